This is an optimization exercise on Yosys and OpenROAD, whose aim is small area and a short achievable clock period, not a production implementation.
The RTL was checked by simulation tests, not by an equivalence proof against the original design.
Order is by start time. A run may have started before the one above it ended, and the first run may already hold edits.
Some runs may be left out. An edit can pass the tests and still lose a function that they never use.

===== flow/config.mk =====
export PLATFORM = sky130hd
export DESIGN_NAME = ex_stage
export DESIGN_NICKNAME = ex_stage
export VERILOG_FILES = /design/flow/design.v
export SDC_FILE = /design/flow/constraint.sdc
export NUM_CORES = 4
export LEC_CHECK = 0
export ABC_CLOCK_PERIOD_IN_PS = 6000
export CAP_MARGIN = 20
export CORE_MARGIN = 2
export CORE_UTILIZATION = 40
export SETUP_SLACK_MARGIN = 0.4
export SLEW_MARGIN = 20

===== flow/constraint.sdc =====
create_clock -name core_clock -period 10.0 [get_ports {clock}]
set_input_delay 2.0000 -clock core_clock [delete_from_list [all_inputs] [get_ports {clock}]]
set_output_delay 2.0000 -clock core_clock [all_outputs]
set_load 0.01 [all_outputs]

===== flow/design.v =====
`default_nettype none
package ex_pkg;
  typedef struct packed {
    logic [5:0]         opcode;
    logic [4:0]         ra;
    logic [4:0]         rb;
    logic signed [15:0] disp;    
  } ex_mem_fmt_t;
  typedef struct packed {
    logic [5:0]         opcode;  
    logic [4:0]         ra;
    logic signed [20:0] disp;    
  } ex_br_fmt_t;
  typedef struct packed {
    logic [5:0]         opcode;
    logic [4:0]         ra;
    logic [7:0]         lit;     
    logic               lit_flag;
    logic [6:0]         func;
    logic [4:0]         rc;
  } ex_opr_fmt_t;
  typedef union packed {
    logic [32-1:0] raw;
    ex_mem_fmt_t         mem;
    ex_br_fmt_t          br;
    ex_opr_fmt_t         opr;
  } ex_ir_t;
endpackage
`default_nettype wire
`timescale 1ns/1ps
`default_nettype none
module operand_select (
  input  wire logic [64-1:0] npc,         
  input  wire ex_pkg::ex_ir_t        ir,
  input  wire logic [64-1:0] rega,
  input  wire logic [64-1:0] regb,
  input  wire logic [2-1:0]  opa_select,
  input  wire logic [2-1:0]  opb_select,
  output logic      [64-1:0] opa,
  output logic      [64-1:0] opb
);
  logic [64-1:0] mem_disp;
  logic [64-1:0] br_disp;
  logic [64-1:0] alu_imm;
  assign mem_disp = {{(64-16){ir.mem.disp[15]}}, ir.mem.disp};
  assign br_disp  = {{(64-23){ir.br.disp[20]}}, ir.br.disp, 2'b00};   
  assign alu_imm  = {{(64-8){1'b0}}, ir.opr.lit};
  always_comb
  begin
    case (opa_select)
      2'd0:     opa = rega;
      2'd1: opa = mem_disp;
      2'd2:      opa = npc;
      2'd3:     opa = ~64'h3;   
    endcase
  end
  always_comb
  begin
    case (opb_select)
      2'd0:    opb = regb;
      2'd1: opb = alu_imm;
      2'd2: opb = br_disp;
      default:            opb = 64'hbaadbeefdeadbeef;   
    endcase
  end
endmodule
`default_nettype wire
`timescale 1ns/1ps
`default_nettype none
module alu (
  input  wire logic [64-1:0] opa,
  input  wire logic [64-1:0] opb,
  input  wire logic [64-1:0] rega,    
  input  wire logic [5-1:0] func,
  input  wire ex_pkg::ex_ir_t        ir,
  output logic      [64-1:0] result,
  output logic                       brcond
);
  logic [5:0] shamt;
  logic       lt_u;
  logic       lt_s;
  logic       eq;
  logic       cond_raw;
  assign shamt = opb[5:0];                    
  assign lt_u  = (opa < opb);
  assign lt_s  = ($signed(opa) < $signed(opb));
  assign eq    = (opa == opb);
  always_comb
  begin
    case (func)
      5'd0:   result = opa + opb;
      5'd1:   result = opa - opb;
      5'd2:    result = opa & opb;
      5'd3:    result = opa & ~opb;
      5'd4:    result = opa | opb;
      5'd5:  result = opa | ~opb;
      5'd6:    result = opa ^ opb;
      5'd7:    result = ~(opa ^ opb);
      5'd8:    result = opa >> shamt;
      5'd9:    result = opa << shamt;
      5'd10:    result = $signed(opa) >>> shamt;   
      5'd11: result = {{(64-1){1'b0}}, lt_u};
      5'd12:  result = {{(64-1){1'b0}}, eq};
      5'd13:  result = {{(64-1){1'b0}}, lt_s};
      5'd14:  result = {{(64-1){1'b0}}, lt_s | eq};
      default:        result = 64'hbaadbeefdeadbeef;   
    endcase
  end
  always_comb
  begin
    case (ir.br.opcode[1:0])
      2'd0: cond_raw = ~rega[0];                        
      2'd1: cond_raw = (rega == '0);                    
      2'd2: cond_raw = rega[64-1];              
      2'd3: cond_raw = rega[64-1] | (rega == '0);   
    endcase
  end
  assign brcond = cond_raw ^ ir.br.opcode[2];
endmodule
`default_nettype wire
`timescale 1ns/1ps
`default_nettype none
module pipe_mult #(
  parameter int MULT_STAGES = 8   
) (
  input  wire logic                     clock,
  input  wire logic                     reset,
  input  wire logic [64-1:0]    mplier,
  input  wire logic [64-1:0]    mcand,
  input  wire logic                     valid,
  input  wire logic [6-1:0] dest,
  input  wire logic [64-1:0]    npc,
  output logic      [64-1:0]    product,
  output logic                          valid_out,
  output logic      [6-1:0] dest_out,
  output logic      [64-1:0]    npc_out
);
  localparam int SLICE_W = 64 / MULT_STAGES;   
  logic [64-1:0]    psum_q   [0:MULT_STAGES-1];
  logic [64-1:0]    mcand_q  [0:MULT_STAGES-1];
  logic [64-1:0]    mplier_q [0:MULT_STAGES-1];
  logic                     valid_q  [0:MULT_STAGES-1];
  logic [6-1:0] dest_q   [0:MULT_STAGES-1];
  logic [64-1:0]    npc_q    [0:MULT_STAGES-1];
  always_ff @(posedge clock)
  begin
    psum_q[0]   <= mcand * mplier[SLICE_W-1:0];   
    mcand_q[0]  <= mcand << SLICE_W;
    mplier_q[0] <= mplier >> SLICE_W;
    dest_q[0]   <= dest;
    npc_q[0]    <= npc;
    for (int i = 1; i < MULT_STAGES; i++)
    begin
      psum_q[i]   <= psum_q[i-1] + mcand_q[i-1] * mplier_q[i-1][SLICE_W-1:0];
      mcand_q[i]  <= mcand_q[i-1] << SLICE_W;     
      mplier_q[i] <= mplier_q[i-1] >> SLICE_W;
      dest_q[i]   <= dest_q[i-1];
      npc_q[i]    <= npc_q[i-1];
    end
  end
  always_ff @(posedge clock)
  begin
    if (reset)
    begin
      for (int i = 0; i < MULT_STAGES; i++)
      begin
        valid_q[i] <= 1'b0;
      end
    end
    else
    begin
      valid_q[0] <= valid;
      for (int i = 1; i < MULT_STAGES; i++)
      begin
        valid_q[i] <= valid_q[i-1];
      end
    end
  end
  assign product   = psum_q[MULT_STAGES-1];
  assign valid_out = valid_q[MULT_STAGES-1];
  assign dest_out  = dest_q[MULT_STAGES-1];
  assign npc_out   = npc_q[MULT_STAGES-1];
endmodule
`default_nettype wire
`timescale 1ns/1ps
`default_nettype none
module ex_stage (
  input  wire logic                     clock,
  input  wire logic                     reset,
  input  wire logic [64-1:0]    alu_npc,
  input  wire ex_pkg::ex_ir_t           alu_ir,
  input  wire logic [64-1:0]    alu_rega,
  input  wire logic [64-1:0]    alu_regb,
  input  wire logic [6-1:0] alu_dest,
  input  wire logic [2-1:0]     alu_opa_select,
  input  wire logic [2-1:0]     alu_opb_select,
  input  wire logic [5-1:0]    alu_func,
  input  wire logic                     rd_mem,
  input  wire logic                     wr_mem,
  input  wire logic                     cond_branch,
  input  wire logic                     uncond_branch,
  input  wire logic                     alu_valid,
  input  wire logic [64-1:0]    mul_npc,
  input  wire ex_pkg::ex_ir_t           mul_ir,
  input  wire logic [64-1:0]    mul_rega,
  input  wire logic [64-1:0]    mul_regb,
  input  wire logic [6-1:0] mul_dest,
  input  wire logic [2-1:0]     mul_opa_select,
  input  wire logic [2-1:0]     mul_opb_select,
  input  wire logic                     mul_valid,
  output logic      [64-1:0]    alu_npc_out,
  output logic      [64-1:0]    alu_result_out,
  output logic      [64-1:0]    take_branch_target,
  output logic                          take_branch,
  output logic                          rd_mem_out,
  output logic                          wr_mem_out,
  output logic                          alu_valid_out,
  output logic      [6-1:0] alu_dest_out,
  output logic      [64-1:0]    mul_npc_out,
  output logic      [64-1:0]    mul_product,
  output logic                          mul_valid_out,
  output logic      [6-1:0] mul_dest_out
);
  logic [64-1:0] int_opa, int_opb;
  logic [64-1:0] int_result;
  logic                  int_brcond;
  logic [64-1:0] mul_opa, mul_opb;
  operand_select int_ops (.npc(alu_npc), .ir(alu_ir), .rega(alu_rega), .regb(alu_regb),
                          .opa_select(alu_opa_select), .opb_select(alu_opb_select),
                          .opa(int_opa), .opb(int_opb));
  alu int_alu (.opa(int_opa), .opb(int_opb), .rega(alu_rega), .func(alu_func), .ir(alu_ir),
               .result(int_result), .brcond(int_brcond));
  assign alu_valid_out      = alu_valid;
  assign alu_npc_out        = alu_npc;
  assign alu_result_out     = !alu_valid    ? '0 :
                              uncond_branch ? alu_npc :      
                                              int_result;
  assign take_branch_target = alu_valid ? int_result : '0;   
  assign take_branch        = alu_valid & (uncond_branch | (cond_branch & int_brcond));
  assign rd_mem_out         = alu_valid & rd_mem;
  assign wr_mem_out         = alu_valid & wr_mem;
  assign alu_dest_out       = (rd_mem | wr_mem) ? 6'd31 : alu_dest;   
  operand_select mul_ops (.npc(mul_npc), .ir(mul_ir), .rega(mul_rega), .regb(mul_regb),
                          .opa_select(mul_opa_select), .opb_select(mul_opb_select),
                          .opa(mul_opa), .opb(mul_opb));
  pipe_mult #(.MULT_STAGES(8)) mult (
    .clock(clock), .reset(reset), .mplier(mul_opa), .mcand(mul_opb),
    .valid(mul_valid), .dest(mul_dest), .npc(mul_npc),
    .product(mul_product), .valid_out(mul_valid_out),
    .dest_out(mul_dest_out), .npc_out(mul_npc_out));
endmodule
`default_nettype wire

===== flow/run.sh =====
#!/bin/bash
# synth_recipe.tcl (not shown) runs the flow's synth.tcl, then flattens the netlist and writes it again
# the make line also repeats each setting of config.mk as NAME=value (left out here)
make -C /OpenROAD-flow-scripts/flow DESIGN_CONFIG=/design/flow/config.mk WORK_HOME=/design/flow/orfs CLKGATE_MAP_FILE= SYNTH_SCRIPT=/design/flow/synth_recipe.tcl finish

==> results of run 1 <==
## Yosys cell counts (117+ instances only)
library cell and n:
o21bai_1 132, clkbuf_1 509, nand2b_1 117, a211oi_1 139, o21ai_0 434, inv_1 1459
xnor2_1 453, dfxtp_1 1528, nand3_1 144, ha_1 704, a21oi_1 898, mux2i_1 222
a21o_1 296, o21ai_1 121, and2_1 1026, nand2_1 1497, nor2_1 904, xor2_1 160
fa_1 1449
## state kept, by name, summed over array words and instances, names as in the netlist
signal / flops
mult.mplier_q: 224
mult.mcand_q: 224
mult.dest_q: 48
mult.npc_q: 512
mult.psum_q: 512
mult.valid_q: 8
## worst max-delay path: cells and delay by family
family                   cells  cell delay [ns]
AO/OA/AOI/OAI               10             2.13
adder cells (fa/ha/maj)      1             0.26
buffers and inverters        8             1.87
multiplexers                 2             0.59
AND/OR/NAND/NOR              4             0.78
## how the worst max path moves through the flow
| stage | startpoint | end | slack (ns) | depth (start not counted) |
|---|---|---|---|---|
| 2_1_floorplan | alu_opb_select[0] | alu_result_out[62] | 0.47 | 24 |
| 3_3_place_gp | alu_opb_select[0] | alu_result_out[62] | -0.77 | 23 |
| 3_5_place_dp | alu_opb_select[0] | alu_result_out[51] | -0.76 | 25 |
| 4_1_cts | alu_opb_select[0] | alu_result_out[48] | 0.24 | 28 |
| 5_1_grt | alu_rega[0] | alu_result_out[54] | 0.28 | 26 |
| 6_report | alu_ir[9] | alu_result_out[54] | 0.32 | 25 |
## per-stage QoR
step / cells / hold WS [ns] / TNS [ns] / area, sq um / utilization [%]
floorplan: 13800 / 0.310 / 0 / 124000 / -
global placement: 19000 / 0.309 / -9.19 / 142000 / 45.9
detailed placement: 19000 / 0.312 / -9.55 / 142000 / 45.9
CTS: 19300 / 0.275 / 0 / 148000 / 47.9
global route: 19300 / 0.287 / 0 / 148000 / 48.1
finish: 19300 / 0.276 / 0 / 148000 / 48.1
## kinds of logic (layout without fill, tap and decap cells)
| family | Yosys count | in the layout | share of synthesized area [%] |
|---|---|---|---|
| DFF | 1528 | 1528 | 24.7 |
| and+or+nand+nor | 4182 | 4182 | 16.1 |
| other | 0 | 18 | 0 |
| AOI/OAI and AO/OA | 2871 | 2871 | 14.8 |
| buffers and inverters | 2165 | 3509 | 6.79 |
| adders and majority gates | 2153 | 2153 | 30.5 |
| muxes | 333 | 333 | 2.81 |
| xor gates and xnor gates | 613 | 613 | 4.33 |
## final cells by class
cell class	instances	area share (%)
multi-input cells	10200	57.9
flip-flops and latches	1528	20.6
repair buffers	1739	10.4
inverters	1479	3.75
well taps	4120	3.47
clock buffers	215	3.09
clock inverters	76	0.680
diodes	18	0.0303
## routing by layer
layer,track usage [%],vias up
li1,-,47900
met1,36.1,50900
met2,43.9,3913
met3,4.83,840
met4,14.4,12
met5,0,-
## what timing repair did
item                                   in CTS  in global routing
setup buffers                              11                 12
endpoints found under the hold margin       0                  0
setup endpoints to repair                  73                 79
resized for setup                         124                114
pin swaps                                  22                 36
==> impl_metrics.json, run 1 <==
{
  "min_period_over_period_pct": 96.8,
  "num_rows": 204,
  "cts_sinks": 1528,
  "cpPeakStageDelay_ns": 0.47,
  "die_h_microns": 561,
  "slowest_stage": "clkdlybuf4s50_1",
  "path_class": "in2out",
  "num_vias": 104000,
  "hold_path_end": "mult.psum_q[2][13]",
  "antenna_found_initial": 31,
  "rsz0062_at_grt": "true",
  "reg2reg_from": "mult.mcand_q[0][12]",
  "vias_per_cell": 5.36,
  "fin_skew_ns": 0.0825,
  "setup_slack_ns": 0.325,
  "worstMarginPinSlew_ns": 1.16,
  "regArea_sq_um": 30600,
  "multi_input_area_sq_um": 86000,
  "grt_max_degree": 132,
  "routedWlPerCell_microns": 23.0,
  "wl_met2_mm": 197,
  "nets": 17700,
  "outcome": "complete, no violations",
  "yosys_warnings": 9,
  "r2r_slack_ns": 0.94,
  "ant_nets": 0,
  "netlist_top_cells_area": "dfxtp_1, fa_1, ha_1, and2_1, nand2_1",
  "syn_to_final_growth_pct": 19.7,
  "fin_crit_ns": 9.68,
  "grt-ovfl-total": 0,
  "arrival_ns": 7.68,
  "root_buffer": "clkbuf_16",
  "grt_pass1_wl_mm": 662,
  "r2r.worst_path.cells": 34,
  "final_max_slew_viol_count": 0,
  "drc": 0,
  "start_util_pct": 40.2,
  "die_width_microns": 561,
  "worst_path_most_repeated_cell": "buf_4",
  "min_path_type": "reg2reg",
  "yosysSeqAreaShare_pct": 24.7,
  "dp_hpwl_mm": 359,
  "drv_cap": 0,
  "hold_depth": 0,
  "synthDistinctLibCells": 92,
  "cts_tree": "done",
  "synth_largest_area_cell": "dfxtp_1",
  "post_synth.cell_area_avg_sq_um": 8.96,
  "synth_seq_cells": 1528,
  "h-tree-depth": 4,
  "gp_congestion": 1.07,
  "synth_ff_type": "dfxtp_1",
  "finalHoldViolCount": 0,
  "yosysTopAreaCellShare_pct": 24.7,
  "hold_buffers": 0,
  "clkTransAtPathRegs_ns": 0.06,
  "ios": 818,
  "crit_fanout": 4,
  "drt-initial-drc-count": 8937,
  "required_ns": 8.00,
  "clk_latency_ns": 0.87,
  "slew_headroom_pct": 21.6,
  "cts_buffer_depth": 4,
  "core_sq_um": 309000,
  "reg2reg_to": "mult.psum_q[1][63]",
  "grt_usage_pct": 27.7,
  "async_flop_share_pct": 0,
  "synth-edff-count": 0,
  "setup_viol": 0,
  "wl_met1_mm": 187,
  "wl_met3_mm": 33.2,
  "final_layout_size_suffix_gt1_share_pct": 10.3,
  "grt_pass1_vias": 104000,
  "port_buffers": 798,
  "start_kind": "input port",
  "top_layer": "met5",
  "cp-end-kind": "primary output",
  "layout_common_cells": "dfxtp_1, nand2_1, inv_1",
  "layout_commonest_cell": "dfxtp_1",
  "min-delay-start": "mult.psum_q[1][13]",
  "fillers": 29800,
  "dp_slack_ns": -0.759,
  "syn_area_sq_um": 124000,
  "routed_wirelength_mm": 445,
  "cts_made_buffers": 169,
  "fmaxAchievable_ghz": 0.103,
  "fp.dieArea_sq_um": 314000,
  "drt_pass1_iterations": 9,
  "synthCells": 13800
}
Power of run 1 is left out: the tool's default activity adds up to more than one toggle a clock period on the data nets, which glitch-free logic cannot reach.
## Run 2: large edit since run 1, in outline
flow/design.v: 252 -> 2883 lines; modules unchanged: 1
  alu: edited, 50 -> 98 lines
  pipe_mult: edited, 61 -> 67 lines
  add64_bk: new, 31 lines
  mult64_cs: new, 2534 lines, shown in part
  mult_fa: new, 7 lines
  mult_ha: new, 7 lines
  booth_sel: new, 6 lines
  ex_stage: edited, 65 -> 57 lines
==> module alu as of run 2 <==
module alu (
  input  wire logic [64-1:0]    npc,
  input  wire ex_pkg::ex_ir_t           ir,
  input  wire logic [64-1:0]    rega,
  input  wire logic [64-1:0]    regb,
  input  wire logic [2-1:0]     opa_select,
  input  wire logic [2-1:0]     opb_select,
  input  wire logic [5-1:0]    func,
  input  wire logic                     valid,
  input  wire logic                     uncond_branch,
  input  wire logic                     cond_branch,
  output logic      [64-1:0]    result_out,     
  output logic      [64-1:0]    target_out,     
  output logic                          take_branch
);
  localparam int W = 64;
  logic [W-1:0] opa, opb;
  logic [W-1:0] mem_disp, br_disp, alu_imm;
  logic         sub;
  logic [W:0]   sum;         
  logic         lt_u, lt_s, eq;
  logic         left, arith;
  logic [W-1:0] sh_in, sh_out, sh_out_rev;
  logic [5:0]   shamt;
  logic [W-1:0] result;
  logic         cond_raw, brcond;
  assign mem_disp = {{(W-16){ir.mem.disp[15]}}, ir.mem.disp};
  assign br_disp  = {{(W-23){ir.br.disp[20]}}, ir.br.disp, 2'b00};
  assign alu_imm  = {{(W-8){1'b0}}, ir.opr.lit};
  always_comb
  begin
    case (opa_select)
      2'd0:     opa = rega;
      2'd1: opa = mem_disp;
      2'd2:      opa = npc;
      default:             opa = ~64'h3;
    endcase
    case (opb_select)
      2'd0:     opb = regb;
      2'd1:  opb = alu_imm;
      2'd2:  opb = br_disp;
      default:             opb = 64'hbaadbeefdeadbeef;
    endcase
  end
  assign sub  = func[0] | func[3];
  assign sum  = {1'b0, opa} + {1'b0, opb ^ {W{sub}}} + {{W{1'b0}}, sub};
  assign lt_u = ~sum[W];           
  assign lt_s = (opa[W-1] ^ opb[W-1]) ? opa[W-1] : lt_u;
  assign eq   = (opa == opb);
  assign shamt = opb[5:0];
  assign left  = func[0];
  assign arith = func[1] & opa[W-1];
  always_comb
  begin
    for (int i = 0; i < W; i++)
    begin
      sh_in[i]      = left ? opa[W-1-i] : opa[i];
      sh_out_rev[i] = sh_out[W-1-i];
    end
  end
  assign sh_out = {{W{arith}}, sh_in} >> shamt;
  always_comb
  begin
    case (func)
      5'd0,
      5'd1:   result = sum[W-1:0];
      5'd2:    result = opa & opb;
      5'd3:    result = opa & ~opb;
      5'd4:    result = opa | opb;
      5'd5:  result = opa | ~opb;
      5'd6:    result = opa ^ opb;
      5'd7:    result = ~(opa ^ opb);
      5'd8,
      5'd10:    result = sh_out;
      5'd9:    result = sh_out_rev;
      5'd11: result = {{(W-1){1'b0}}, lt_u};
      5'd12:  result = {{(W-1){1'b0}}, eq};
      5'd13:  result = {{(W-1){1'b0}}, lt_s};
      5'd14:  result = {{(W-1){1'b0}}, lt_s | eq};
      default:        result = 64'hbaadbeefdeadbeef;
    endcase
  end
  always_comb
  begin
    case (ir.br.opcode[1:0])
      2'd0: cond_raw = ~rega[0];                    
      2'd1: cond_raw = (rega == '0);                
      2'd2: cond_raw = rega[W-1];                   
      2'd3: cond_raw = rega[W-1] | (rega == '0);    
    endcase
  end
  assign brcond = cond_raw ^ ir.br.opcode[2];
  assign result_out  = !valid        ? '0  :
                       uncond_branch ? npc :     
                                       result;
  assign target_out  = valid ? result : '0;
  assign take_branch = valid & (uncond_branch | (cond_branch & brcond));
endmodule
==> module pipe_mult as of run 2 <==
module pipe_mult #(
  parameter int MULT_STAGES = 8    
) (
  input  wire logic                     clock,
  input  wire logic                     reset,
  input  wire logic [64-1:0]    mplier,
  input  wire logic [64-1:0]    mcand,
  input  wire logic                     valid,
  input  wire logic [6-1:0] dest,
  input  wire logic [64-1:0]    npc,
  output logic      [64-1:0]    product,
  output logic                          valid_out,
  output logic      [6-1:0] dest_out,
  output logic      [64-1:0]    npc_out
);
  logic [64-1:0]    mplier_q, mcand_q;
  logic [64-1:0]    row_a, row_b;
  logic [64-1:0]    row_a_q, row_b_q;
  logic [64-1:0]    prod_q   [2:MULT_STAGES-1];
  logic                     valid_q  [0:MULT_STAGES-1];
  logic [6-1:0] dest_q   [0:MULT_STAGES-1];
  logic [64-1:0]    npc_q    [0:MULT_STAGES-1];
  logic [64-1:0]    prod;
  mult64_cs tree (.x(mcand_q), .y(mplier_q), .ra(row_a), .rb(row_b));
  add64_bk  cpa  (.a(row_a_q), .b(row_b_q), .s(prod));
  always_ff @(posedge clock)
  begin
    mplier_q  <= mplier;
    mcand_q   <= mcand;
    row_a_q   <= row_a;
    row_b_q   <= row_b;
    prod_q[2] <= prod;
    dest_q[0] <= dest;
    npc_q[0]  <= npc;
    for (int i = 1; i < MULT_STAGES; i++)
    begin
      dest_q[i] <= dest_q[i-1];
      npc_q[i]  <= npc_q[i-1];
    end
    for (int i = 3; i < MULT_STAGES; i++)
    begin
      prod_q[i] <= prod_q[i-1];
    end
  end
  always_ff @(posedge clock)
  begin
    if (reset)
    begin
      for (int i = 0; i < MULT_STAGES; i++)
      begin
        valid_q[i] <= 1'b0;
      end
    end
    else
    begin
      valid_q[0] <= valid;
      for (int i = 1; i < MULT_STAGES; i++)
      begin
        valid_q[i] <= valid_q[i-1];
      end
    end
  end
  assign product   = prod_q[MULT_STAGES-1];
  assign valid_out = valid_q[MULT_STAGES-1];
  assign dest_out  = dest_q[MULT_STAGES-1];
  assign npc_out   = npc_q[MULT_STAGES-1];
endmodule
==> module add64_bk as of run 2 <==
module add64_bk (
  input  wire logic [63:0] a,
  input  wire logic [63:0] b,
  output logic      [63:0] s
);
  logic [63:0] p, g, gg, pp;
  assign p = a ^ b;
  assign g = a & b;
  always_comb
  begin
    gg = g;
    pp = p;
    for (int d = 1; d < 64; d = d * 2)
    begin
      for (int i = 2 * d - 1; i < 64; i = i + 2 * d)
      begin
        gg[i] = gg[i] | (pp[i] & gg[i-d]);
        pp[i] = pp[i] & pp[i-d];
      end
    end
    for (int d = 16; d >= 1; d = d / 2)
    begin
      for (int i = 3 * d - 1; i < 64; i = i + 2 * d)
      begin
        gg[i] = gg[i] | (pp[i] & gg[i-d]);
        pp[i] = pp[i] & pp[i-d];
      end
    end
  end
  assign s = p ^ {gg[62:0], 1'b0};
endmodule
==> module mult64_cs as of run 2, first 22 of 2534 lines <==
module mult64_cs (
  input  wire logic [63:0] x,    
  input  wire logic [63:0] y,    
  output logic      [63:0] ra,
  output logic      [63:0] rb
);
  logic [31:0] one, two, neg;
  logic pp0_0, pp0_1, pp0_2, pp0_3, pp0_4, pp0_5, pp0_6, pp0_7, pp0_8, pp0_9, pp0_10, pp0_11;
  logic pp0_12, pp0_13, pp0_14, pp0_15, pp0_16, pp0_17, pp0_18, pp0_19, pp0_20, pp0_21, pp0_22, pp0_23;
  logic pp0_24, pp0_25, pp0_26, pp0_27, pp0_28, pp0_29, pp0_30, pp0_31, pp0_32, pp0_33, pp0_34, pp0_35;
  logic pp0_36, pp0_37, pp0_38, pp0_39, pp0_40, pp0_41, pp0_42, pp0_43, pp0_44, pp0_45, pp0_46, pp0_47;
  logic pp0_48, pp0_49, pp0_50, pp0_51, pp0_52, pp0_53, pp0_54, pp0_55, pp0_56, pp0_57, pp0_58, pp0_59;
  logic pp0_60, pp0_61, pp0_62, pp0_63, pp1_0, pp1_1, pp1_2, pp1_3, pp1_4, pp1_5, pp1_6, pp1_7;
  logic pp1_8, pp1_9, pp1_10, pp1_11, pp1_12, pp1_13, pp1_14, pp1_15, pp1_16, pp1_17, pp1_18, pp1_19;
  logic pp1_20, pp1_21, pp1_22, pp1_23, pp1_24, pp1_25, pp1_26, pp1_27, pp1_28, pp1_29, pp1_30, pp1_31;
  logic pp1_32, pp1_33, pp1_34, pp1_35, pp1_36, pp1_37, pp1_38, pp1_39, pp1_40, pp1_41, pp1_42, pp1_43;
  logic pp1_44, pp1_45, pp1_46, pp1_47, pp1_48, pp1_49, pp1_50, pp1_51, pp1_52, pp1_53, pp1_54, pp1_55;
  logic pp1_56, pp1_57, pp1_58, pp1_59, pp1_60, pp1_61, pp2_0, pp2_1, pp2_2, pp2_3, pp2_4, pp2_5;
  logic pp2_6, pp2_7, pp2_8, pp2_9, pp2_10, pp2_11, pp2_12, pp2_13, pp2_14, pp2_15, pp2_16, pp2_17;
  logic pp2_18, pp2_19, pp2_20, pp2_21, pp2_22, pp2_23, pp2_24, pp2_25, pp2_26, pp2_27, pp2_28, pp2_29;
  logic pp2_30, pp2_31, pp2_32, pp2_33, pp2_34, pp2_35, pp2_36, pp2_37, pp2_38, pp2_39, pp2_40, pp2_41;
  logic pp2_42, pp2_43, pp2_44, pp2_45, pp2_46, pp2_47, pp2_48, pp2_49, pp2_50, pp2_51, pp2_52, pp2_53;
==> module mult_fa as of run 2 <==
module mult_fa (
  input  wire logic a, b, ci,
  output logic      s, c
);
  assign s = a ^ b ^ ci;
  assign c = (a & b) | (a & ci) | (b & ci);
endmodule
==> module mult_ha as of run 2 <==
module mult_ha (
  input  wire logic a, b,
  output logic      s, c
);
  assign s = a ^ b;
  assign c = a & b;
endmodule
==> module booth_sel as of run 2 <==
module booth_sel (
  input  wire logic one, two, neg, xi, xm,
  output logic      pp
);
  assign pp = ((one & xi) | (two & xm)) ^ neg;
endmodule
==> module ex_stage, changes in run 2 <==
@@ -36,23 +36,15 @@
   output logic      [6-1:0] mul_dest_out
 );
-  logic [64-1:0] int_opa, int_opb;
-  logic [64-1:0] int_result;
-  logic                  int_brcond;
   logic [64-1:0] mul_opa, mul_opb;
-  operand_select int_ops (.npc(alu_npc), .ir(alu_ir), .rega(alu_rega), .regb(alu_regb),
-                          .opa_select(alu_opa_select), .opb_select(alu_opb_select),
-                          .opa(int_opa), .opb(int_opb));
-  alu int_alu (.opa(int_opa), .opb(int_opb), .rega(alu_rega), .func(alu_func), .ir(alu_ir),
-               .result(int_result), .brcond(int_brcond));
-  assign alu_valid_out      = alu_valid;
-  assign alu_npc_out        = alu_npc;
-  assign alu_result_out     = !alu_valid    ? '0 :
-                              uncond_branch ? alu_npc :      
-                                              int_result;
-  assign take_branch_target = alu_valid ? int_result : '0;   
-  assign take_branch        = alu_valid & (uncond_branch | (cond_branch & int_brcond));
-  assign rd_mem_out         = alu_valid & rd_mem;
-  assign wr_mem_out         = alu_valid & wr_mem;
-  assign alu_dest_out       = (rd_mem | wr_mem) ? 6'd31 : alu_dest;   
+  alu int_lane (.npc(alu_npc), .ir(alu_ir), .rega(alu_rega), .regb(alu_regb),
+                .opa_select(alu_opa_select), .opb_select(alu_opb_select), .func(alu_func),
+                .valid(alu_valid), .uncond_branch(uncond_branch), .cond_branch(cond_branch),
+                .result_out(alu_result_out), .target_out(take_branch_target),
+                .take_branch(take_branch));
+  assign alu_valid_out = alu_valid;
+  assign alu_npc_out   = alu_npc;
+  assign rd_mem_out    = alu_valid & rd_mem;
+  assign wr_mem_out    = alu_valid & wr_mem;
+  assign alu_dest_out  = (rd_mem | wr_mem) ? 6'd31 : alu_dest;   
   operand_select mul_ops (.npc(mul_npc), .ir(mul_ir), .rega(mul_rega), .regb(mul_regb),
                           .opa_select(mul_opa_select), .opb_select(mul_opb_select),
removed: flow/run.sh
==> flow/flow/run.sh (new file) <==
#!/bin/bash
# The standard layout (standard.sh), with two changes:
# - the buffers that buffer_ports puts on every input and output port are
#   plain buf_1 cells (timing repair still upsizes the ones on critical paths)
#   instead of the larger delay-buffer cell it picks by default;
# - before floorplanning, flow/downsize.tcl downsizes the booth selector cells
#   that synthesis oversized.
set -euo pipefail
here=$(pwd)
export BUFFER_PORTS_ARGS="-buffer_cell sky130_fd_sc_hd__buf_1"
export PRE_FLOORPLAN_TCL="$here/flow/downsize.tcl"
bash standard.sh > standard.log 2>&1
==> flow/flow/downsize.tcl (new file) <==
set db [ord::get_db]
set small [$db findMaster sky130_fd_sc_hd__a22oi_1]
set n 0
foreach inst [[ord::get_db_block] getInsts] {
  if { [[$inst getMaster] getName] eq "sky130_fd_sc_hd__a22oi_2" } {
    $inst swapMaster $small
    incr n
  }
}
puts "downsize.tcl: swapped $n a22oi_2 cells for a22oi_1"
==> flow/standard.sh (new file) <==
#!/bin/bash
# synth_recipe.tcl (not shown) runs the flow's synth.tcl, then flattens the netlist and writes it again
# the make line also repeats each setting of config.mk as NAME=value (left out here)
make -C /OpenROAD-flow-scripts/flow DESIGN_CONFIG=/design/flow/config.mk WORK_HOME=/design/flow/orfs CLKGATE_MAP_FILE= SYNTH_SCRIPT=/design/flow/synth_recipe.tcl "${@:-finish}"
--- a/flow/config.mk
+++ b/flow/config.mk
@@ -9,5 +9,6 @@
 export CAP_MARGIN = 20
 export CORE_MARGIN = 2
-export CORE_UTILIZATION = 40
-export SETUP_SLACK_MARGIN = 0.4
+export CORE_UTILIZATION = 65
+export SETUP_SLACK_MARGIN = 3.0
 export SLEW_MARGIN = 20
+export SYNTH_HIERARCHICAL = 1
==> impl_metrics.json, run 2 <==
{
  "dpl_cell_area_sq_um": 93900,
  "hold_buffers": 0,
  "cts_made_buffers": 107,
  "gp_congestion": 1.19,
  "h-tree-depth": 3,
  "outcome": "did not finish",
  "dp_slack_ns": 0.713,
  "num_rows": 133,
  "die_h_microns": 368,
  "root_buffer": "clkbuf_16",
  "yosys_warnings": 14,
  "lastStage": "global routing (5_1_grt)",
  "start_util_pct": 65.5,
  "cts_buffer_depth": 3,
  "tool.error": "[ERROR GRT-0116] Global routing finished with congestion. Check the congestion regions in the DRC Viewer.",
  "dp_hpwl_mm": 312,
  "grt_max_degree": 79,
  "synthCells": 8066,
  "dp_cells": 10600,
  "port_buffers": 798,
  "ios": 818,
  "die_width_microns": 368
}
==> run 2: how the worst min path moves through the flow <==
stage | from | end | cells after the start
after CTS | mult.npc_q[2][61] | mult.npc_q[3][61] | 0
after floorplan | mult.dest_q[0][0] | mult.dest_q[1][0] | 0
after global placement | mult.npc_q[0][62] | mult.npc_q[1][62] | 0
after detailed placement | mult.npc_q[4][57] | mult.npc_q[5][57] | 0
==> run 2: what timing repair did <==
action	in CTS
cloned	16
pin swaps	166
resized for setup	855
setup buffers	173
setup endpoints to repair	128
==> run 2: per-stage QoR <==
stage	hold WS (ns)	util, %
floorplan	0.310	-
global placement	0.309	71.4
detailed placement	0.312	71.4
CTS	0.295	78.5
==> run 3: changes to the inputs <==
--- a/flow/config.mk
+++ b/flow/config.mk
@@ -9,5 +9,5 @@
 export CAP_MARGIN = 20
 export CORE_MARGIN = 2
-export CORE_UTILIZATION = 65
+export CORE_UTILIZATION = 50
 export SETUP_SLACK_MARGIN = 3.0
 export SLEW_MARGIN = 20
==> impl_metrics.json, run 3 <==
{
  "r2r.worst_path.cells": 14,
  "synthCells": 8066,
  "vias_per_cell": 6.92,
  "regMostFlops": "mult.npc_q",
  "cts_tree": "done",
  "drv_cap": 0,
  "startpoint": "alu_opa_select[0]",
  "slowest_stage": "nand4_1",
  "largest_register_ffs": 512,
  "layout_commonest_cell": "xnor2_1",
  "antenna_found_initial": 36,
  "h-tree-depth": 3,
  "arrival_ns": 6.39,
  "root_buffer": "clkbuf_16",
  "r2r_slack_ns": 3.06,
  "hold_buffers": 0,
  "setup_viol": 0,
  "drt-initial-drc-count": 13600,
  "clk_latency_ns": 0.80,
  "worst_path_most_repeated_cell": "buf_6",
  "clkTransAtPathRegs_ns": 0.06,
  "start_kind": "input port",
  "final_layout_size_suffix_gt1_share_pct": 22.5,
  "die_width_microns": 419,
  "start_util_pct": 50.3,
  "num_rows": 152,
  "grt_pass1_wl_mm": 589,
  "yosys_warnings": 14,
  "fin_crit_ns": 8.39,
  "grt_usage_pct": 47.1,
  "grt_max_degree": 65,
  "crit_fanout": 6,
  "nets": 10800,
  "setup_tns_ns": 0,
  "core_sq_um": 171000,
  "grt_pass1_vias": 79800,
  "port_buffers": 798,
  "min_path_type": "reg2reg",
  "fp.dieArea_sq_um": 176000,
  "rsz0062_at_grt": "true",
  "grt-ovfl-total": 0,
  "layout_common_cells": "xnor2_1, dfxtp_1, a22oi_1",
  "num_vias": 80600,
  "finalHoldViolCount": 0,
  "outcome": "complete, no violations",
  "required_ns": 8.00,
  "routed_wirelength_mm": 425,
  "dp_hpwl_mm": 295,
  "cpPeakStageDelay_ns": 0.50,
  "cts_sinks": 1208,
  "cts_buffer_depth": 3,
  "hold_depth": 0,
  "reg2reg_from": "mult.mplier_q[15]",
  "drc": 0,
  "ant_nets": 0,
  "crit_chain": "clkbuf_16, buf_16, mux2_4, mux2_4, or2_4, nand2_4, fa_2, nor2b_4, o31a_1, buf_6, o2111ai_4, nand3_4, a21boi_4, o21ai_4, buf_6, nor3_4, a2111o_1, nand4_1, o211a_1, buf_6",
  "die_h_microns": 419,
  "reg2reg_to": "mult.row_b_q[60]",
  "cts_made_buffers": 112,
  "routedWlPerCell_microns": 36.5,
  "drt_pass1_iterations": 10,
  "worstMarginPinSlew_ns": 1.31,
  "crit_path_end": "alu_result_out[54]",
  "fin_skew_ns": 0.0519,
  "min_period_over_period_pct": 83.9,
  "top_regs": "mult.npc_q x512, mult.prod_q x384",
  "slew_headroom_pct": 13.0,
  "gp_congestion": 1.14,
  "fmaxAchievable_ghz": 0.119,
  "cp-end-kind": "primary output",
  "fillers": 13900,
  "path_class": "in2out",
  "ios": 818,
  "final_max_slew_viol_count": 0
}
[run 3: worst min-delay path by stage]
| stage | startpoint | endpoint | slack, ns |
|---|---|---|---|
| after floorplan | mult.dest_q[0][0] | mult.dest_q[1][0] | 0.31 |
| after global placement | mult.npc_q[3][11] | mult.npc_q[4][11] | 0.31 |
| after detailed placement | mult.prod_q[4][36] | mult.prod_q[5][36] | 0.31 |
| after CTS | mult.prod_q[3][36] | mult.prod_q[4][36] | 0.28 |
| after global routing | mult.prod_q[3][36] | mult.prod_q[4][36] | 0.30 |
| final | mult.prod_q[3][36] | mult.prod_q[4][36] | 0.29 |
[run 3: metrics by stage]
stage	instance area (sq um)	instances	setup slack [ns]	util [%]	hold WS, ns
3_5_place_dp	94200	11100	0.832	55.0	0.312
5_1_grt	107000	11600	1.68	62.4	0.297
2_1_floorplan	87900	8098	2.54	-	0.310
6_report	107000	11700	1.61	62.5	0.293
3_3_place_gp	94200	11100	0.823	55.0	0.310
4_1_cts	104000	11500	1.83	60.9	0.283
[run 3: worst max-delay path, delay by kind of cell]
family / cells / cell delay, ns
compound gates: 6 / 1.65
simple gates: 6 / 1.18
buf+inv: 5 / 0.70
mux: 2 / 0.60
fa+ha+maj: 1 / 0.23
[run 3: routing by layer]
layer	GRT usage (%)	vias to the layer above	wire length (microns)
met5	6.86	-	2060
met4	28.1	44	33000
met3	22.0	2150	66300
met2	65.3	7373	171000
met1	58.6	39800	153000
li1	-	31300	-
[run 3: cell type report]
cell class	count	area, sq um	share of cell area, %
repair buffers	1506	10400	9.76
inverters	111	444	0.415
well taps	2310	2890	2.70
clock inverters	55	733	0.685
multi-input cells	6273	64900	60.6
flip-flops and latches	1208	24300	22.7
clock buffers	156	3250	3.04
diodes	40	100	0.0935
[run 3: timing repair]
action	4_1_cts	5_1_grt
setup endpoints to repair	128	128
gates resized for setup	864	439
gates cloned	15	2
pin swaps	206	188
setup buffers	207	85
Power of run 3 is not shown: the default activity estimate is doubtful for this run.
## Run 4: large edit since run 3, in outline
flow/design.v: 2883 -> 3167 lines; modules unchanged: 6
  alu: edited, 98 -> 74 lines
  alu_shift: new, 38 lines
  sh_mux2: new, 6 lines
  sh_ao4: new, 7 lines
  alu_rest: new, 70 lines
  ks_add64: new, 52 lines
  sel_dec: new, 9 lines
  sub_dec: new, 6 lines
  op_bit: new, 15 lines
  ks_xor: new, 6 lines
  ks_inv: new, 6 lines
  ks_pg: new, 7 lines
  ks_pg0: new, 7 lines
  ks_black_n: new, 7 lines
  ks_gray_n: new, 6 lines
  ks_black_p: new, 7 lines
  ks_gray_p: new, 6 lines
  sh_pick: new, 6 lines
  res_bit: new, 6 lines
  res_bit0: new, 6 lines
  alu_brcond: new, 17 lines
  pipe_mult: edited, 67 -> 69 lines
  mult64_cs: edited, 2534 -> 2531 lines, shown in part
  mult64_fin: new, 19 lines
==> module alu as of run 4 <==
module alu (
  input  wire logic [64-1:0]    npc,
  input  wire ex_pkg::ex_ir_t           ir,
  input  wire logic [64-1:0]    rega,
  input  wire logic [64-1:0]    regb,
  input  wire logic [2-1:0]     opa_select,
  input  wire logic [2-1:0]     opb_select,
  input  wire logic [5-1:0]    func,
  input  wire logic                     valid,
  input  wire logic                     uncond_branch,
  input  wire logic                     cond_branch,
  output logic      [64-1:0]    result_out,     
  output logic      [64-1:0]    target_out,     
  output logic                          take_branch
);
  localparam int W = 64;
  logic [W-1:0] opa, opb, opbx, sum;
  logic         sub, cout;
  logic [W-1:0] rest_r, rest_t;     
  logic [W-1:0] sh_out;             
  logic [W-1:0] shv_r, shv_t;       
  logic         sr_r, sr_t, sl_r, sl_t;
  logic         add_r, add_t;       
  logic         ltu_r, ltu_t;       
  logic         brcond;
  logic [W-1:0] mem_disp, br_disp, alu_imm;
  logic [3:0]   ea [0:7];    
  logic [3:0]   eb [0:7];
  logic [7:0]   subg;        
  assign mem_disp = {{(W-16){ir.mem.disp[15]}}, ir.mem.disp};
  assign br_disp  = {{(W-23){ir.br.disp[20]}}, ir.br.disp, 2'b00};
  assign alu_imm  = {{(W-8){1'b0}}, ir.opr.lit};
  for (genvar g = 0; g < 8; g++)
  begin : g_lane
    sel_dec da (.s(opa_select), .e(ea[g]));
    sel_dec db (.s(opb_select), .e(eb[g]));
    sub_dec ds (.f0(func[0]), .f3(func[3]), .sub(subg[g]));
  end
  for (genvar i = 0; i < W; i++)
  begin : g_op
    op_bit #(.C3(i >= 2 ? 1 : 0), .Z1(0), .Z2(0))
      a (.d0(rega[i]), .d1(mem_disp[i]), .d2(npc[i]), .e(ea[i/8]), .y(opa[i]));
    op_bit #(.C3((64'hbaadbeefdeadbeef >> i) & 1), .Z1(i >= 8 ? 1 : 0), .Z2(i < 2 ? 1 : 0))
      b (.d0(regb[i]), .d1(alu_imm[i]), .d2(br_disp[i]), .e(eb[i/8]), .y(opb[i]));
  end
  assign sub = subg[0];
  for (genvar i = 0; i < W; i++)
  begin : g_bx
    ks_xor x (.a(opb[i]), .b(subg[i/8]), .y(opbx[i]));
  end
  ks_add64 add (.a(opa), .b(opbx), .cin(sub), .sum(sum), .cout(cout));
  alu_shift sh (.a(opa), .shamt(opb[5:0]), .func(func), .y(sh_out));
  alu_rest rest (.opa(opa), .opb(opb), .npc(npc), .func(func), .valid(valid),
                 .uncond_branch(uncond_branch),
                 .rest_r(rest_r), .rest_t(rest_t), .add_r(add_r), .add_t(add_t),
                 .ltu_r(ltu_r), .ltu_t(ltu_t),
                 .sr_r(sr_r), .sr_t(sr_t), .sl_r(sl_r), .sl_t(sl_t));
  for (genvar i = 0; i < W; i++)
  begin : g_sh
    sh_pick r (.a(sh_out[i]), .ga(sr_r), .b(sh_out[W-1-i]), .gb(sl_r), .y(shv_r[i]));
    sh_pick t (.a(sh_out[i]), .ga(sr_t), .b(sh_out[W-1-i]), .gb(sl_t), .y(shv_t[i]));
  end
  res_bit0 r0 (.s(sum[0]), .sel(add_r), .c(cout), .csel(ltu_r), .h(shv_r[0]), .o(rest_r[0]),
               .y(result_out[0]));
  res_bit0 t0 (.s(sum[0]), .sel(add_t), .c(cout), .csel(ltu_t), .h(shv_t[0]), .o(rest_t[0]),
               .y(target_out[0]));
  for (genvar i = 1; i < W; i++)
  begin : g_res
    res_bit r (.s(sum[i]), .sel(add_r), .h(shv_r[i]), .o(rest_r[i]), .y(result_out[i]));
    res_bit t (.s(sum[i]), .sel(add_t), .h(shv_t[i]), .o(rest_t[i]), .y(target_out[i]));
  end
  alu_brcond br (.rega(rega), .cond(ir.br.opcode[2:0]), .brcond(brcond));
  assign take_branch = valid & (uncond_branch | (cond_branch & brcond));
endmodule
==> module alu_shift as of run 4 <==
module alu_shift (
  input  wire logic [64-1:0] a,
  input  wire logic [5:0]            shamt,
  input  wire logic [5-1:0] func,
  output logic      [64-1:0] y
);
  localparam int W = 64;
  logic         left, fill;
  logic [3:0]   s1, s4, s16;
  logic [W-1:0] x, y1, y4;
  assign left = func[0];
  assign fill = func[1] & a[W-1];
  for (genvar k = 0; k < 4; k++)
  begin : g_dec
    assign s1[k]  = (shamt[1:0] == k);
    assign s4[k]  = (shamt[3:2] == k);
    assign s16[k] = (shamt[5:4] == k);
  end
  for (genvar i = 0; i < W; i++)
  begin : g_bit
    sh_mux2 r (.a(a[i]), .b(a[W-1-i]), .s(left), .y(x[i]));
    sh_ao4 l1 (.a0(x[i]),
               .a1(i + 1 < W ? x[i+1] : fill),
               .a2(i + 2 < W ? x[i+2] : fill),
               .a3(i + 3 < W ? x[i+3] : fill),
               .s(s1), .y(y1[i]));
    sh_ao4 l4 (.a0(y1[i]),
               .a1(i + 4 < W ? y1[i+4] : fill),
               .a2(i + 8 < W ? y1[i+8] : fill),
               .a3(i + 12 < W ? y1[i+12] : fill),
               .s(s4), .y(y4[i]));
    sh_ao4 l16 (.a0(y4[i]),
                .a1(i + 16 < W ? y4[i+16] : fill),
                .a2(i + 32 < W ? y4[i+32] : fill),
                .a3(i + 48 < W ? y4[i+48] : fill),
                .s(s16), .y(y[i]));
  end
endmodule
==> module sh_mux2 as of run 4 <==
module sh_mux2 (
  input  wire logic a, b, s,
  output logic      y
);
  assign y = s ? b : a;
endmodule
==> module sh_ao4 as of run 4 <==
module sh_ao4 (
  input  wire logic       a0, a1, a2, a3,
  input  wire logic [3:0] s,    
  output logic            y
);
  assign y = (a0 & s[0]) | (a1 & s[1]) | (a2 & s[2]) | (a3 & s[3]);
endmodule
==> module alu_rest as of run 4 <==
module alu_rest (
  input  wire logic [64-1:0] opa,
  input  wire logic [64-1:0] opb,
  input  wire logic [64-1:0] npc,
  input  wire logic [5-1:0] func,
  input  wire logic                  valid,
  input  wire logic                  uncond_branch,
  output logic      [64-1:0] rest_r,    
  output logic      [64-1:0] rest_t,    
  output logic                       add_r,
  output logic                       add_t,
  output logic                       ltu_r,     
  output logic                       ltu_t,
  output logic                       sr_r,      
  output logic                       sr_t,
  output logic                       sl_r,      
  output logic                       sl_t
);
  localparam int W = 64;
  logic [W-1:0] other;
  logic         eq, x, cmp_known, ltu_sel;
  logic         is_add, is_ult, is_eq, is_lt, is_le, is_sr, is_sl;
  assign is_add = (func == 5'd0) | (func == 5'd1);
  assign is_ult = (func == 5'd11);
  assign is_eq  = (func == 5'd12);
  assign is_lt  = (func == 5'd13);
  assign is_le  = (func == 5'd14);
  assign is_sr  = (func == 5'd8) | (func == 5'd10);
  assign is_sl  = (func == 5'd9);
  always_comb
  begin
    case (func)
      5'd2:    other = opa & opb;
      5'd3:    other = opa & ~opb;
      5'd4:    other = opa | opb;
      5'd5:  other = opa | ~opb;
      5'd6:    other = opa ^ opb;
      5'd7:    other = ~(opa ^ opb);
      5'd8,
      5'd10,
      5'd9,
      5'd0,
      5'd1,
      5'd11,
      5'd12,
      5'd13,
      5'd14:  other = '0;
      default:        other = 64'hbaadbeefdeadbeef;
    endcase
  end
  assign eq        = (opa == opb);
  assign x         = opa[W-1] ^ opb[W-1];
  assign ltu_sel   = is_ult | ((is_lt | is_le) & ~x);
  assign cmp_known = ((is_lt | is_le) & x & opa[W-1]) | ((is_le | is_eq) & eq);
  always_comb
  begin
    rest_r = {W{valid}} & (uncond_branch ? npc : other);
    rest_t = {W{valid}} & other;
    rest_r[0] = valid & (uncond_branch ? npc[0] : (other[0] | cmp_known));
    rest_t[0] = valid & (other[0] | cmp_known);
  end
  assign add_r = valid & ~uncond_branch & is_add;
  assign add_t = valid & is_add;
  assign ltu_r = valid & ~uncond_branch & ltu_sel;
  assign ltu_t = valid & ltu_sel;
  assign sr_r  = valid & ~uncond_branch & is_sr;
  assign sr_t  = valid & is_sr;
  assign sl_r  = valid & ~uncond_branch & is_sl;
  assign sl_t  = valid & is_sl;
endmodule
==> module ks_add64 as of run 4 <==
module ks_add64 (
  input  wire logic [63:0] a,
  input  wire logic [63:0] b,
  input  wire logic        cin,
  output logic      [63:0] sum,
  output logic             cout
);
  logic [63:0] p0;
  logic [63:0] gl [0:6];    
  logic [63:0] pl [0:6];    
  for (genvar i = 0; i < 64; i++)
  begin : g_pg
    if (i == 0) begin : g_c
      ks_pg0 u (.a(a[0]), .b(b[0]), .c(cin), .p(p0[0]), .g(gl[0][0]));
    end else begin : g_n
      ks_pg u (.a(a[i]), .b(b[i]), .p(p0[i]), .g(gl[0][i]));
    end
  end
  assign pl[0] = p0;
  for (genvar k = 1; k <= 6; k++)
  begin : g_lvl
    localparam int D = 1 << (k - 1);
    for (genvar i = 0; i < 64; i++)
    begin : g_bit
      if (i < D) begin : g_pass
        ks_inv u (.a(gl[k-1][i]), .y(gl[k][i]));
        assign pl[k][i] = 1'b0;    
      end else if (i < 2 * D) begin : g_gray
        if (k % 2 == 1) begin : g_n
          ks_gray_n u (.gh(gl[k-1][i]), .ph(pl[k-1][i]), .gl(gl[k-1][i-D]), .g(gl[k][i]));
        end else begin : g_p
          ks_gray_p u (.gh(gl[k-1][i]), .ph(pl[k-1][i]), .gl(gl[k-1][i-D]), .g(gl[k][i]));
        end
        assign pl[k][i] = 1'b0;    
      end else begin : g_black
        if (k % 2 == 1) begin : g_n
          ks_black_n u (.gh(gl[k-1][i]), .ph(pl[k-1][i]), .gl(gl[k-1][i-D]), .pl(pl[k-1][i-D]),
                        .g(gl[k][i]), .p(pl[k][i]));
        end else begin : g_p
          ks_black_p u (.gh(gl[k-1][i]), .ph(pl[k-1][i]), .gl(gl[k-1][i-D]), .pl(pl[k-1][i-D]),
                        .g(gl[k][i]), .p(pl[k][i]));
        end
      end
    end
  end
  ks_xor s0 (.a(p0[0]), .b(cin), .y(sum[0]));
  for (genvar i = 1; i < 64; i++)
  begin : g_sum
    ks_xor s (.a(p0[i]), .b(gl[6][i-1]), .y(sum[i]));
  end
  assign cout = gl[6][63];
endmodule
==> module sel_dec as of run 4 <==
module sel_dec (
  input  wire logic [1:0] s,
  output logic      [3:0] e
);
  assign e[0] = (s == 2'd0);
  assign e[1] = (s == 2'd1);
  assign e[2] = (s == 2'd2);
  assign e[3] = (s == 2'd3);
endmodule
==> module sub_dec as of run 4 <==
module sub_dec (
  input  wire logic f0, f3,
  output logic      sub
);
  assign sub = f0 | f3;
endmodule
==> module op_bit as of run 4 <==
module op_bit #(
  parameter int C3 = 0,
  parameter int Z1 = 0,
  parameter int Z2 = 0
) (
  input  wire logic       d0, d1, d2,
  input  wire logic [3:0] e,
  output logic            y
);
  logic t1, t2, t3;
  assign t1 = (Z1 != 0) ? 1'b0 : (d1 & e[1]);
  assign t2 = (Z2 != 0) ? 1'b0 : (d2 & e[2]);
  assign t3 = (C3 != 0) ? e[3] : 1'b0;
  assign y  = (d0 & e[0]) | t1 | t2 | t3;
endmodule
==> module ks_xor as of run 4 <==
module ks_xor (
  input  wire logic a, b,
  output logic      y
);
  assign y = a ^ b;
endmodule
==> module ks_inv as of run 4 <==
module ks_inv (
  input  wire logic a,
  output logic      y
);
  assign y = ~a;
endmodule
==> module ks_pg as of run 4 <==
module ks_pg (
  input  wire logic a, b,
  output logic      p, g
);
  assign p = a ^ b;
  assign g = a & b;
endmodule
==> module ks_pg0 as of run 4 <==
module ks_pg0 (
  input  wire logic a, b, c,
  output logic      p, g
);
  assign p = a ^ b;
  assign g = (a & b) | (c & (a ^ b));
endmodule
==> module ks_black_n as of run 4 <==
module ks_black_n (
  input  wire logic gh, ph, gl, pl,
  output logic      g, p
);
  assign g = ~(gh | (ph & gl));
  assign p = ~(ph & pl);
endmodule
==> module ks_gray_n as of run 4 <==
module ks_gray_n (
  input  wire logic gh, ph, gl,
  output logic      g
);
  assign g = ~(gh | (ph & gl));
endmodule
==> module ks_black_p as of run 4 <==
module ks_black_p (
  input  wire logic gh, ph, gl, pl,
  output logic      g, p
);
  assign g = ~(gh & (ph | gl));
  assign p = ~(ph | pl);
endmodule
==> module ks_gray_p as of run 4 <==
module ks_gray_p (
  input  wire logic gh, ph, gl,
  output logic      g
);
  assign g = ~(gh & (ph | gl));
endmodule
==> module sh_pick as of run 4 <==
module sh_pick (
  input  wire logic a, ga, b, gb,
  output logic      y
);
  assign y = (a & ga) | (b & gb);
endmodule
==> module res_bit as of run 4 <==
module res_bit (
  input  wire logic s, sel, h, o,
  output logic      y
);
  assign y = (s & sel) | h | o;
endmodule
==> module res_bit0 as of run 4 <==
module res_bit0 (
  input  wire logic s, sel, c, csel, h, o,
  output logic      y
);
  assign y = (s & sel) | (~c & csel) | h | o;
endmodule
==> module alu_brcond as of run 4 <==
module alu_brcond (
  input  wire logic [64-1:0] rega,
  input  wire logic [2:0]            cond,    
  output logic                       brcond
);
  logic raw;
  always_comb
  begin
    case (cond[1:0])
      2'd0: raw = ~rega[0];                                 
      2'd1: raw = (rega == '0);                             
      2'd2: raw = rega[64-1];                       
      2'd3: raw = rega[64-1] | (rega == '0);        
    endcase
  end
  assign brcond = raw ^ cond[2];
endmodule
==> module pipe_mult, changes in run 4 <==
@@ -17,4 +17,5 @@
   logic [64-1:0]    row_a, row_b;
   logic [64-1:0]    row_a_q, row_b_q;
+  logic [23:0]              row_c, row_c_q;    
   logic [64-1:0]    prod_q   [2:MULT_STAGES-1];
   logic                     valid_q  [0:MULT_STAGES-1];
@@ -22,6 +23,6 @@
   logic [64-1:0]    npc_q    [0:MULT_STAGES-1];
   logic [64-1:0]    prod;
-  mult64_cs tree (.x(mcand_q), .y(mplier_q), .ra(row_a), .rb(row_b));
-  add64_bk  cpa  (.a(row_a_q), .b(row_b_q), .s(prod));
+  mult64_cs  tree (.x(mcand_q), .y(mplier_q), .ra(row_a), .rb(row_b), .rc(row_c));
+  mult64_fin fin  (.ra(row_a_q), .rb(row_b_q), .rc(row_c_q), .p(prod));
   always_ff @(posedge clock)
   begin
@@ -30,4 +31,5 @@
     row_a_q   <= row_a;
     row_b_q   <= row_b;
+    row_c_q   <= row_c;
     prod_q[2] <= prod;
     dest_q[0] <= dest;
==> module mult64_cs, changes in run 4, first 31 of 1310 lines <==
@@ -3,5 +3,6 @@
   input  wire logic [63:0] y,    
   output logic      [63:0] ra,
-  output logic      [63:0] rb
+  output logic      [63:0] rb,
+  output logic      [23:0] rc
 );
   logic [31:0] one, two, neg;
@@ -255,9 +256,5 @@
   logic s1909, k1910, s1911, k1912, s1913, k1914, s1915, k1916, s1917, k1918, s1919, k1920;
   logic s1921, k1922, s1923, k1924, s1925, k1926, s1927, k1928, s1929, k1930, s1931, k1932;
-  logic s1933, k1934, s1935, k1936, s1937, k1938, s1939, k1940, s1941, k1942, s1943, k1944;
-  logic s1945, k1946, s1947, k1948, s1949, k1950, s1951, k1952, s1953, k1954, s1955, k1956;
-  logic s1957, k1958, s1959, k1960, s1961, k1962, s1963, k1964, s1965, k1966, s1967, k1968;
-  logic s1969, k1970, s1971, k1972, s1973, k1974, s1975, k1976, s1977, k1978, s1979, k1980;
-  logic s1981, k1982, s1983, k1984;
+  logic s1933, k1934, s1935, k1936;
   assign one[0] = y[0] ^ 1'b0;
   assign two[0] = (y[1] & ~y[0] & ~1'b0) | (~y[1] & y[0] & 1'b0);
@@ -1811,597 +1808,573 @@
   mult_fa f359 (.a(s789), .b(k754), .ci(s791), .s(s795), .c(k796));
   mult_fa f360 (.a(k756), .b(s793), .ci(s795), .s(s797), .c(k798));
-  mult_ha h38 (.a(k758), .b(s797), .s(s799), .c(k800));
-  mult_fa f361 (.a(pp0_41), .b(pp1_39), .ci(pp2_37), .s(s801), .c(k802));
-  mult_fa f362 (.a(pp3_35), .b(pp4_33), .ci(pp5_31), .s(s803), .c(k804));
-  mult_fa f363 (.a(pp6_29), .b(pp7_27), .ci(pp8_25), .s(s805), .c(k806));
-  mult_fa f364 (.a(pp9_23), .b(pp10_21), .ci(pp11_19), .s(s807), .c(k808));
-  mult_fa f365 (.a(pp12_17), .b(pp13_15), .ci(pp14_13), .s(s809), .c(k810));
-  mult_fa f366 (.a(pp15_11), .b(pp16_9), .ci(pp17_7), .s(s811), .c(k812));
-  mult_fa f367 (.a(pp18_5), .b(pp19_3), .ci(pp20_1), .s(s813), .c(k814));
-  mult_fa f368 (.a(k762), .b(k764), .ci(k766), .s(s815), .c(k816));
==> module mult64_fin as of run 4 <==
module mult64_fin (
  input  wire logic [63:0] ra,
  input  wire logic [63:0] rb,
  input  wire logic [23:0] rc,
  output logic      [63:0] p
);
  logic [63:0] u, v;
  assign u[39:0] = ra[39:0];
  assign v[40:0] = {1'b0, rb[39:0]};
  genvar i;
  for (i = 40; i < 64; i++) begin : g_fa
    if (i < 63) begin : g_c
      mult_fa f (.a(ra[i]), .b(rb[i]), .ci(rc[i-40]), .s(u[i]), .c(v[i+1]));
    end else begin : g_s
      assign u[i] = ra[i] ^ rb[i] ^ rc[i-40];
    end
  end
  add64_bk cpa (.a(u), .b(v), .s(p));
endmodule
--- a/flow/flow/run.sh
+++ b/flow/flow/run.sh
@@ -5,8 +5,11 @@
 #   instead of the larger delay-buffer cell it picks by default;
 # - before floorplanning, flow/downsize.tcl downsizes the booth selector cells
-#   that synthesis oversized.
+#   that synthesis oversized;
+# - before pin placement, flow/io.tcl keeps the integer lane's ports together
+#   on two edges.
 set -euo pipefail
 here=$(pwd)
 export BUFFER_PORTS_ARGS="-buffer_cell sky130_fd_sc_hd__buf_1"
 export PRE_FLOORPLAN_TCL="$here/flow/downsize.tcl"
+export PRE_IO_PLACEMENT_TCL="$here/flow/io.tcl"
 bash standard.sh > standard.log 2>&1
==> flow/flow/io.tcl (new file) <==
# Run before place_pins (PRE_IO_PLACEMENT_TCL): keep the integer lane's ports
# together on the left edge and the left part of the bottom edge, so that its
# combinational paths from input ports to output ports stay short. The
# multiply lane's ports, whose paths start or end at registers, take the rest.
proc ports_matching { patterns } {
  set names {}
  foreach p $patterns {
    foreach port [get_ports $p] {
      lappend names [get_full_name $port]
    }
  }
  return $names
}
set die [[ord::get_db_block] getDieArea]
set w [expr { [ord::dbu_to_microns [$die dx]] }]
set left_pins [ports_matching {alu_rega[*] alu_regb[*] alu_result_out[*] take_branch_target[*]}]
set bottom_pins [ports_matching {alu_npc[*] alu_ir[*] alu_dest[*] alu_opa_select[*] alu_opb_select[*]
  alu_func[*] rd_mem wr_mem cond_branch uncond_branch alu_valid
  alu_npc_out[*] take_branch rd_mem_out wr_mem_out alu_valid_out alu_dest_out[*]}]
set_io_pin_constraint -pin_names $left_pins -region left:*
set_io_pin_constraint -pin_names $bottom_pins -region bottom:0-[expr { int($w * 0.6) }]
puts "io.tcl: [llength $left_pins] ports on the left edge, [llength $bottom_pins] on the bottom edge up to [expr { int($w * 0.6) }] um"
--- a/flow/config.mk
+++ b/flow/config.mk
@@ -13,2 +13,3 @@
 export SLEW_MARGIN = 20
 export SYNTH_HIERARCHICAL = 1
+export TNS_END_PERCENT = 0
==> impl_metrics.json, run 4 <==
{
  "outcome": "complete, no violations",
  "cts_made_buffers": 114,
  "layout_common_cells": "a22oi_1, dfxtp_1, xnor2_1",
  "start_kind": "input port",
  "setup_tns_ns": 0,
  "regMostFlops": "mult.npc_q",
  "top_regs": "mult.npc_q x512, mult.prod_q x384",
  "min_period_over_period_pct": 77.4,
  "root_buffer": "clkbuf_16",
  "num_vias": 85200,
  "cpPeakStageDelay_ns": 0.72,
  "grt_usage_pct": 53.2,
  "clkTransAtPathRegs_ns": 0.07,
  "grt_pass1_wl_mm": 666,
  "drv_cap": 0,
  "cp-end-kind": "primary output",
  "final_layout_size_suffix_gt1_share_pct": 21.2,
  "num_rows": 153,
  "die_width_microns": 423,
  "gp_congestion": 1.13,
  "worstMarginPinSlew_ns": 1.36,
  "die_h_microns": 423,
  "h-tree-depth": 3,
  "layout_commonest_cell": "a22oi_1",
  "clk_latency_ns": 0.82,
  "min_path_type": "reg2reg",
  "fillers": 14400,
  "required_ns": 8.00,
  "slew_headroom_pct": 9.12,
  "dp_cells": 11200,
  "fin_skew_ns": 0.114,
  "setup_viol": 0,
  "core_sq_um": 174000,
  "antenna_found_initial": 65,
  "grt_max_degree": 69,
  "finalHoldViolCount": 0,
  "nets": 10800,
  "path_buf_inv": 2,
  "routed_wirelength_mm": 495,
  "dp_hpwl_mm": 346,
  "slowest_stage": "clkdlybuf4s15_1",
  "ios": 818,
  "crit_chain": "clkdlybuf4s15_1, a22oi_2, nand2_2, mux2_4, a22oi_1, nand2_2, a22oi_2, nand2_2, a22oi_2, nand2_4, a22o_1, a211o_1, buf_6",
  "routedWlPerCell_microns": 42.6,
  "yosys_warnings": 22,
  "crit_fanout": 5,
  "drt_pass1_iterations": 17,
  "drt-initial-drc-count": 15400,
  "rsz0062_at_grt": "true",
  "synthCells": 8091,
  "vias_per_cell": 7.33,
  "start_util_pct": 50.4,
  "cts_tree": "done",
  "syn_area_sq_um": 87900,
  "fp.dieArea_sq_um": 179000,
  "port_buffers": 798,
  "path_class": "in2out",
  "cts_buffer_depth": 3,
  "cp_top_family": "compound AO/OA/AOI/OAI gates",
  "grt-ovfl-total": 0,
  "hold_buffers": 0,
  "fin_crit_ns": 7.74,
  "grt_pass1_vias": 83000,
  "syn_to_final_growth_pct": 19.5,
  "post_synth.cell_area_avg_sq_um": 10.9,
  "ant_nets": 0,
  "cts_sinks": 1232,
  "final_max_slew_viol_count": 0,
  "fmaxAchievable_ghz": 0.129,
  "drc": 0,
  "finalNonFillerCells": 11600,
  "arrival_ns": 5.74,
  "largest_register_ffs": 512
}
==> run 4: layout make-up <==
class | count | area, sq um | area share, %
well taps | 2325 | 2910 | 2.77
multi-input cells | 6453 | 65900 | 62.8
flip-flops and latches | 1232 | 24800 | 23.6
inverters | 127 | 484 | 0.461
repair buffers | 1219 | 6820 | 6.49
diodes | 48 | 120 | 0.114
clock buffers | 155 | 3190 | 3.04
clock inverters | 57 | 863 | 0.822
==> run 4: final timing paths <==
path                                   startpoint                 end  slack, ns  cells after the start
worst min register to register  mult.npc_q[3][51]   mult.npc_q[4][51]       0.27                      0
worst max-delay path                  alu_npc[29]  alu_result_out[34]       2.26                     13
worst max register to register   mult.mplier_q[9]    mult.row_c_q[21]       2.86                     14
worst min-delay path            mult.npc_q[3][51]   mult.npc_q[4][51]       0.27                      0
==> run 4: worst register-to-register path, delay by kind of cell, from the launching register on <==
kind / cells / cell delay (ns)
compound gates: 2 / 0.44
xor+xnor: 1 / 0.28
fa+ha+maj: 8 / 3.43
buf+inv: 2 / 1.79
flops: 1 / 0.72
simple gates: 1 / 0.30
==> run 4: metal layers <==
layer	wire, microns	vias to the layer above	GRT usage (%)
li1	-	31500	-
met1	167000	41600	62.3
met2	199000	8870	75.4
met3	72000	3150	22.6
met4	56300	47	43.7
met5	527	-	1.77
==> run 4: timing repair <==
action,4_1_cts,5_1_grt
setup buffers,46,98
hold endpoints to repair,0,0
gates cloned,5,9
endpoints found under the setup margin,128,130
resized for setup,676,472
pin swaps,96,196
==> run 4: stage by stage <==
step	area, sq um	setup WS, ns	hold WS (ns)	utilization, %
detailed placement	94600	1.20	0.312	54.2
finish	105000	2.26	0.270	60.2
global placement	94600	1.23	0.310	54.2
CTS	102000	2.42	0.269	58.4
global route	105000	2.30	0.269	60.2
floorplan	88200	2.78	0.310	-
Power of run 4 is not shown: the default activity estimate is doubtful for this run.
==> run 5: changes to the inputs <==
--- a/flow/design.v
+++ b/flow/design.v
@@ -86,7 +86,6 @@
   logic [W-1:0] opa, opb, opbx, sum;
   logic         sub, cout;
-  logic [W-1:0] rest_r, rest_t;     
+  logic [W-1:0] rest_rn, rest_tn;   
   logic [W-1:0] sh_out;             
-  logic [W-1:0] shv_r, shv_t;       
   logic         sr_r, sr_t, sl_r, sl_t;
   logic         add_r, add_t;       
@@ -97,4 +96,7 @@
   logic [3:0]   eb [0:7];
   logic [7:0]   subg;        
+  logic [7:0]   subn;        
+  logic [7:0]   ir20x;       
+  logic [W-1:0] regbx, immx, brx, kx;    
   assign mem_disp = {{(W-16){ir.mem.disp[15]}}, ir.mem.disp};
   assign br_disp  = {{(W-23){ir.br.disp[20]}}, ir.br.disp, 2'b00};
@@ -104,5 +106,24 @@
     sel_dec da (.s(opa_select), .e(ea[g]));
     sel_dec db (.s(opb_select), .e(eb[g]));
-    sub_dec ds (.f0(func[0]), .f3(func[3]), .sub(subg[g]));
+    sub_dec ds (.f0(func[0]), .f3(func[3]), .sub(subg[g]), .subn(subn[g]));
+    ks_xor  xs (.a(ir.br.disp[20]), .b(subg[g]), .y(ir20x[g]));
+  end
+  for (genvar i = 0; i < W; i++)
+  begin : g_opbx
+    ks_xor xr (.a(regb[i]), .b(subg[i/8]), .y(regbx[i]));
+    if (i < 8) begin : g_imm
+      ks_xor xi (.a(alu_imm[i]), .b(subg[i/8]), .y(immx[i]));
+    end else begin : g_imm0
+      assign immx[i] = subg[i/8];
+    end
+    if (i < 2) begin : g_br0
+      assign brx[i] = subg[i/8];
+    end else if (i < 23) begin : g_br
+      ks_xor xb (.a(br_disp[i]), .b(subg[i/8]), .y(brx[i]));
+    end else begin : g_brs
+      assign brx[i] = ir20x[i/8];
+    end
+    assign kx[i] = ((64'hbaadbeefdeadbeef >> i) & 1) ? subn[i/8] : subg[i/8];
+    op_bit4 bx (.d0(regbx[i]), .d1(immx[i]), .d2(brx[i]), .d3(kx[i]), .e(eb[i/8]), .y(opbx[i]));
   end
   for (genvar i = 0; i < W; i++)
@@ -114,28 +135,21 @@
   end
   assign sub = subg[0];
-  for (genvar i = 0; i < W; i++)
-  begin : g_bx
-    ks_xor x (.a(opb[i]), .b(subg[i/8]), .y(opbx[i]));
-  end
   ks_add64 add (.a(opa), .b(opbx), .cin(sub), .sum(sum), .cout(cout));
   alu_shift sh (.a(opa), .shamt(opb[5:0]), .func(func), .y(sh_out));
   alu_rest rest (.opa(opa), .opb(opb), .npc(npc), .func(func), .valid(valid),
                  .uncond_branch(uncond_branch),
-                 .rest_r(rest_r), .rest_t(rest_t), .add_r(add_r), .add_t(add_t),
+                 .rest_rn(rest_rn), .rest_tn(rest_tn), .add_r(add_r), .add_t(add_t),
                  .ltu_r(ltu_r), .ltu_t(ltu_t),
                  .sr_r(sr_r), .sr_t(sr_t), .sl_r(sl_r), .sl_t(sl_t));
-  for (genvar i = 0; i < W; i++)
-  begin : g_sh
-    sh_pick r (.a(sh_out[i]), .ga(sr_r), .b(sh_out[W-1-i]), .gb(sl_r), .y(shv_r[i]));
-    sh_pick t (.a(sh_out[i]), .ga(sr_t), .b(sh_out[W-1-i]), .gb(sl_t), .y(shv_t[i]));
-  end
-  res_bit0 r0 (.s(sum[0]), .sel(add_r), .c(cout), .csel(ltu_r), .h(shv_r[0]), .o(rest_r[0]),
-               .y(result_out[0]));
-  res_bit0 t0 (.s(sum[0]), .sel(add_t), .c(cout), .csel(ltu_t), .h(shv_t[0]), .o(rest_t[0]),
-               .y(target_out[0]));
+  res_bit0 r0 (.s(sum[0]), .sel(add_r), .c(cout), .csel(ltu_r), .a(sh_out[0]), .ga(sr_r),
+               .b(sh_out[W-1]), .gb(sl_r), .on(rest_rn[0]), .y(result_out[0]));
+  res_bit0 t0 (.s(sum[0]), .sel(add_t), .c(cout), .csel(ltu_t), .a(sh_out[0]), .ga(sr_t),
+               .b(sh_out[W-1]), .gb(sl_t), .on(rest_tn[0]), .y(target_out[0]));
   for (genvar i = 1; i < W; i++)
   begin : g_res
-    res_bit r (.s(sum[i]), .sel(add_r), .h(shv_r[i]), .o(rest_r[i]), .y(result_out[i]));
-    res_bit t (.s(sum[i]), .sel(add_t), .h(shv_t[i]), .o(rest_t[i]), .y(target_out[i]));
+    res_bit r (.s(sum[i]), .sel(add_r), .a(sh_out[i]), .ga(sr_r), .b(sh_out[W-1-i]), .gb(sl_r),
+               .on(rest_rn[i]), .y(result_out[i]));
+    res_bit t (.s(sum[i]), .sel(add_t), .a(sh_out[i]), .ga(sr_t), .b(sh_out[W-1-i]), .gb(sl_t),
+               .on(rest_tn[i]), .y(target_out[i]));
   end
   alu_brcond br (.rega(rega), .cond(ir.br.opcode[2:0]), .brcond(brcond));
@@ -150,22 +164,27 @@
   localparam int W = 64;
   logic         left, fill;
-  logic [3:0]   s1, s4, s16;
-  logic [W-1:0] x, y1, y4;
+  logic [7:0]   s1;         
+  logic [3:0]   s4, s16;
+  logic [W-1:0] y1, y4;
   assign left = func[0];
   assign fill = func[1] & a[W-1];
   for (genvar k = 0; k < 4; k++)
   begin : g_dec
-    assign s1[k]  = (shamt[1:0] == k);
-    assign s4[k]  = (shamt[3:2] == k);
-    assign s16[k] = (shamt[5:4] == k);
+    assign s1[k]   = ~left & (shamt[1:0] == k);
+    assign s1[4+k] =  left & (shamt[1:0] == k);
+    assign s4[k]   = (shamt[3:2] == k);
+    assign s16[k]  = (shamt[5:4] == k);
   end
   for (genvar i = 0; i < W; i++)
   begin : g_bit
-    sh_mux2 r (.a(a[i]), .b(a[W-1-i]), .s(left), .y(x[i]));
-    sh_ao4 l1 (.a0(x[i]),
-               .a1(i + 1 < W ? x[i+1] : fill),
-               .a2(i + 2 < W ? x[i+2] : fill),
-               .a3(i + 3 < W ? x[i+3] : fill),
-               .s(s1), .y(y1[i]));
+    sh_ao8 l1 (.d({i + 3 < W ? a[W-1-(i+3)] : fill,
+                   i + 2 < W ? a[W-1-(i+2)] : fill,
+                   i + 1 < W ? a[W-1-(i+1)] : fill,
+                   a[W-1-i],
+                   i + 3 < W ? a[i+3] : fill,
+                   i + 2 < W ? a[i+2] : fill,
+                   i + 1 < W ? a[i+1] : fill,
+                   a[i]}),
+               .e(s1), .y(y1[i]));
     sh_ao4 l4 (.a0(y1[i]),
                .a1(i + 4 < W ? y1[i+4] : fill),
@@ -180,9 +199,10 @@
   end
 endmodule
-module sh_mux2 (
-  input  wire logic a, b, s,
-  output logic      y
+module sh_ao8 (
+  input  wire logic [7:0] d,
+  input  wire logic [7:0] e,    
+  output logic            y
 );
-  assign y = s ? b : a;
+  assign y = |(d & e);
 endmodule
 module sh_ao4 (
@@ -200,6 +220,6 @@
   input  wire logic                  valid,
   input  wire logic                  uncond_branch,
-  output logic      [64-1:0] rest_r,    
-  output logic      [64-1:0] rest_t,    
+  output logic      [64-1:0] rest_rn,   
+  output logic      [64-1:0] rest_tn,   
   output logic                       add_r,
   output logic                       add_t,
@@ -247,4 +267,5 @@
   assign ltu_sel   = is_ult | ((is_lt | is_le) & ~x);
   assign cmp_known = ((is_lt | is_le) & x & opa[W-1]) | ((is_le | is_eq) & eq);
+  logic [W-1:0] rest_r, rest_t;
   always_comb
   begin
@@ -254,4 +275,6 @@
     rest_t[0] = valid & (other[0] | cmp_known);
   end
+  assign rest_rn = ~rest_r;
+  assign rest_tn = ~rest_t;
   assign add_r = valid & ~uncond_branch & is_add;
   assign add_t = valid & is_add;
@@ -326,7 +349,15 @@
 module sub_dec (
   input  wire logic f0, f3,
-  output logic      sub
+  output logic      sub, subn
 );
-  assign sub = f0 | f3;
+  assign sub  = f0 | f3;
+  assign subn = ~(f0 | f3);
+endmodule
+module op_bit4 (
+  input  wire logic       d0, d1, d2, d3,
+  input  wire logic [3:0] e,
+  output logic            y
+);
+  assign y = (d0 & e[0]) | (d1 & e[1]) | (d2 & e[2]) | (d3 & e[3]);
 endmodule
 module op_bit #(
@@ -361,6 +392,12 @@
   output logic      p, g
 );
-  assign p = a ^ b;
-  assign g = a & b;
+  ks_xor x (.a(a), .b(b), .y(p));
+  ks_and n (.a(a), .b(b), .y(g));
+endmodule
+module ks_and (
+  input  wire logic a, b,
+  output logic      y
+);
+  assign y = a & b;
 endmodule
 module ks_pg0 (
@@ -397,21 +434,15 @@
   assign g = ~(gh & (ph | gl));
 endmodule
-module sh_pick (
-  input  wire logic a, ga, b, gb,
-  output logic      y
-);
-  assign y = (a & ga) | (b & gb);
-endmodule
 module res_bit (
-  input  wire logic s, sel, h, o,
+  input  wire logic s, sel, a, ga, b, gb, on,
   output logic      y
 );
-  assign y = (s & sel) | h | o;
+  assign y = (s & sel) | (a & ga) | (b & gb) | ~on;
 endmodule
 module res_bit0 (
-  input  wire logic s, sel, c, csel, h, o,
+  input  wire logic s, sel, c, csel, a, ga, b, gb, on,
   output logic      y
 );
-  assign y = (s & sel) | (~c & csel) | h | o;
+  assign y = (s & sel) | (~c & csel) | (a & ga) | (b & gb) | ~on;
 endmodule
 module alu_brcond (
--- a/flow/config.mk
+++ b/flow/config.mk
@@ -9,6 +9,7 @@
 export CAP_MARGIN = 20
 export CORE_MARGIN = 2
-export CORE_UTILIZATION = 50
-export SETUP_SLACK_MARGIN = 3.0
+export CORE_UTILIZATION = 55
+export CTS_BUF_LIST = sky130_fd_sc_hd__clkbuf_4 sky130_fd_sc_hd__clkbuf_8
+export SETUP_SLACK_MARGIN = 3.5
 export SLEW_MARGIN = 20
 export SYNTH_HIERARCHICAL = 1
==> impl_metrics.json, run 5 <==
{
  "outcome": "did not finish",
  "lastStage": "global routing (5_1_grt)",
  "tool.error": "[ERROR GRT-0116] Global routing finished with congestion. Check the congestion regions in the DRC Viewer.",
  "post_synth.cell_area_avg_sq_um": 10.5,
  "port_buffers": 798,
  "syn_area_sq_um": 90200,
  "die_width_microns": 409,
  "num_rows": 148,
  "cts_buffer_depth": 3,
  "grt_max_degree": 87,
  "start_util_pct": 55.4,
  "dp_hpwl_mm": 369,
  "h-tree-depth": 4,
  "cts_made_buffers": 183,
  "root_buffer": "clkbuf_8",
  "dp_slack_ns": 1.04,
  "gp_congestion": 1.11,
  "yosys_warnings": 22,
  "hold_buffers": 0,
  "synthCells": 8614,
  "die_h_microns": 409,
  "ios": 818
}
## run 5: timing repair
| item | CTS |
|---|---|
| cloned | 19 |
| setup endpoints to repair | 134 |
| setup buffers | 111 |
| pin swaps | 133 |
| resized for setup | 541 |
## run 5: worst max-delay path by stage
stage                                 start                endpoint  slack [ns]  cells past startpoint
after floorplan           alu_opb_select[0]  take_branch_target[32]        2.72                     11
after global placement    alu_opa_select[0]  take_branch_target[59]        1.07                     17
after detailed placement  alu_opa_select[0]  take_branch_target[59]        1.04                     17
after CTS                       alu_func[3]  take_branch_target[59]        2.42                     21
## run 5: stage by stage
stage	cell area, sq um	util [%]	cells	hold WS [ns]
CTS	105000	64.6	12100	0.205
floorplan	90500	-	8647	0.310
detailed placement	97200	59.7	11600	0.312
global placement	97200	59.7	11600	0.310
==> run 6: changes to the inputs <==
--- a/flow/flow/run.sh
+++ b/flow/flow/run.sh
@@ -1,4 +1,4 @@
 #!/bin/bash
-# The standard layout (standard.sh), with two changes:
+# The standard layout (standard.sh), with these changes:
 # - the buffers that buffer_ports puts on every input and output port are
 #   plain buf_1 cells (timing repair still upsizes the ones on critical paths)
@@ -7,5 +7,7 @@
 #   that synthesis oversized;
 # - before pin placement, flow/io.tcl keeps the integer lane's ports together
-#   on two edges.
+#   on two edges;
+# - every step that resizes cells first marks the delay cells don't-use
+#   (flow/dontuse.tcl), so that repair cannot turn a port buffer into one.
 set -euo pipefail
 here=$(pwd)
@@ -13,3 +15,6 @@
 export PRE_FLOORPLAN_TCL="$here/flow/downsize.tcl"
 export PRE_IO_PLACEMENT_TCL="$here/flow/io.tcl"
+for step in GLOBAL_PLACE RESIZE DETAIL_PLACE REPAIR_TIMING_POST_PLACE CTS GLOBAL_ROUTE; do
+  export PRE_${step}_TCL="$here/flow/dontuse.tcl"
+done
 bash standard.sh > standard.log 2>&1
==> flow/flow/dontuse.tcl (new file) <==
# Sourced at the start of each step that resizes cells: the delay cells share
# the "buf" footprint with the real buffers, and timing repair was swapping
# port buffers on critical paths for them. Keep them out of its reach.
set_dont_use [get_lib_cells {sky130_fd_sc_hd__clkdlybuf4s* sky130_fd_sc_hd__dlygate* sky130_fd_sc_hd__dlymetal*}]
--- a/flow/flow/downsize.tcl
+++ b/flow/flow/downsize.tcl
@@ -9,2 +9,3 @@
 }
 puts "downsize.tcl: swapped $n a22oi_2 cells for a22oi_1"
+source [file join [file dirname [info script]] dontuse.tcl]
--- a/flow/config.mk
+++ b/flow/config.mk
@@ -9,7 +9,7 @@
 export CAP_MARGIN = 20
 export CORE_MARGIN = 2
-export CORE_UTILIZATION = 55
+export CORE_UTILIZATION = 50
 export CTS_BUF_LIST = sky130_fd_sc_hd__clkbuf_4 sky130_fd_sc_hd__clkbuf_8
-export SETUP_SLACK_MARGIN = 3.5
+export SETUP_SLACK_MARGIN = 2.8
 export SLEW_MARGIN = 20
 export SYNTH_HIERARCHICAL = 1
==> impl_metrics.json, run 6 <==
{
  "grt_pass1_vias": 85800,
  "synthCells": 8614,
  "fin_skew_ns": 0.0876,
  "grt_pass1_wl_mm": 669,
  "gp_congestion": 1.17,
  "slowest_stage": "buf_1",
  "num_rows": 155,
  "min_path_type": "reg2reg",
  "layout_commonest_cell": "a22oi_1",
  "vias_per_cell": 7.04,
  "drt_pass1_iterations": 12,
  "drv_cap": 0,
  "core_sq_um": 179000,
  "fin_crit_ns": 7.66,
  "start_kind": "input port",
  "die_width_microns": 429,
  "clk_latency_ns": 0.99,
  "crit_fanout": 12,
  "setup_tns_ns": 0,
  "path_class": "in2out",
  "worstMarginPinSlew_ns": 1.28,
  "antenna_found_initial": 57,
  "ios": 818,
  "fp.dieArea_sq_um": 184000,
  "start_util_pct": 50.4,
  "h-tree-depth": 4,
  "num_vias": 87600,
  "layout_common_cells": "a22oi_1, dfxtp_1, xnor2_1",
  "grt_max_degree": 104,
  "setup_viol": 0,
  "drt-initial-drc-count": 15600,
  "cts_buffer_depth": 3,
  "cts_tree": "done",
  "path_buf_inv": 5,
  "die_h_microns": 429,
  "rsz0062_at_grt": "true",
  "routed_wirelength_mm": 485,
  "nets": 11500,
  "crit_chain": "buf_1, a22oi_1, nand2_2, buf_6, and2_1, a21oi_2, o21ai_2, a21oi_2, buf_2, o21ai_2, a21oi_2, o21ai_2, xor2_1, buf_4, nand2_1, nand3_2, buf_4",
  "fmaxAchievable_ghz": 0.131,
  "grt-ovfl-total": 0,
  "outcome": "complete, no violations",
  "final_max_slew_viol_count": 0,
  "top_regs": "mult.npc_q x512, mult.prod_q x384",
  "cts_made_buffers": 184,
  "cts_sinks": 1232,
  "syn_area_sq_um": 90200,
  "routedWlPerCell_microns": 39.0,
  "post_synth.cell_area_avg_sq_um": 10.5,
  "required_ns": 8.00,
  "arrival_ns": 5.66,
  "fillers": 15100,
  "largest_register_ffs": 512,
  "port_buffers": 798,
  "final_layout_size_suffix_gt1_share_pct": 20.1,
  "regMostFlops": "mult.npc_q",
  "cp-end-kind": "primary output",
  "min_period_over_period_pct": 76.6,
  "slew_headroom_pct": 11.9,
  "finalHoldViolCount": 0,
  "yosys_warnings": 22,
  "clkTransAtPathRegs_ns": 0.07,
  "cpPeakStageDelay_ns": 0.82,
  "root_buffer": "clkbuf_8",
  "drc": 0,
  "syn_to_final_growth_pct": 20.1,
  "grt_usage_pct": 51.6,
  "dp_hpwl_mm": 362,
  "ant_nets": 0,
  "cp_top_family": "buffers and inverters"
}
-- run 6: routing by layer --
metal | global-route usage (%) | up-vias | part of all wire (%)
li1 | - | 33900 | -
met1 | 60.5 | 42800 | 34
met2 | 71.7 | 8252 | 40
met3 | 23.1 | 2670 | 15
met4 | 43.1 | 44 | 11
met5 | 1.80 | - | 0.16
-- run 6: per-stage QoR --
stage / util [%] / worst slack [ns] / std cells / instance area, sq um / hold WS [ns]
detailed placement: 54.1 / 0.969 / 11800 / 96700 / 0.312
CTS: 59.5 / 2.71 / 12300 / 106000 / 0.272
global placement: 54.1 / 0.771 / 11800 / 96700 / 0.310
finish: 60.6 / 2.34 / 12400 / 108000 / 0.259
floorplan: - / 2.72 / 8647 / 90500 / 0.310
global route: 60.5 / 2.45 / 12400 / 108000 / 0.292
-- run 6: timing repair --
| action | in CTS | in global routing |
|---|---|---|
| setup endpoints to repair | 128 | 128 |
| gates cloned | 17 | 2 |
| resized for setup | 938 | 310 |
| hold buffers | 0 | 0 |
| setup buffers | 180 | 44 |
| pin swaps | 215 | 152 |
-- run 6: layout make-up --
type	count	area, sq um	share of cell area, %
well taps	2355	2950	2.72
flip-flops and latches	1232	24800	22.9
diodes	38	95.1	0.0878
clock inverters	53	907	0.838
clock buffers	283	3560	3.29
multi-input cells	6971	68500	63.3
repair buffers	1378	7030	6.49
inverters	126	473	0.437
-- run 6: final timing paths --
check | from | end | slack, ns | cells after the start
worst max-delay path | alu_npc[21] | take_branch_target[49] | 2.34 | 17
worst min-delay path | mult.prod_q[2][51] | mult.prod_q[3][51] | 0.26 | 0
worst max register to register | mult.mplier_q[27] | mult.row_c_q[21] | 3.15 | 14
worst min register to register | mult.prod_q[2][51] | mult.prod_q[3][51] | 0.26 | 0
-- run 6: worst register-to-register path: stages (launching register included) --
cell and delay, ns:
dfxtp_2 0.86, buf_4 0.61, nand2b_1 0.13, o21ai_2 0.52, buf_2 0.58, a22oi_1 0.18, xnor2_1 0.28, fa_1 0.48
fa_1 0.46, fa_1 0.46, fa_1 0.49, fa_1 0.45, fa_1 0.43, fa_1 0.45, ha_1 0.32
Power of run 6 is not shown: the default activity estimate is doubtful for this run.
==> run 7: changes to the inputs <==
==> flow/design.v: back to that of run 4 <==
--- a/flow/config.mk
+++ b/flow/config.mk
@@ -11,5 +11,5 @@
 export CORE_UTILIZATION = 50
 export CTS_BUF_LIST = sky130_fd_sc_hd__clkbuf_4 sky130_fd_sc_hd__clkbuf_8
-export SETUP_SLACK_MARGIN = 2.8
+export SETUP_SLACK_MARGIN = 3.0
 export SLEW_MARGIN = 20
 export SYNTH_HIERARCHICAL = 1
==> impl_metrics.json, run 7 <==
{
  "port_buffers": 798,
  "synthCells": 8091,
  "grt-ovfl-total": 0,
  "dp_hpwl_mm": 358,
  "largest_register_ffs": 512,
  "dp_cells": 11500,
  "final_layout_size_suffix_gt1_share_pct": 20.5,
  "routedWlPerCell_microns": 40.3,
  "layout.core_utilization_pct": 60.2,
  "cts_buffer_depth": 3,
  "final_max_slew_viol_count": 0,
  "setup_tns_ns": 0,
  "regMostFlops": "mult.npc_q",
  "layout_commonest_cell": "a22oi_1",
  "routed_wirelength_mm": 485,
  "top_regs": "mult.npc_q x512, mult.prod_q x384",
  "cts_made_buffers": 180,
  "min_period_over_period_pct": 78.8,
  "ant_nets": 0,
  "layout_common_cells": "a22oi_1, dfxtp_1, xnor2_1",
  "post_synth.cell_area_avg_sq_um": 10.9,
  "arrival_ns": 5.88,
  "cp_top_family": "compound AO/OA/AOI/OAI gates",
  "drv_cap": 0,
  "fin_hold_ws_ns": 0.285,
  "cts_tree": "done",
  "crit_fanout": 14,
  "grt_max_degree": 74,
  "gp_congestion": 1.14,
  "die_h_microns": 423,
  "root_buffer": "clkbuf_8",
  "cp-end-kind": "primary output",
  "min_path_type": "reg2reg",
  "fillers": 14200,
  "required_ns": 8.00,
  "grt_pass1_wl_mm": 653,
  "num_rows": 153,
  "drt_pass1_iterations": 14,
  "cpPeakStageDelay_ns": 0.76,
  "h-tree-depth": 4,
  "clk_latency_ns": 1.01,
  "yosys_warnings": 22,
  "slew_headroom_pct": 10.7,
  "worst_path_most_repeated_cell": "buf_1",
  "setup_viol": 0,
  "rsz0062_at_grt": "true",
  "finalNonFillerCells": 12100,
  "fin_crit_ns": 7.88,
  "worstMarginPinSlew_ns": 1.34,
  "syn_area_sq_um": 87900,
  "ios": 818,
  "outcome": "complete, no violations",
  "num_vias": 85000,
  "grt_pass1_vias": 82700,
  "slowest_stage": "buf_1",
  "clkTransAtPathRegs_ns": 0.08,
  "vias_per_cell": 7.05,
  "drt-initial-drc-count": 14700,
  "core_sq_um": 174000,
  "start_util_pct": 50.4,
  "antenna_found_initial": 73,
  "fin_skew_ns": 0.116,
  "fmaxAchievable_ghz": 0.127,
  "crit_chain": "buf_1, a221o_4, and2b_4, buf_1, a22oi_2, nand2_2, buf_1, a22oi_1, nand2_1, a22oi_2, buf_6, nand2_1, buf_4, a22o_1, a211o_4, buf_6",
  "fp.dieArea_sq_um": 179000,
  "finalHoldViolCount": 0,
  "syn_to_final_growth_pct": 19.4,
  "path_buf_inv": 6,
  "nets": 11100,
  "die_width_microns": 423,
  "path_class": "in2out",
  "grt_usage_pct": 52.2,
  "cts_sinks": 1232,
  "drc": 0,
  "hold_buffers": 0,
  "start_kind": "input port"
}
[run 7: layout make-up]
class / instances / area (sq um) / share of cell area [%]
Clock buffer: 271 / 3370 / 3.21
Timing Repair Buffer: 1513 / 7790 / 7.42
Clock inverter: 58 / 872 / 0.830
Sequential cell: 1232 / 24800 / 23.6
Inverter: 127 / 482 / 0.459
Antenna cell: 71 / 178 / 0.169
Tap cell: 2325 / 2910 / 2.77
Multi-Input combinational cell: 6455 / 64700 / 61.6
[run 7: final timing paths]
check / end / from / cells after the start / slack (ns)
worst min register to register: mult.npc_q[1][21] / mult.npc_q[0][21] / 0 / 0.28
worst min-delay path: mult.npc_q[1][21] / mult.npc_q[0][21] / 0 / 0.28
worst max register to register: mult.row_c_q[21] / mult.mplier_q[37] / 12 / 3.11
worst max-delay path: alu_result_out[27] / alu_regb[1] / 16 / 2.12
[run 7: worst register-to-register path, stage by stage (launching register included)]
cell	delay, ns
dfxtp_2	1.15
xor2_4	0.72
buf_1	0.82
a22oi_1	0.27
xnor2_1	0.26
fa_1	0.50
fa_1	0.53
fa_1	0.48
fa_1	0.46
fa_1	0.44
fa_1	0.45
fa_1	0.39
ha_1	0.30
[run 7: what timing repair did]
item	in CTS	in global routing
gates cloned	2	15
pin swaps	12	233
setup buffers	10	166
gates resized for setup	268	817
endpoints found under the setup margin	128	129
[run 7: layer usage]
layer	track usage, %	routed length [microns]
met1	61.3	166000
met4	39.8	50500
met2	74.7	197000
met3	22.8	70800
met5	0.699	498
[run 7: metrics by stage]
| stage | instance area, sq um | worst slack, ns |
|---|---|---|
| floorplan | 88200 | 2.78 |
| global placement | 95500 | 1.04 |
| detailed placement | 95500 | 0.998 |
| CTS | 101000 | 2.23 |
| global route | 105000 | 2.09 |
| finish | 105000 | 2.12 |
Power of run 7 is not shown: the default activity estimate is doubtful for this run.

[port drivers added, routing unchanged]
Ports are ideal in the flow. The routed layouts listed here were re-timed in OpenROAD. Step 1 assumes that a clkbuf_16 drives the clock port and a buf_2 every other input. Step 2 times the ports against the registers' clock, not the clock port: input delays grow and output delays shrink by t, the midpoint of the rising clock arrivals with the driver on. Three values: ideal ports, drivers, drivers and shift; two values: the first two.
| run | t, ns | slack for setup (ns) | latest minus earliest clock arrival (ns) | slew at the worst register clock pin (ns) | worst data-port slew with drivers (ns) |
|---|---|---|---|---|---|
| run 1 | 0.927 | 0.325 / 0.286 / 0.112 | 0.092 / 0.092 | 0.08 / 0.08 | 0.29 |
| run 3 | 0.869 | 1.605 / 1.341 / 1.341 | 0.053 / 0.053 | 0.08 / 0.08 | 0.27 |
| run 4 | 0.864 | 2.264 / 2.175 / 2.175 | 0.115 / 0.114 | 0.08 / 0.08 | 0.46 |
| run 6 | 1.043 | 2.340 / 2.033 / 2.033 | 0.088 / 0.088 | 0.07 / 0.07 | 0.58 |
| run 7 | 1.047 | 2.122 / 2.028 / 2.028 | 0.117 / 0.116 | 0.08 / 0.08 | 0.30 |
After both steps setup and hold are still met in every run listed. For run 6, which loses most, drivers alone change the setup slack by -0.307 ns; drivers and shift together by -0.307 ns.
